Context: an optimization exercise on an open-source flow, tuned for small area, a short achievable clock period and few clock cycles per item. The choices shown serve that exercise and are no tape-out recipe. RTL that was checked went through simulation tests only; none was proved equivalent to the original. Runs are listed by start time; runs that overlapped did not see each other's results, and the first one shown may already differ from the original design. The series may have gaps, and a smaller design here may also do less where the tests do not look. The RTL of runs 1 and 2 was laid out without a check of its function. Power figures rest on the tool's default switching activity, not on a simulated workload.

[design/flow/config.mk]
export PLATFORM = sky130hd
export DESIGN_NAME = sign_magnitude_alu
export DESIGN_NICKNAME = sign_magnitude_alu
export VERILOG_FILES = /design/flow/design.v
export SDC_FILE = /design/flow/constraint.sdc
export NUM_CORES = 4
export LEC_CHECK = 0
export CAP_MARGIN = 20
export CORE_MARGIN = 2
export CORE_UTILIZATION = 40
export SLEW_MARGIN = 20
[design/flow/constraint.sdc]
create_clock -name core_clock -period 11.0 [get_ports {clock}]
set_input_delay 2.2000 -clock core_clock [delete_from_list [all_inputs] [get_ports {clock}]]
set_output_delay 2.2000 -clock core_clock [all_outputs]
set_load 0.01 [all_outputs]
[design/flow/design.v]
`default_nettype none
package smalu_pkg;
   localparam int MagWidth   = 32;
   localparam int ShiftBits  = $clog2(MagWidth);
   localparam int OpWidth    = 4;
   localparam logic [MagWidth-1:0] MagLimit = MagWidth'(MagWidth);
   localparam logic [OpWidth-1:0] OpAdd  = 4'd0;
   localparam logic [OpWidth-1:0] OpSub  = 4'd1;
   localparam logic [OpWidth-1:0] OpMul  = 4'd2;
   localparam logic [OpWidth-1:0] OpAnd  = 4'd3;
   localparam logic [OpWidth-1:0] OpOr   = 4'd4;
   localparam logic [OpWidth-1:0] OpXor  = 4'd5;
   localparam logic [OpWidth-1:0] OpShl  = 4'd6;
   localparam logic [OpWidth-1:0] OpShr  = 4'd7;
   localparam logic [OpWidth-1:0] OpNot  = 4'd8;
   localparam logic [OpWidth-1:0] OpNeg  = 4'd9;
   localparam logic [OpWidth-1:0] OpPass = 4'd10;
   localparam logic [OpWidth-1:0] OpInc  = 4'd11;
   localparam logic [OpWidth-1:0] OpDec  = 4'd12;
   localparam logic [OpWidth-1:0] OpCmp  = 4'd13;
   typedef struct packed {
      logic [OpWidth-1:0]  op;
      logic                a_sign;
      logic [MagWidth-1:0] a_mag;
      logic                b_sign;
      logic [MagWidth-1:0] b_mag;
   } req_type;
   typedef struct packed {
      logic                result_sign;
      logic [MagWidth-1:0] result_mag;
      logic                overflow;
      logic                less;
      logic                equal;
      logic                greater;
   } rsp_type;
endpackage
`default_nettype wire
`default_nettype none
module smalu_mul_step #(
   parameter int K = 4
) (
   input  wire  [31:0] am,         
   input  wire  [K-1:0] dig,       
   input  wire  [31:0] acc_s,      
   input  wire  [31:0] acc_c,
   input  wire         acc_ci,     
   output logic [31:0] nxt_s,
   output logic [31:0] nxt_c,
   output logic        nxt_ci,
   output logic [K-1:0] low        
);
   localparam int X = 32 + K + 1;
   function automatic logic [2*X-1:0] csa(input logic [X-1:0] a, input logic [X-1:0] b,
                                          input logic [X-1:0] c);
      logic [X-1:0] s, m;
      s = a ^ b ^ c;
      m = (a & b) | (a & c) | (b & c);
      csa = {s, m << 1};
   endfunction
   logic [X-1:0] pp [0:K-1];
   logic [X-1:0] fs, fc;
   always_comb begin
      for (int j = 0; j < K; j++) pp[j] = X'({32{dig[j]}} & am) << j;
   end
   if (K == 4) begin : g4
      logic [X-1:0] s1, c1, s2, c2, s3, c3;
      assign {s1, c1} = csa(X'(acc_s), X'(acc_c), pp[0]);
      assign {s2, c2} = csa(pp[1], pp[2], pp[3]);
      assign {s3, c3} = csa(s1, c1, s2);
      assign {fs, fc} = csa(s3, c3, c2);
   end else begin : g8
      logic [X-1:0] s1, c1, s2, c2, s3, c3, s4, c4, s5, c5, s6, c6, s7, c7, s8, c8;
      assign {s1, c1} = csa(pp[0], pp[1], pp[2]);
      assign {s2, c2} = csa(pp[3], pp[4], pp[5]);
      assign {s3, c3} = csa(pp[6], pp[7], X'(acc_s));
      assign {s4, c4} = csa(s1, c1, s2);
      assign {s5, c5} = csa(c2, s3, c3);
      assign {s6, c6} = csa(s4, c4, s5);
      assign {s7, c7} = csa(s6, c6, c5);
      assign {fs, fc} = csa(s7, c7, X'(acc_c));
   end
   logic [K:0] lsum;
   assign lsum   = {1'b0, fs[K-1:0]} + {1'b0, fc[K-1:0]} + (K+1)'(acc_ci);
   assign low    = lsum[K-1:0];
   assign nxt_ci = lsum[K];
   assign nxt_s  = fs[K+31:K];
   assign nxt_c  = fc[K+31:K];
endmodule
module smalu_core (
   input  smalu_pkg::req_type req,
   input  wire                inv,      
   input  wire                incdec,   
   input  wire  [31:0]        acc_s,    
   input  wire  [31:0]        acc_c,
   input  wire                acc_ci,
   output smalu_pkg::rsp_type rsp
);
   localparam int W = smalu_pkg::MagWidth;
   logic [3:0]   op;
   logic         as, bs;
   logic [W-1:0] am, bm;
   assign op = req.op;
   assign as = req.a_sign;
   assign am = req.a_mag;
   assign bs = req.b_sign;
   assign bm = req.b_mag;
   logic op_mul, op_and, op_or, op_xor, op_shl, op_shr;
   logic op_not, op_neg, op_pass, op_cmp, op_arith;
   assign op_mul   = op == smalu_pkg::OpMul;
   assign op_and   = op == smalu_pkg::OpAnd;
   assign op_or    = op == smalu_pkg::OpOr;
   assign op_xor   = op == smalu_pkg::OpXor;
   assign op_shl   = op == smalu_pkg::OpShl;
   assign op_shr   = op == smalu_pkg::OpShr;
   assign op_not   = op == smalu_pkg::OpNot;
   assign op_neg   = op == smalu_pkg::OpNeg;
   assign op_pass  = op == smalu_pkg::OpPass;
   assign op_cmp   = op == smalu_pkg::OpCmp;
   assign op_arith = (op == smalu_pkg::OpAdd) | (op == smalu_pkg::OpSub) |
                     (op == smalu_pkg::OpInc) | (op == smalu_pkg::OpDec);
   logic [W-1:0] yp;
   assign yp = ({bm[W-1:1] & {(W-1){~incdec}}, bm[0] | incdec}) ^ {W{inv}};
   logic [W-1:0] p, g;
   logic [W-1:0] gg, pp;    
   assign p = am ^ yp;
   assign g = am & yp;
   always_comb begin
      logic [W-1:0] gt, pt;
      gt = g;
      pt = p;
      for (int l = 0; l < 5; l++) begin
         logic [W-1:0] gn, pn;
         gn = gt;
         pn = pt;
         for (int i = 0; i < W; i++) begin
            if (i >= (1 << l)) begin
               gn[i] = gt[i] | (pt[i] & gt[i - (1 << l)]);
               pn[i] = pt[i] & pt[i - (1 << l)];
            end
         end
         gt = gn;
         pt = pn;
      end
      gg = gt;
      pp = pt;
   end
   logic [W-1:0] s0, s1;
   logic         c0, c1;
   assign s0 = p ^ {gg[W-2:0], 1'b0};
   assign s1 = p ^ ({gg[W-2:0], 1'b0} | {pp[W-2:0], 1'b1});
   assign c0 = gg[W-1];
   assign c1 = gg[W-1] | pp[W-1];
   logic         add_rs, add_ov, add_nz;
   logic [W-1:0] add_rm, zq;
   assign add_rm = inv ? (c1 ? s1 : ~s0) : s0;
   assign add_ov = ~inv & c0;
   assign add_rs = as ^ (inv & ~c1);
   assign zq     = inv ? ~p : (p ^ {am[W-2:0] | yp[W-2:0], 1'b0});
   assign add_nz = |zq;
   logic a_nz, b_nz, as_n, bs_n, eq_mag, gt_mag, lt, eq, gt;
   assign a_nz   = |am;
   assign b_nz   = |bm;
   assign as_n   = as & a_nz;
   assign bs_n   = bs & b_nz;
   assign eq_mag = &p;           
   assign gt_mag = c1 & ~eq_mag;
   always_comb begin
      lt = 1'b0;
      eq = 1'b0;
      gt = 1'b0;
      if (as_n != bs_n) begin
         lt = as_n;
         gt = ~as_n;
      end else if (eq_mag) begin
         eq = 1'b1;
      end else begin
         gt = gt_mag ^ as_n;
         lt = ~gt;
      end
   end
   logic         big;
   logic [4:0]   sh;
   logic [W-1:0] am_rev, sin, sout, sout_rev, rmask, lmask;
   assign big = |bm[W-1:5];
   assign sh  = bm[4:0];
   always_comb begin
      for (int i = 0; i < W; i++) am_rev[i] = am[W-1-i];
   end
   assign sin  = op_shl ? am_rev : am;
   assign sout = sin >> sh;
   always_comb begin
      for (int i = 0; i < W; i++) sout_rev[i] = sout[W-1-i];
   end
   assign rmask = {W{1'b1}} >> sh;    
   assign lmask = {W{1'b1}} << sh;    
   logic shl_ov, shl_nz, shr_nz;
   assign shl_ov = big ? a_nz : |(am & ~rmask);
   assign shl_nz = ~big & |(am & rmask);
   assign shr_nz = ~big & |(am & lmask);
   logic mul_ov;
   logic [W-1:0] hz;
   assign hz     = (acc_s ^ acc_c) ^ {acc_s[W-2:0] | acc_c[W-2:0], acc_ci};
   assign mul_ov = |hz;
   logic [W-1:0] rm;
   logic         ov, rs;
   assign rm = ({W{op_arith}} & add_rm) |
               ({W{op_mul}} & bm) |
               ({W{op_and}} & (am & bm)) |
               ({W{op_or}} & (am | bm)) |
               ({W{op_xor}} & (am ^ bm)) |
               ({W{op_shl & ~big}} & sout_rev) |
               ({W{op_shr & ~big}} & sout) |
               ({W{op_not}} & ~am) |
               ({W{op_neg | op_pass}} & am);
   assign ov = (op_arith & add_ov) | (op_mul & mul_ov) | (op_shl & shl_ov);
   assign rs = (op_arith & add_rs & add_nz) |
               (op_mul & (as ^ bs) & b_nz) |
               (op_and & (as & bs) & |(am & bm)) |
               (op_or & (as | bs) & |(am | bm)) |
               (op_xor & (as ^ bs) & |(am ^ bm)) |
               (op_shl & as & shl_nz) |
               (op_shr & as & shr_nz) |
               (op_not & ~as & ~&am) |
               (op_neg & ~as & a_nz) |
               (op_pass & as & a_nz);
   assign rsp.result_sign = rs;
   assign rsp.result_mag  = rm;
   assign rsp.overflow    = ov;
   assign rsp.less        = op_cmp & lt;
   assign rsp.equal       = op_cmp & eq;
   assign rsp.greater     = op_cmp & gt;
endmodule
`default_nettype wire
`default_nettype none
module sign_magnitude_alu (
   input  wire         clock,
   input  wire         reset,
   input  wire         start,
   output logic        busy,
   input  wire  [69:0] req_item,
   output logic        rsp_strobe,
   output logic [36:0] rsp_item
);
   localparam int K        = 4;            
   localparam int MulSteps = 32 / K;
   logic               req_valid_ff;
   logic               mul_busy_ff;
   logic [$clog2(MulSteps)-1:0] step_ff;
   smalu_pkg::req_type req_ff;
   logic [31:0]        acc_s_ff, acc_c_ff;
   logic               acc_ci_ff;
   logic               inv_ff, incdec_ff;
   smalu_pkg::rsp_type rsp_ff, rsp_in;
   logic               rsp_valid_ff;
   smalu_pkg::req_type req_new;
   assign req_new = smalu_pkg::req_type'(req_item);
   logic new_incdec, new_inv;
   always_comb begin
      new_incdec = (req_new.op == smalu_pkg::OpInc) | (req_new.op == smalu_pkg::OpDec);
      unique case (req_new.op)
         smalu_pkg::OpAdd: new_inv = req_new.a_sign ^ req_new.b_sign;
         smalu_pkg::OpSub: new_inv = ~(req_new.a_sign ^ req_new.b_sign);
         smalu_pkg::OpInc: new_inv = req_new.a_sign;
         smalu_pkg::OpDec: new_inv = ~req_new.a_sign;
         smalu_pkg::OpCmp: new_inv = 1'b1;
         default:          new_inv = 1'b0;
      endcase
   end
   logic [31:0]  nxt_s, nxt_c;
   logic         nxt_ci;
   logic [K-1:0] low;
   smalu_mul_step #(.K(K)) u_step (
      .am     (req_ff.a_mag),
      .dig    (req_ff.b_mag[K-1:0]),
      .acc_s  (acc_s_ff),
      .acc_c  (acc_c_ff),
      .acc_ci (acc_ci_ff),
      .nxt_s  (nxt_s),
      .nxt_c  (nxt_c),
      .nxt_ci (nxt_ci),
      .low    (low)
   );
   assign busy = mul_busy_ff;
   always_ff @(posedge clock) begin
      if (!mul_busy_ff) begin
         req_ff       <= req_new;
         req_valid_ff <= start;
         inv_ff       <= new_inv;
         incdec_ff    <= new_incdec;
         mul_busy_ff  <= start & (req_new.op == smalu_pkg::OpMul);
         step_ff      <= '0;
         acc_s_ff     <= '0;
         acc_c_ff     <= '0;
         acc_ci_ff    <= 1'b0;
      end else begin
         req_ff.b_mag <= {low, req_ff.b_mag[31:K]};
         acc_s_ff     <= nxt_s;
         acc_c_ff     <= nxt_c;
         acc_ci_ff    <= nxt_ci;
         step_ff      <= step_ff + 1'b1;
         mul_busy_ff  <= (step_ff != $bits(step_ff)'(MulSteps - 1));
      end
      if (reset) begin
         req_valid_ff <= 1'b0;
         mul_busy_ff  <= 1'b0;
      end
   end
   smalu_core u_core (
      .req    (req_ff),
      .inv    (inv_ff),
      .incdec (incdec_ff),
      .acc_s  (acc_s_ff),
      .acc_c  (acc_c_ff),
      .acc_ci (acc_ci_ff),
      .rsp    (rsp_in)
   );
   always_ff @(posedge clock) begin
      if (reset) begin
         rsp_valid_ff <= 1'b0;
      end else begin
         rsp_valid_ff <= req_valid_ff & ~mul_busy_ff;
      end
      rsp_ff <= rsp_in;
   end
   assign rsp_strobe = rsp_valid_ff;
   assign rsp_item   = rsp_ff;
endmodule
`default_nettype wire
[design/flow/run.sh]
#!/bin/bash
# synth_recipe.tcl (not shown) runs the flow's synth.tcl, then flattens the netlist and writes it again
# the make line also repeats each setting of config.mk as NAME=value (left out here)
make -C /OpenROAD-flow-scripts/flow DESIGN_CONFIG=/design/flow/config.mk WORK_HOME=/design/flow/orfs CLKGATE_MAP_FILE= SYNTH_SCRIPT=/design/flow/synth_recipe.tcl finish
==> flow_summary.json, run 1 <==
{
  "firstDrtPassIters": 10,
  "synthFlopType": "dfxtp_1",
  "synth_nets": 2879,
  "place_hpwl_mm": 70.5,
  "gr-total-overflow": 0,
  "coreArea_sq_mm": 0.0513,
  "final_common_cell": "inv_1",
  "ys_ff_latch": 179,
  "power_leakage_nw": 9.40,
  "crit_arrival_ps": 6150,
  "reg2reg_to": "rsp_ff[23]",
  "grtUsageTotal_pct": 34.5,
  "fin_crit_sh_pct": 52.2,
  "tightest_slew_ps": 1180,
  "viasPerCell": 6.35,
  "critPathRequiredTime_ps": 11400,
  "final_cell_mix": "inv_1, nor2_1, ha_1",
  "cts_root_buf": "clkbuf_16",
  "ys_seq_area_share_pct": 19.2,
  "clock.fmax_ghz": 0.174,
  "grt_max_degree": 103,
  "crit_fanout": 18,
  "drtIter0Drc": 2894,
  "peakVddDrop_uv": 101,
  "dp_slack_ps": 5440,
  "setup_slack_ps": 5250,
  "finClkSkew_ps": 21.6,
  "min_path_type": "register to register",
  "drc": 0,
  "grt_pass1_wl_mm": 134,
  "start_util_pct": 40.4,
  "grt_pass1_vias": 19400,
  "clkSinkCount": 179,
  "criticalPathCategory": "register to register",
  "r2r-start": "req_ff[40]",
  "chipWidth_microns": 232,
  "area_growth_pct": 9.75,
  "p_per_area_mw_per_mm2": 130,
  "fp.dieArea_sq_mm": 0.0537,
  "htree_num_levels": 4,
  "final_layout_size_suffix_gt1_share_pct": 6.57,
  "period_minus_slack_ps": 5750,
  "drv_slew": 0,
  "drt_wl_total_mm": 92.5,
  "tritoncts": "built",
  "rr_worst_depth": 11,
  "syn_avg_cell_area_sq_um": 8.27,
  "clk_transition_reported_paths_ps": 80,
  "nNetsFinal": 2866,
  "rows": 83,
  "status": "no timing/DRC/antenna violations",
  "critPathLaunchType": "register",
  "r2r_slack_ps": 5250,
  "yosys_warnings": 4,
  "synth_top_area_share_pct": 13.4,
  "antenna_found_initial": 5,
  "yosys.cell_types.count": 96,
  "clockBufferDepth": 2,
  "finalSetupTns_ps": 0,
  "clk_latency_ps": 520,
  "fp.dieH_microns": 232,
  "gp_congestion": 1.07,
  "hold_viol_final": 0,
  "via_count": 20300,
  "yosys-top-cells-area": "dfxtp_1, fa_1, ha_1",
  "whs_path_depth": 1,
  "hold_buffers": 0,
  "cts_setup_buffers": 0,
  "worst_hold_slack_ps": 421,
  "slew_headroom_pct": 21.5,
  "synth-edff-count": 40,
  "fillers": 5167,
  "yosys.area.top_type": "dfxtp_1",
  "multiInputGateArea_sq_mm": 0.0147,
  "port_buffers": 111,
  "hold_end": "step_ff[0]",
  "worstSetupEndpointType": "register",
  "rsz0062_at_grt": "no",
  "ant_nets": 0,
  "async_flop_share_pct": 0,
  "maxCapViolations": 0,
  "netlist_area_sq_mm": 0.0207,
  "routedWlPerCell_microns": 29.0,
  "post_cts_resized": 0,
  "seq_area_sq_mm": 0.00399,
  "hp-start": "step_ff[0]",
  "io_pins": 112,
  "cts-buffers-inserted": 17,
  "syn_inst": 2510,
  "finalSetupViolations": 0
}
[cell type report]
type,count,area share (%)
Multi-Input combinational cell,1833,64.7
Timing Repair Buffer,151,6.20
Tap cell,680,3.74
Clock buffer,18,1.88
Inverter,315,5.20
Antenna cell,1,0.0110
Sequential cell,179,17.5
Clock inverter,14,0.736
[where the power goes]
group	leakage (nW)	internal [W]	switching, W
sequential	1.57	0.000725	0.0000649
combinational	7.54	0.000533	0.000960
clock	0.292	0.000342	0.000337
total	9.40	0.00160	0.00136
[synth_stat cells, drive strengths merged, types with 13 or more instances]
library cell	number
inv	305
nor2	256
ha	172
a21oi	154
nand2	147
dfxtp	139
fa	124
clkbuf	109
o21ai	101
xnor2	97
and2	75
buf	74
mux2i	51
a22oi	48
nor4	47
nand4	42
edfxtp	40
nor3	40
mux2	37
nand2b	37
nand3	36
a221oi	31
a31oi	31
mux4	30
o2111ai	27
o22ai	25
o211ai	24
xor2	23
o221ai	17
a211oi	14
and3	13
[per-stage QoR]
stage	instance area, sq um	instances	power, W	utilization [%]
3_3_place_gp	22200	3158	0.00224	43.2
2_1_floorplan	20700	2510	0.00170	-
4_1_cts	22800	3190	0.00292	44.4
5_1_grt	22800	3190	0.00309	44.4
6_report	22800	3191	0.00296	44.4
3_5_place_dp	22200	3158	0.00224	43.2
[kinds of logic after synthesis]
group / share of synthesized area, %
AO/OA/AOI/OAI: 18.9
XOR/XNOR: 5.07
adder cells (fa/ha/maj): 22.4
buffers and inverters: 9.95
flip-flops: 19.2
multiplexers: 7.93
AND/OR/NAND/NOR: 16.6
[metal layers]
| layer | GRT usage, % | share of wire [%] |
|---|---|---|
| met1 | 46.6 | 41 |
| met2 | 48.5 | 40 |
| met3 | 11.2 | 12 |
| met4 | 18.2 | 5.8 |
| met5 | 0 | 0.026 |
[sequential cells by signal (all words and copies together) (netlist names)]
name          cells
incdec_ff         1
inv_ff            1
rsp_ff           37
acc_ci_ff         1
mul_busy_ff       1
req_ff           70
acc_s_ff         31
acc_c_ff         32
req_valid_ff      1
rsp_valid_ff      1
step_ff           3
[worst max path at each step]
stage               startpoint  depth (start not counted)         end
floorplan               inv_ff                         17  rsp_ff[30]
global placement        inv_ff                         15  rsp_ff[23]
detailed placement      inv_ff                         14  rsp_ff[23]
CTS                     inv_ff                         14  rsp_ff[23]
global route            inv_ff                         14  rsp_ff[23]
finish              req_ff[40]                         11  rsp_ff[23]
[worst max-delay path, stage by stage (launching register included)]
cell and delay (ps):
edfxtp_1 690, clkinv_1 670, ha_1 850, nand3_1 190, nor3_1 620, a311oi_1 190, a311oi_1 400, nand2b_1 950
mux2_1 400, a221oi_2 240, xnor2_1 100, a211o_1 310
==> inputs of run 2 (changes only) <==
--- a/design/flow/design.v
+++ b/design/flow/design.v
@@ -91,7 +91,8 @@
    input  wire                inv,      
    input  wire                incdec,   
-   input  wire  [31:0]        acc_s,    
-   input  wire  [31:0]        acc_c,
-   input  wire                acc_ci,
+   input  wire  [31:0]        mul_lo,   
+   input  wire  [31:0]        mul_hs,   
+   input  wire  [31:0]        mul_hc,
+   input  wire                mul_hci,
    output smalu_pkg::rsp_type rsp
 );
@@ -200,10 +201,10 @@
    logic mul_ov;
    logic [W-1:0] hz;
-   assign hz     = (acc_s ^ acc_c) ^ {acc_s[W-2:0] | acc_c[W-2:0], acc_ci};
+   assign hz     = (mul_hs ^ mul_hc) ^ {mul_hs[W-2:0] | mul_hc[W-2:0], mul_hci};
    assign mul_ov = |hz;
    logic [W-1:0] rm;
    logic         ov, rs;
    assign rm = ({W{op_arith}} & add_rm) |
-               ({W{op_mul}} & bm) |
+               ({W{op_mul}} & mul_lo) |
                ({W{op_and}} & (am & bm)) |
                ({W{op_or}} & (am | bm)) |
@@ -215,5 +216,5 @@
    assign ov = (op_arith & add_ov) | (op_mul & mul_ov) | (op_shl & shl_ov);
    assign rs = (op_arith & add_rs & add_nz) |
-               (op_mul & (as ^ bs) & b_nz) |
+               (op_mul & (as ^ bs) & |mul_lo) |
                (op_and & (as & bs) & |(am & bm)) |
                (op_or & (as | bs) & |(am | bm)) |
@@ -299,5 +300,5 @@
          acc_ci_ff    <= nxt_ci;
          step_ff      <= step_ff + 1'b1;
-         mul_busy_ff  <= (step_ff != $bits(step_ff)'(MulSteps - 1));
+         mul_busy_ff  <= (step_ff != $bits(step_ff)'(MulSteps - 2));
       end
       if (reset) begin
@@ -310,8 +311,9 @@
       .inv    (inv_ff),
       .incdec (incdec_ff),
-      .acc_s  (acc_s_ff),
-      .acc_c  (acc_c_ff),
-      .acc_ci (acc_ci_ff),
-      .rsp    (rsp_in)
+      .mul_lo  ({low, req_ff.b_mag[31:K]}),
+      .mul_hs  (nxt_s),
+      .mul_hc  (nxt_c),
+      .mul_hci (nxt_ci),
+      .rsp     (rsp_in)
    );
    always_ff @(posedge clock) begin
==> design/flow/flow/run.sh (new file) <==
#!/bin/bash
# Standard ORFS layout (standard.sh, unchanged synthesis), with timing repair
# aimed below the clock period: repair_timing works towards a setup slack of
# SETUP_SLACK_MARGIN ns, so the achieved period ends near period - margin.
set -euo pipefail
cd "$(dirname "$0")/.."
bash standard.sh SETUP_SLACK_MARGIN=${MARGIN:-8} finish > standard_make.log 2>&1
==> design/flow/standard.sh (new file) <==
#!/bin/bash
# synth_recipe.tcl (not shown) runs the flow's synth.tcl, then flattens the netlist and writes it again
# the make line also repeats each setting of config.mk as NAME=value (left out here)
make -C /OpenROAD-flow-scripts/flow DESIGN_CONFIG=/design/flow/config.mk WORK_HOME=/design/flow/orfs CLKGATE_MAP_FILE= SYNTH_SCRIPT=/design/flow/synth_recipe.tcl "${@:-finish}"
removed: design/flow/run.sh
==> flow_summary.json, run 2 <==
{
  "grt_max_degree": 81,
  "tightest_slew_ps": 1060,
  "max_flop_register": "req_ff",
  "top_regs": "req_ff (70), rsp_ff (37), acc_c_ff (32)",
  "cts-buffers-inserted": 17,
  "fp.dieArea_sq_mm": 0.0522,
  "via_count": 21600,
  "critPathRequiredTime_ps": 11360,
  "final_layout_size_suffix_gt1_share_pct": 29.5,
  "clockBufferDepth": 2,
  "dpl.cell_count": 3147,
  "place_hpwl_mm": 68.0,
  "internal-power_w": 0.00221,
  "drv_slew": 0,
  "grt_pass1_vias": 20600,
  "ant_nets": 0,
  "async_flop_share_pct": 0,
  "period_minus_slack_ps": 4010,
  "syn_inst": 2475,
  "maxCapViolations": 0,
  "synth_common_cells": "nor2_1, inv_1, nand2_1",
  "gr-total-overflow": 0,
  "finalSetupTns_ps": 0,
  "port_buffers": 111,
  "clkSinkCount": 179,
  "gp_congestion": 1.03,
  "yosys.area.top_type": "dfxtp_1",
  "p_per_area_mw_per_mm2": 144,
  "swShare_pct": 44.6,
  "clk_transition_reported_paths_ps": 80,
  "crit_chain": "buf_6, buf_16, nor2_4, xnor2_4, ha_4, inv_4, fa_2, nand3b_1, a211oi_4, nor2_4, a21boi_4, a21boi_4, o31a_1, o211ai_1, xor2_1, o221ai_1",
  "drt_wl_total_mm": 102,
  "firstDrtPassIters": 7,
  "clock.fmax_ghz": 0.249,
  "routedWlPerCell_microns": 29.7,
  "final_cell_mix": "inv_1, nor2_1, buf_4",
  "globalRouteMet3Util_pct": 12.3,
  "fp.dieH_microns": 228,
  "yosys.cell_types.count": 88,
  "power_frac_seq_pct": 19.5,
  "min_path_type": "register to register",
  "crit_fanout": 5,
  "multiInputGateArea_sq_mm": 0.0163,
  "synthFlopType": "dfxtp_1",
  "viasPerCell": 6.29,
  "syn_avg_cell_area_sq_um": 8.14,
  "ys_ff_latch": 179,
  "grtUsageTotal_pct": 37.6,
  "finalSetupViolations": 0,
  "stdcell_count": 3434,
  "slowest_delay_ps": 400,
  "finClkSkew_ps": 19.1,
  "cpMaxStageDelayCell": "a211oi_4",
  "tritoncts": "built",
  "clk_latency_ps": 520,
  "area_growth_pct": 37.2,
  "antenna_found_initial": 2,
  "largest_reg_flops": 70,
  "grt_pass1_wl_mm": 143,
  "seq_area_sq_mm": 0.00403,
  "synth_most_common_cell": "nor2_1",
  "grt-busiest-layer": "met2",
  "yosys-top-cells-area": "dfxtp_1, fa_1, ha_1",
  "crit_arrival_ps": 4370,
  "hold_viol_final": 0,
  "comb_power_share_pct": 63.5,
  "worstSetupEndpointType": "register",
  "power_leakage_nw": 11.5,
  "synth_nets": 2844,
  "htree_num_levels": 4,
  "final_common_cell": "inv_1",
  "chipWidth_microns": 228,
  "critPathLaunchType": "register",
  "clkPwrFrac_pct": 17.0,
  "drtIter0Drc": 3217,
  "drc": 0,
  "yosys_warnings": 4,
  "peakVddDrop_uv": 119,
  "antenna_cells": 0,
  "fillers": 4508,
  "coreArea_sq_mm": 0.0500,
  "worst_hold_slack_ps": 443,
  "switching_power_w": 0.00178,
  "start_util_pct": 40.3,
  "netlist_area_sq_mm": 0.0201,
  "status": "no timing/DRC/antenna violations",
  "criticalPathCategory": "register to register",
  "cts_root_buf": "clkbuf_16",
  "slew_headroom_pct": 29.1,
  "gr-usage-met2_pct": 54.0,
  "fin_crit_sh_pct": 36.5,
  "rsz0062_at_grt": "yes",
  "nNetsFinal": 3118,
  "io_pins": 112,
  "synth-edff-count": 40,
  "rows": 82,
  "synth_top_area_share_pct": 13.8,
  "ys_seq_area_share_pct": 19.8,
  "use_met1_pct": 50.5
}
run 2: cell count changes in the layout (fill, tap and decap cells not counted), sizes merged, moves of 16 or more:
cell	delta
buf	+293
and2	-65
nor2	+46
clkdlybuf4s50	-43
o21ai	+30
nand2	+27
a31oi	-19
clkinvlp	+16
run 2: repair_timing:
item	CTS	global route
setup buffers	137	95
pin swaps	61	118
hold buffers	0	0
gates cloned	17	6
endpoints found under the setup margin	141	87
gates resized for setup	496	266
hold endpoints to repair	0	0
run 2: area by class of cell:
| class | count | share of cell area (%) |
|---|---|---|
| clock buffers | 21 | 1.71 |
| clock inverters | 11 | 0.489 |
| inverters | 320 | 5.32 |
| multi-input cells | 1809 | 59.1 |
| flip-flops and latches | 179 | 14.6 |
| well taps | 672 | 3.04 |
| repair buffers | 417 | 15.5 |
| repair inverters | 5 | 0.222 |
run 2: power by group through the flow:
stage | registers [W] | logic, W | clock network, W
after floorplan | 0.000778 | 0.00111 | 0
after global placement | 0.000784 | 0.00167 | 0
after detailed placement | 0.000785 | 0.00168 | 0
after CTS | 0.000770 | 0.00207 | 0.000685
after global routing | 0.000779 | 0.00264 | 0.000708
final | 0.000776 | 0.00253 | 0.000676
run 2: through the flow:
| stage | area, sq um | util, % | setup WS, ps | total power, W |
|---|---|---|---|---|
| after detailed placement | 22000 | 44.1 | 5890 | 0.00246 |
| after global routing | 27600 | 55.3 | 6910 | 0.00413 |
| after floorplan | 20600 | - | 7090 | 0.00189 |
| final | 27600 | 55.3 | 6990 | 0.00398 |
| after CTS | 25500 | 51.0 | 7090 | 0.00352 |
| after global placement | 22000 | 44.0 | 5880 | 0.00246 |
run 2: kinds of logic after synthesis:
kind of cell             after synthesis  share of synthesized area (%)
AND/OR/NAND/NOR                      736                           16.8
AO/OA/AOI/OAI                        544                           17.8
buffers and inverters                487                           9.63
adder cells (fa/ha/maj)              296                           23.0
flip-flops                           179                           19.8
XOR/XNOR                             123                           5.35
multiplexers                         110                           7.68
run 2: layer usage:
layer	up-vias	share of wire, %	routed length [microns]
met5	-	0	0
met4	0	7.0	7090
met3	412	13	13500
met2	1621	41	41400
met1	10500	39	39900
li1	9084	-	-
run 2: worst paths after layout:
check | from | to | slack, ps | depth (start not counted)
worst max-delay path | incdec_ff | rsp_ff[32] | 6990 | 16
worst min-delay path | step_ff[0] | step_ff[0] | 440 | 1
worst max register to register | incdec_ff | rsp_ff[32] | 6990 | 16
worst min register to register | step_ff[0] | step_ff[0] | 440 | 1
run 2: critical path, delay by kind of cell, from the launching register on:
family                     cells  cell delay, ps
buffers and inverters          3             370
DFF                            1             390
xor gates and xnor gates       2             480
adders and majority gates      2             570
AOI/OAI and AO/OA              6            1490
and+or+nand+nor                3             540
==> inputs of run 3 (changes only) <==
--- a/design/flow/design.v
+++ b/design/flow/design.v
@@ -40,13 +40,14 @@
    parameter int K = 4
 ) (
-   input  wire  [31:0] am,         
+   input  wire  [31:0]  am,        
    input  wire  [K-1:0] dig,       
-   input  wire  [31:0] acc_s,      
-   input  wire  [31:0] acc_c,
-   input  wire         acc_ci,     
-   output logic [31:0] nxt_s,
-   output logic [31:0] nxt_c,
-   output logic        nxt_ci,
-   output logic [K-1:0] low        
+   input  wire  [31:0]  acc_s,     
+   input  wire  [31:0]  acc_c,
+   input  wire          acc_ci,    
+   output logic [31:0]  nxt_s,
+   output logic [31:0]  nxt_c,
+   output logic         nxt_ci,
+   output logic [K-1:0] low,       
+   output logic         hi_nz      
 );
    localparam int X = 32 + K + 1;
@@ -63,21 +64,9 @@
       for (int j = 0; j < K; j++) pp[j] = X'({32{dig[j]}} & am) << j;
    end
-   if (K == 4) begin : g4
-      logic [X-1:0] s1, c1, s2, c2, s3, c3;
-      assign {s1, c1} = csa(X'(acc_s), X'(acc_c), pp[0]);
-      assign {s2, c2} = csa(pp[1], pp[2], pp[3]);
-      assign {s3, c3} = csa(s1, c1, s2);
-      assign {fs, fc} = csa(s3, c3, c2);
-   end else begin : g8
-      logic [X-1:0] s1, c1, s2, c2, s3, c3, s4, c4, s5, c5, s6, c6, s7, c7, s8, c8;
-      assign {s1, c1} = csa(pp[0], pp[1], pp[2]);
-      assign {s2, c2} = csa(pp[3], pp[4], pp[5]);
-      assign {s3, c3} = csa(pp[6], pp[7], X'(acc_s));
-      assign {s4, c4} = csa(s1, c1, s2);
-      assign {s5, c5} = csa(c2, s3, c3);
-      assign {s6, c6} = csa(s4, c4, s5);
-      assign {s7, c7} = csa(s6, c6, c5);
-      assign {fs, fc} = csa(s7, c7, X'(acc_c));
-   end
+   logic [X-1:0] s1, c1, s2, c2, s3, c3;
+   assign {s1, c1} = csa(X'(acc_s), X'(acc_c), pp[0]);
+   assign {s2, c2} = csa(pp[1], pp[2], pp[3]);
+   assign {s3, c3} = csa(s1, c1, s2);
+   assign {fs, fc} = csa(s3, c3, c2);
    logic [K:0] lsum;
    assign lsum   = {1'b0, fs[K-1:0]} + {1'b0, fc[K-1:0]} + (K+1)'(acc_ci);
@@ -86,13 +75,20 @@
    assign nxt_s  = fs[K+31:K];
    assign nxt_c  = fc[K+31:K];
+   logic [K:0]     acc_lo;
+   logic [31:K]    hz;
+   logic [2*K:0]   lo_sum;
+   assign acc_lo = {1'b0, acc_s[K-1:0]} + {1'b0, acc_c[K-1:0]} + (K+1)'(acc_ci);
+   assign hz     = (acc_s[31:K] ^ acc_c[31:K]) ^ {acc_s[30:K] | acc_c[30:K], acc_lo[K]};
+   assign lo_sum  = (2*K+1)'(acc_lo[K-1:0]) + (2*K+1)'(am[K-1:0]) * (2*K+1)'(dig);
+   assign hi_nz  = (|hz) | ((|am[31:K]) & (|dig)) | (|lo_sum[2*K:K]);
 endmodule
 module smalu_core (
    input  smalu_pkg::req_type req,
-   input  wire                inv,      
-   input  wire                incdec,   
-   input  wire  [31:0]        mul_lo,   
-   input  wire  [31:0]        mul_hs,   
-   input  wire  [31:0]        mul_hc,
-   input  wire                mul_hci,
+   input  wire                inv,       
+   input  wire                big,       
+   input  wire                a_nz,      
+   input  wire                b_nz,      
+   input  wire  [31:0]        mul_lo,    
+   input  wire                mul_hnz,   
    output smalu_pkg::rsp_type rsp
 );
@@ -100,10 +96,10 @@
    logic [3:0]   op;
    logic         as, bs;
-   logic [W-1:0] am, bm;
+   logic [W-1:0] am, yb;
    assign op = req.op;
    assign as = req.a_sign;
    assign am = req.a_mag;
    assign bs = req.b_sign;
-   assign bm = req.b_mag;
+   assign yb = req.b_mag;
    logic op_mul, op_and, op_or, op_xor, op_shl, op_shr;
    logic op_not, op_neg, op_pass, op_cmp, op_arith;
@@ -120,10 +116,8 @@
    assign op_arith = (op == smalu_pkg::OpAdd) | (op == smalu_pkg::OpSub) |
                      (op == smalu_pkg::OpInc) | (op == smalu_pkg::OpDec);
-   logic [W-1:0] yp;
-   assign yp = ({bm[W-1:1] & {(W-1){~incdec}}, bm[0] | incdec}) ^ {W{inv}};
    logic [W-1:0] p, g;
    logic [W-1:0] gg, pp;    
-   assign p = am ^ yp;
-   assign g = am & yp;
+   assign p = am ^ yb;
+   assign g = am & yb;
    always_comb begin
       logic [W-1:0] gt, pt;
@@ -157,12 +151,10 @@
    assign add_ov = ~inv & c0;
    assign add_rs = as ^ (inv & ~c1);
-   assign zq     = inv ? ~p : (p ^ {am[W-2:0] | yp[W-2:0], 1'b0});
+   assign zq     = inv ? ~p : (p ^ {am[W-2:0] | yb[W-2:0], 1'b0});
    assign add_nz = |zq;
-   logic a_nz, b_nz, as_n, bs_n, eq_mag, gt_mag, lt, eq, gt;
-   assign a_nz   = |am;
-   assign b_nz   = |bm;
+   logic as_n, bs_n, eq_mag, gt_mag, lt, eq, gt;
    assign as_n   = as & a_nz;
    assign bs_n   = bs & b_nz;
-   assign eq_mag = &p;           
+   assign eq_mag = &p;
    assign gt_mag = c1 & ~eq_mag;
    always_comb begin
@@ -180,46 +172,33 @@
       end
    end
-   logic         big;
    logic [4:0]   sh;
-   logic [W-1:0] am_rev, sin, sout, sout_rev, rmask, lmask;
-   assign big = |bm[W-1:5];
-   assign sh  = bm[4:0];
-   always_comb begin
-      for (int i = 0; i < W; i++) am_rev[i] = am[W-1-i];
-   end
-   assign sin  = op_shl ? am_rev : am;
-   assign sout = sin >> sh;
+   logic [W-1:0] sout, sout_rev, keep;
+   assign sh   = yb[4:0];
+   assign sout = am >> sh;
    always_comb begin
       for (int i = 0; i < W; i++) sout_rev[i] = sout[W-1-i];
    end
-   assign rmask = {W{1'b1}} >> sh;    
-   assign lmask = {W{1'b1}} << sh;    
-   logic shl_ov, shl_nz, shr_nz;
-   assign shl_ov = big ? a_nz : |(am & ~rmask);
-   assign shl_nz = ~big & |(am & rmask);
-   assign shr_nz = ~big & |(am & lmask);
-   logic mul_ov;
-   logic [W-1:0] hz;
-   assign hz     = (mul_hs ^ mul_hc) ^ {mul_hs[W-2:0] | mul_hc[W-2:0], mul_hci};
-   assign mul_ov = |hz;
+   assign keep = {W{1'b1}} << sh;    
+   logic shl_ov, sh_nz;
+   assign shl_ov = big ? a_nz : |(am & ~keep);
+   assign sh_nz  = ~big & |(am & keep);
    logic [W-1:0] rm;
    logic         ov, rs;
    assign rm = ({W{op_arith}} & add_rm) |
                ({W{op_mul}} & mul_lo) |
-               ({W{op_and}} & (am & bm)) |
-               ({W{op_or}} & (am | bm)) |
-               ({W{op_xor}} & (am ^ bm)) |
+               ({W{op_and}} & (am & yb)) |
+               ({W{op_or}} & (am | yb)) |
+               ({W{op_xor}} & (am ^ yb)) |
                ({W{op_shl & ~big}} & sout_rev) |
                ({W{op_shr & ~big}} & sout) |
                ({W{op_not}} & ~am) |
                ({W{op_neg | op_pass}} & am);
-   assign ov = (op_arith & add_ov) | (op_mul & mul_ov) | (op_shl & shl_ov);
+   assign ov = (op_arith & add_ov) | (op_mul & mul_hnz) | (op_shl & shl_ov);
    assign rs = (op_arith & add_rs & add_nz) |
                (op_mul & (as ^ bs) & |mul_lo) |
-               (op_and & (as & bs) & |(am & bm)) |
-               (op_or & (as | bs) & |(am | bm)) |
-               (op_xor & (as ^ bs) & |(am ^ bm)) |
-               (op_shl & as & shl_nz) |
-               (op_shr & as & shr_nz) |
+               (op_and & (as & bs) & |(am & yb)) |
+               (op_or & (as | bs) & (a_nz | b_nz)) |
+               (op_xor & (as ^ bs) & |(am ^ yb)) |
+               ((op_shl | op_shr) & as & sh_nz) |
                (op_not & ~as & ~&am) |
                (op_neg & ~as & a_nz) |
@@ -245,16 +224,18 @@
    localparam int K        = 4;            
    localparam int MulSteps = 32 / K;
+   localparam int StepW    = $clog2(MulSteps);
    logic               req_valid_ff;
    logic               mul_busy_ff;
-   logic [$clog2(MulSteps)-1:0] step_ff;
+   logic [StepW-1:0]   step_ff;
    smalu_pkg::req_type req_ff;
+   logic               inv_ff, big_ff, a_nz_ff, b_nz_ff;
    logic [31:0]        acc_s_ff, acc_c_ff;
    logic               acc_ci_ff;
-   logic               inv_ff, incdec_ff;
    smalu_pkg::rsp_type rsp_ff, rsp_in;
    logic               rsp_valid_ff;
-   smalu_pkg::req_type req_new;
+   smalu_pkg::req_type req_new, req_set;
+   logic               new_inv, new_incdec;
+   logic [31:0]        new_y, a_rev;
    assign req_new = smalu_pkg::req_type'(req_item);
-   logic new_incdec, new_inv;
    always_comb begin
       new_incdec = (req_new.op == smalu_pkg::OpInc) | (req_new.op == smalu_pkg::OpDec);
@@ -267,7 +248,14 @@
          default:          new_inv = 1'b0;
       endcase
+      for (int i = 0; i < 32; i++) a_rev[i] = req_new.a_mag[31-i];
+   end
+   assign new_y = new_incdec ? 32'd1 : req_new.b_mag;
+   always_comb begin
+      req_set       = req_new;
+      req_set.b_mag = new_y ^ {32{new_inv}};
+      if (req_new.op == smalu_pkg::OpShl) req_set.a_mag = a_rev;
    end
    logic [31:0]  nxt_s, nxt_c;
-   logic         nxt_ci;
+   logic         nxt_ci, hi_nz;
    logic [K-1:0] low;
    smalu_mul_step #(.K(K)) u_step (
@@ -280,13 +268,16 @@
       .nxt_c  (nxt_c),
       .nxt_ci (nxt_ci),
-      .low    (low)
+      .low    (low),
+      .hi_nz  (hi_nz)
    );
    assign busy = mul_busy_ff;
    always_ff @(posedge clock) begin
       if (!mul_busy_ff) begin
-         req_ff       <= req_new;
-         req_valid_ff <= start;
+         req_ff       <= req_set;
          inv_ff       <= new_inv;
-         incdec_ff    <= new_incdec;
+         big_ff       <= |req_new.b_mag[31:5];
+         a_nz_ff      <= |req_new.a_mag;
+         b_nz_ff      <= |req_new.b_mag;
+         req_valid_ff <= start;
          mul_busy_ff  <= start & (req_new.op == smalu_pkg::OpMul);
          step_ff      <= '0;
@@ -300,5 +291,5 @@
          acc_ci_ff    <= nxt_ci;
          step_ff      <= step_ff + 1'b1;
-         mul_busy_ff  <= (step_ff != $bits(step_ff)'(MulSteps - 2));
+         mul_busy_ff  <= (step_ff != StepW'(MulSteps - 2));
       end
       if (reset) begin
@@ -308,11 +299,11 @@
    end
    smalu_core u_core (
-      .req    (req_ff),
-      .inv    (inv_ff),
-      .incdec (incdec_ff),
+      .req     (req_ff),
+      .inv     (inv_ff),
+      .big     (big_ff),
+      .a_nz    (a_nz_ff),
+      .b_nz    (b_nz_ff),
       .mul_lo  ({low, req_ff.b_mag[31:K]}),
-      .mul_hs  (nxt_s),
-      .mul_hc  (nxt_c),
-      .mul_hci (nxt_ci),
+      .mul_hnz (hi_nz),
       .rsp     (rsp_in)
    );
==> design/flow/flow/run.sh (replaced) <==
#!/bin/bash
# The standard layout (standard.sh: unchanged synthesis, floorplan, placement, CTS,
# routing), with timing repair aimed below the clock period: ORFS's repair_timing steps
# work towards a setup slack of SETUP_SLACK_MARGIN ns instead of 0, so the layout's
# achieved period ends near (period - margin). The SDC and every other setting are the standard flow's.
# make's full output goes to standard_make.log in the work folder; ORFS keeps each step's
# log under orfs/logs/.
set -euo pipefail
cd "$(dirname "$0")/.."
bash standard.sh SETUP_SLACK_MARGIN=7.2 finish > standard_make.log 2>&1
==> flow_summary.json, run 3 <==
{
  "tightest_slew_ps": 1200,
  "grt-busiest-layer": "met2",
  "max_flop_register": "req_ff",
  "drt_wl_total_mm": 92.7,
  "netlist_area_sq_mm": 0.0196,
  "syn_inst": 2448,
  "rr_worst_depth": 11,
  "clk_latency_ps": 520,
  "top_regs": "req_ff (70), rsp_ff (37), acc_c_ff (32)",
  "critPathRequiredTime_ps": 11420,
  "ant_nets": 0,
  "final_common_cell": "inv_1",
  "clock.fmax_ghz": 0.237,
  "clkSinkCount": 181,
  "io_pins": 112,
  "port_buffers": 111,
  "peakVddDrop_uv": 85.1,
  "coreArea_sq_mm": 0.0486,
  "start_util_pct": 40.3,
  "status": "no timing/DRC/antenna violations",
  "gp_congestion": 1.05,
  "min_path_type": "register to register",
  "r2r_slack_ps": 6790,
  "yosys.area.top_type": "dfxtp_1",
  "stdcell_count": 3178,
  "rsz0062_at_grt": "yes",
  "seq_area_sq_mm": 0.00406,
  "period_minus_slack_ps": 4210,
  "ys_ff_latch": 181,
  "synth_common_cells": "inv_1, nand2_1, nor2_1",
  "use_met1_pct": 48.9,
  "finalSetupTns_ps": 0,
  "worstSetupEndpointType": "register",
  "finalSetupViolations": 0,
  "criticalPathCategory": "register to register",
  "globalRouteMet3Util_pct": 10.3,
  "routedWlPerCell_microns": 29.2,
  "antenna_found_initial": 7,
  "nNetsFinal": 2860,
  "synth-edff-count": 42,
  "async_flop_share_pct": 0,
  "fp.dieH_microns": 225,
  "cts-buffers-inserted": 17,
  "whs_path_depth": 1,
  "crit_fanout": 12,
  "multiInputGateArea_sq_mm": 0.0143,
  "chipWidth_microns": 225,
  "area_growth_pct": 18.5,
  "fillers": 4760,
  "fp.dieArea_sq_mm": 0.0508,
  "drv_slew": 0,
  "rows": 81,
  "fin_crit_sh_pct": 38.3,
  "critPathLaunchType": "register",
  "clk_transition_reported_paths_ps": 100,
  "final_cell_mix": "inv_1, nand2_1, nor2_1",
  "yosys-top-cells-area": "dfxtp_1, fa_1, ha_1",
  "crit_arrival_ps": 4630,
  "largest_reg_flops": 70,
  "htree_num_levels": 4,
  "place_hpwl_mm": 67.2,
  "hold_viol_final": 0,
  "grtUsageTotal_pct": 36.4,
  "syn_avg_cell_area_sq_um": 8.01,
  "drtIter0Drc": 2905,
  "yosys.cell_types.count": 85,
  "power_leakage_nw": 9.54,
  "finClkSkew_ps": 25.8,
  "viasPerCell": 6.41,
  "final_layout_size_suffix_gt1_share_pct": 13.6,
  "grt_max_degree": 111,
  "synth_top_area_share_pct": 14.2,
  "via_count": 20400,
  "gr-usage-met2_pct": 52.3,
  "gr-total-overflow": 0,
  "maxCapViolations": 0,
  "synthFlopType": "dfxtp_1",
  "tritoncts": "built",
  "synth_nets": 2772,
  "grt_pass1_vias": 19400,
  "yosys_warnings": 4,
  "firstDrtPassIters": 6,
  "clockBufferDepth": 2,
  "drc": 0,
  "grt_pass1_wl_mm": 134,
  "p_per_area_mw_per_mm2": 148,
  "ys_seq_area_share_pct": 20.6,
  "cts_root_buf": "clkbuf_16",
  "slew_headroom_pct": 19.8,
  "dpl.cell_count": 3071,
  "synth_most_common_cell": "inv_1"
}
## run 3: area by class of cell
type	count	area share, %
multi-input cells	1813	61.4
flip-flops and latches	181	17.5
repair buffers	232	9.75
inverters	286	5.08
well taps	622	3.35
clock buffers	18	1.94
clock inverters	14	0.582
repair inverters	5	0.318
diodes	7	0.0754
## run 3: repair_timing
item,4_1_cts,5_1_grt
resized for setup,91,40
endpoints found under the setup margin,69,58
pin swaps,18,13
cloned,10,1
setup buffers,42,14
hold buffers,0,0
## run 3: worst max-delay path: stages (launching register included)
cell,delay (ps)
edfxtp_1,330
buf_4,230
inv_1,250
ha_1,470
buf_4,270
nand2_1,170
nor4_1,700
nand3_1,330
a211oi_1,550
o21ai_0,170
and4_1,300
a311o_1,330
## run 3: worst paths after layout
kind | from | end
setup / recovery | req_ff[53] | rsp_ff[36]
hold / removal | step_ff[0] | step_ff[0]
setup reg to reg | req_ff[53] | rsp_ff[36]
hold reg to reg | step_ff[0] | step_ff[0]
## run 3: routing by layer
| metal | part of all wire, % | vias to the layer above |
|---|---|---|
| met5 | 0.079 | - |
| met4 | 6.2 | 4 |
| met3 | 12 | 345 |
| met2 | 41 | 1447 |
| met1 | 40 | 9834 |
| li1 | - | 8730 |
## run 3: kinds of logic after synthesis
group                      count (synthesis)  synth area share, %
muxes                                     88                 6.48
xor gates and xnor gates                 103                 4.60
DFF                                      181                 20.6
adders and majority gates                253                 21.0
AOI/OAI and AO/OA                        581                 19.2
buffers and inverters                    455                 9.11
and+or+nand+nor                          787                 19.0
## run 3: per-stage QoR
step	hold WS [ps]	total power (W)	util (%)	worst slack, ps	instance area (sq um)
CTS	458	0.00331	47.1	6930	22900
detailed placement	446	0.00251	43.8	5590	21300
floorplan	402	0.00188	-	6970	19700
global placement	412	0.00251	43.8	5790	21300
global route	494	0.00358	47.7	6690	23200
finish	451	0.00343	47.7	6790	23200
## run 3: power by group
group          internal, W  leakage [nW]  total, W  switching (W)
logic             0.000721          7.68   0.00196        0.00124
clock network     0.000314         0.283  0.000649       0.000335
registers         0.000746          1.58  0.000820      0.0000743
total              0.00178          9.54   0.00343        0.00165
Testbench counts for the RTL of run 3, summed over its fixed seeds: cycles 23,167, items 16,000.
==> inputs of run 4 (changes only) <==
--- a/design/flow/design.v
+++ b/design/flow/design.v
@@ -48,6 +48,5 @@
    output logic [31:0]  nxt_c,
    output logic         nxt_ci,
-   output logic [K-1:0] low,       
-   output logic         hi_nz      
+   output logic [K-1:0] low        
 );
    localparam int X = 32 + K + 1;
@@ -75,11 +74,4 @@
    assign nxt_s  = fs[K+31:K];
    assign nxt_c  = fc[K+31:K];
-   logic [K:0]     acc_lo;
-   logic [31:K]    hz;
-   logic [2*K:0]   lo_sum;
-   assign acc_lo = {1'b0, acc_s[K-1:0]} + {1'b0, acc_c[K-1:0]} + (K+1)'(acc_ci);
-   assign hz     = (acc_s[31:K] ^ acc_c[31:K]) ^ {acc_s[30:K] | acc_c[30:K], acc_lo[K]};
-   assign lo_sum  = (2*K+1)'(acc_lo[K-1:0]) + (2*K+1)'(am[K-1:0]) * (2*K+1)'(dig);
-   assign hi_nz  = (|hz) | ((|am[31:K]) & (|dig)) | (|lo_sum[2*K:K]);
 endmodule
 module smalu_core (
@@ -89,6 +81,8 @@
    input  wire                a_nz,      
    input  wire                b_nz,      
-   input  wire  [31:0]        mul_lo,    
-   input  wire                mul_hnz,   
+   input  wire                mul_short,   
+   input  wire  [31:0]        acc_s,       
+   input  wire  [31:0]        acc_c,
+   input  wire                acc_ci,
    output smalu_pkg::rsp_type rsp
 );
@@ -183,8 +177,15 @@
    assign shl_ov = big ? a_nz : |(am & ~keep);
    assign sh_nz  = ~big & |(am & keep);
+   logic [16:0]  acc_lo;
+   logic [W-1:0] mul_rm;
+   logic         mul_ov;
+   assign acc_lo = {1'b0, acc_s[15:0]} + {1'b0, acc_c[15:0]} + 17'(acc_ci);
+   assign mul_rm = mul_short ? {acc_lo[15:0], yb[31:16]} : yb;
+   assign mul_ov = (|acc_s[31:16]) | (|acc_c[31:16]) |
+                   (mul_short ? acc_lo[16] : ((|acc_s[15:0]) | (|acc_c[15:0]) | acc_ci));
    logic [W-1:0] rm;
    logic         ov, rs;
    assign rm = ({W{op_arith}} & add_rm) |
-               ({W{op_mul}} & mul_lo) |
+               ({W{op_mul}} & mul_rm) |
                ({W{op_and}} & (am & yb)) |
                ({W{op_or}} & (am | yb)) |
@@ -194,7 +195,7 @@
                ({W{op_not}} & ~am) |
                ({W{op_neg | op_pass}} & am);
-   assign ov = (op_arith & add_ov) | (op_mul & mul_hnz) | (op_shl & shl_ov);
+   assign ov = (op_arith & add_ov) | (op_mul & mul_ov) | (op_shl & shl_ov);
    assign rs = (op_arith & add_rs & add_nz) |
-               (op_mul & (as ^ bs) & |mul_lo) |
+               (op_mul & (as ^ bs) & |mul_rm) |
                (op_and & (as & bs) & |(am & yb)) |
                (op_or & (as | bs) & (a_nz | b_nz)) |
@@ -224,8 +225,10 @@
    localparam int K        = 4;            
    localparam int MulSteps = 32 / K;
-   localparam int StepW    = $clog2(MulSteps);
+   localparam int StepW    = $clog2(MulSteps + 1);
    logic               req_valid_ff;
-   logic               mul_busy_ff;
-   logic [StepW-1:0]   step_ff;
+   logic               busy_ff;        
+   logic [StepW-1:0]   step_ff;        
+   logic               short_ff;       
+   logic               hold;
    smalu_pkg::req_type req_ff;
    logic               inv_ff, big_ff, a_nz_ff, b_nz_ff;
@@ -257,5 +260,5 @@
    end
    logic [31:0]  nxt_s, nxt_c;
-   logic         nxt_ci, hi_nz;
+   logic         nxt_ci;
    logic [K-1:0] low;
    smalu_mul_step #(.K(K)) u_step (
@@ -268,10 +271,13 @@
       .nxt_c  (nxt_c),
       .nxt_ci (nxt_ci),
-      .low    (low),
-      .hi_nz  (hi_nz)
+      .low    (low)
    );
-   assign busy = mul_busy_ff;
+   logic new_mul, new_short;
+   assign new_mul   = start & (req_new.op == smalu_pkg::OpMul);
+   assign new_short = ~|req_new.b_mag[31:16];
+   assign hold      = |step_ff;
+   assign busy      = busy_ff;
    always_ff @(posedge clock) begin
-      if (!mul_busy_ff) begin
+      if (!hold) begin
          req_ff       <= req_set;
          inv_ff       <= new_inv;
@@ -280,6 +286,7 @@
          b_nz_ff      <= |req_new.b_mag;
          req_valid_ff <= start;
-         mul_busy_ff  <= start & (req_new.op == smalu_pkg::OpMul);
-         step_ff      <= '0;
+         short_ff     <= new_short;
+         busy_ff      <= new_mul;
+         step_ff      <= !new_mul ? '0 : new_short ? StepW'(MulSteps / 2) : StepW'(MulSteps);
          acc_s_ff     <= '0;
          acc_c_ff     <= '0;
@@ -290,10 +297,11 @@
          acc_c_ff     <= nxt_c;
          acc_ci_ff    <= nxt_ci;
-         step_ff      <= step_ff + 1'b1;
-         mul_busy_ff  <= (step_ff != StepW'(MulSteps - 2));
+         step_ff      <= step_ff - 1'b1;
+         busy_ff      <= (step_ff != StepW'(1));
       end
       if (reset) begin
          req_valid_ff <= 1'b0;
-         mul_busy_ff  <= 1'b0;
+         busy_ff      <= 1'b0;
+         step_ff      <= '0;
       end
    end
@@ -304,6 +312,8 @@
       .a_nz    (a_nz_ff),
       .b_nz    (b_nz_ff),
-      .mul_lo  ({low, req_ff.b_mag[31:K]}),
-      .mul_hnz (hi_nz),
+      .mul_short (short_ff),
+      .acc_s   (acc_s_ff),
+      .acc_c   (acc_c_ff),
+      .acc_ci  (acc_ci_ff),
       .rsp     (rsp_in)
    );
@@ -312,5 +322,5 @@
          rsp_valid_ff <= 1'b0;
       end else begin
-         rsp_valid_ff <= req_valid_ff & ~mul_busy_ff;
+         rsp_valid_ff <= req_valid_ff & ~hold;
       end
       rsp_ff <= rsp_in;
==> design/flow/flow/run.sh (replaced) <==
#!/bin/bash
# The standard layout (standard.sh: unchanged synthesis, floorplan, placement, CTS,
# routing) with two changes to how the layout is made:
#  - timing repair aimed below the clock period: ORFS's repair_timing steps work towards
#    a setup slack of SETUP_SLACK_MARGIN ns instead of 0, so the achieved period ends near
#    (period - margin);
#  - port buffers: every input and output still gets its own buffer, a buf_4 instead of
#    the slow delay-buffer cell buffer_ports picks by default.
# The SDC and every other setting are the standard flow's. make's full output goes to
# standard_make.log in the work folder; ORFS keeps each step's log under orfs/logs/.
set -euo pipefail
cd "$(dirname "$0")/.."
bash standard.sh SETUP_SLACK_MARGIN=7.6 \
  "BUFFER_PORTS_ARGS=-buffer_cell sky130_fd_sc_hd__buf_4" finish > standard_make.log 2>&1
==> flow_summary.json, run 4 <==
{
  "antenna_found_initial": 9,
  "maxCapViolations": 0,
  "fp.dieArea_sq_mm": 0.0506,
  "clockBufferDepth": 2,
  "critPathLaunchType": "register",
  "synth-edff-count": 43,
  "fin_crit_sh_pct": 32.5,
  "netlist_area_sq_mm": 0.0195,
  "syn_avg_cell_area_sq_um": 8.01,
  "drv_slew": 0,
  "ys_seq_area_share_pct": 21.0,
  "status": "no timing/DRC/antenna violations",
  "worstSetupEndpointType": "register",
  "io_pins": 112,
  "synth_nets": 2732,
  "top_regs": "req_ff (70), rsp_ff (37), acc_c_ff (32)",
  "final_common_cell": "buf_4",
  "finalSetupTns_ps": 0,
  "final_layout_size_suffix_gt1_share_pct": 21.8,
  "largest_reg_flops": 70,
  "critPathRequiredTime_ps": 11410,
  "firstDrtPassIters": 6,
  "start_util_pct": 40.7,
  "clk_latency_ps": 520,
  "hold_viol_final": 0,
  "synth_top_area_share_pct": 14.3,
  "grt_pass1_vias": 19200,
  "hold_buffers": 0,
  "clock.fmax_ghz": 0.280,
  "rows": 80,
  "place_hpwl_mm": 73.8,
  "crit_fanout": 2,
  "slew_headroom_pct": 16.4,
  "yosys.area.top_type": "dfxtp_1",
  "routedWlPerCell_microns": 30.8,
  "clk_transition_reported_paths_ps": 80,
  "cts_root_buf": "clkbuf_16",
  "coreArea_sq_mm": 0.0479,
  "fillers": 4619,
  "async_flop_share_pct": 0,
  "r2r-start": "acc_c_ff[0]",
  "startpoint": "acc_c_ff[0]",
  "crit_arrival_ps": 3980,
  "htree_num_levels": 4,
  "grt_max_degree": 113,
  "max_flop_register": "req_ff",
  "fp.dieH_microns": 225,
  "criticalPathCategory": "register to register",
  "drc": 0,
  "cts-buffers-inserted": 17,
  "yosys-top-cells-area": "dfxtp_1, fa_1, edfxtp_1",
  "gr-total-overflow": 0,
  "synth_most_common_cell": "nand2_1",
  "yosys_warnings": 4,
  "tritoncts": "built",
  "chipWidth_microns": 225,
  "via_count": 20900,
  "finalSetupViolations": 0,
  "finClkSkew_ps": 29.8,
  "viasPerCell": 6.48,
  "final_cell_mix": "buf_4, nand2_1, nor2_1",
  "synth_common_cells": "nand2_1, inv_1, nor2_1",
  "drtIter0Drc": 2896,
  "port_buffers": 111,
  "syn_inst": 2440,
  "grt_pass1_wl_mm": 138,
  "ant_nets": 0,
  "ys_ff_latch": 183,
  "period_minus_slack_ps": 3570,
  "clkSinkCount": 183,
  "area_growth_pct": 22.9,
  "hp-start": "step_ff[0]",
  "tightest_slew_ps": 1250,
  "drt_wl_total_mm": 99.4,
  "min_path_type": "register to register",
  "grtUsageTotal_pct": 38.2,
  "nNetsFinal": 2890,
  "rsz0062_at_grt": "yes",
  "yosys.cell_types.count": 92,
  "gp_congestion": 1.09,
  "synthFlopType": "dfxtp_1"
}
run 4: cell count changes after synthesis, moves of 11 or more:
cell     delta
ha_1       -31
a21oi_1    -22
mux2i_1    +53
buf_2      +16
mux4_2     -13
and2_1     +13
xnor2_1    -15
nand3_1    -11
nand2_1    +12
nor3_1     +11
inv_1      -52
run 4: cell type report:
| cell class | instances | area (sq um) | share of cell area [%] |
|---|---|---|---|
| diodes | 3 | 7.51 | 0.0313 |
| flip-flops and latches | 183 | 4130 | 17.2 |
| clock buffers | 18 | 450 | 1.88 |
| clock inverters | 14 | 183 | 0.761 |
| inverters | 235 | 973 | 4.06 |
| well taps | 615 | 769 | 3.21 |
| repair buffers | 316 | 2930 | 12.2 |
| repair inverters | 2 | 22.5 | 0.0938 |
| multi-input cells | 1843 | 14500 | 60.6 |
run 4: stage by stage:
stage          hold WS, ps  instances  area, sq um  setup WS [ps]  util, %
3_5_place_dp           449       3049        21000           6330     43.7
5_1_grt                498       3226        24000           7280     50.1
3_3_place_gp           443       3049        21000           6450     43.7
4_1_cts                464       3125        22600           7530     47.2
2_1_floorplan          425       2440        19700           7510        -
6_report               458       3229        24000           7430     50.1
run 4: critical path, stage by stage (launching register included):
cell,delay (ps)
dfxtp_4,370
fa_2,210
inv_2,40
fa_2,700
nor4bb_1,250
nand3b_1,120
a22o_4,290
a2111oi_4,320
o311ai_2,190
nor4_1,230
and4_1,260
nand3_2,160
a311o_1,330
run 4: repair_timing:
action                     4_1_cts  5_1_grt
gates resized for setup        123      113
setup endpoints to repair       49       45
pin swaps                       17       33
setup buffers                   39       90
gates cloned                     5       11
run 4: per-layer routing:
metal  vias up  part of all wire, %  global-route usage (%)
met5         -                0.053                       0
met1     10200                   40                    51.2
met3       356                   13                    11.0
met2      1495                   41                    55.4
li1       8872                    -                       -
met4         8                  6.3                    20.5
run 4: path summary, 6_finish.rpt:
kind	to	slack [ps]	cells past startpoint
max	rsp_ff[36]	7430	12
min	step_ff[0]	460	1
max reg2reg	rsp_ff[36]	7430	12
min reg2reg	step_ff[0]	460	1
run 4: kinds of logic after synthesis:
| group | count (synthesis) | share of synthesized area, % |
|---|---|---|
| buf+inv | 414 | 8.40 |
| flops | 183 | 21.0 |
| fa+ha+maj | 219 | 18.9 |
| mux | 124 | 7.49 |
| simple gates | 803 | 19.5 |
| compound gates | 604 | 20.6 |
| xor+xnor | 93 | 4.21 |
Testbench counts for the RTL of run 4, summed over its fixed seeds: cycles 21,296, items 16,000.
Power of run 4 is not shown: default switching activity piles up to over one toggle a cycle in this logic, so the estimate is an artifact.
==> inputs of run 5 (changes only) <==
--- a/design/flow/config.mk
+++ b/design/flow/config.mk
@@ -8,4 +8,4 @@
 export CAP_MARGIN = 20
 export CORE_MARGIN = 2
-export CORE_UTILIZATION = 40
+export CORE_UTILIZATION = 70
 export SLEW_MARGIN = 20
==> flow_summary.json, run 5 <==
{
  "syn_avg_cell_area_sq_um": 8.01,
  "netlist_area_sq_mm": 0.0195,
  "clkSinkCount": 183,
  "synthFlopType": "dfxtp_1",
  "synth-edff-count": 43,
  "yosys-top-cells-area": "dfxtp_1, fa_1, edfxtp_1",
  "yosys.area.top_type": "dfxtp_1",
  "rows": 61,
  "synth_most_common_cell": "nand2_1",
  "synth_nets": 2732,
  "cts_root_buf": "clkbuf_16",
  "gr-total-overflow": 387,
  "yosys_warnings": 4,
  "chipWidth_microns": 171,
  "place_hpwl_mm": 63.7,
  "synth_top_area_share_pct": 14.3,
  "gp_congestion": 1.18,
  "synth_common_cells": "nand2_1, inv_1, nor2_1",
  "yosys.cell_types.count": 92,
  "async_flop_share_pct": 0,
  "place_area_sq_mm": 0.0204,
  "grtUsageTotal_pct": 86.5,
  "htree_num_levels": 4,
  "syn_inst": 2440,
  "error_line": "[ERROR GRT-0232] Routing congestion too high. Check the congestion heatmap in the GUI.",
  "port_buffers": 111,
  "io_pins": 112,
  "ys_seq_area_share_pct": 21.0,
  "ys_ff_latch": 183,
  "clockBufferDepth": 2,
  "cts-buffers-inserted": 17,
  "start_util_pct": 70.7,
  "status": "aborted with a tool error",
  "haltStage": "global routing",
  "grt_max_degree": 129,
  "fp.dieH_microns": 171
}
==> run 5: cell counts after synthesis <==
No cell type changed its count.
==> run 5: timing repair <==
action / 4_1_cts
setup buffers: 39
setup endpoints to repair: 80
hold buffers: 0
pin swaps: 6
gates cloned: 8
resized for setup: 108
endpoints found under the hold margin: 0
==> run 5: stage by stage <==
stage          instances  setup slack (ps)  hold slack, ps
4_1_cts             2862              7600             470
2_1_floorplan       2440              7510             425
3_3_place_gp        2783              6540             437
3_5_place_dp        2783              6370             466
==> run 5: routing by layer <==
layer,GRT usage (%),GRT overflow
met1,87.0,40
met2,96.2,163
met3,76.0,37
met4,88.5,145
met5,55.0,2
==> run 5: cell families after synthesis <==
family,share of synthesized area (%)
AO/OA/AOI/OAI,20.6
XOR/XNOR,4.21
adder cells (fa/ha/maj),18.9
buffers and inverters,8.40
flip-flops,21.0
multiplexers,7.49
AND/OR/NAND/NOR,19.5
==> run 5: worst min path at each step <==
stage	cells past startpoint	endpoint	slack (ps)	startpoint
2_1_floorplan	2	req_valid_ff	430	req_valid_ff
3_3_place_gp	1	step_ff[0]	440	step_ff[0]
3_5_place_dp	1	step_ff[0]	470	step_ff[0]
4_1_cts	1	step_ff[0]	470	step_ff[0]
==> inputs of run 6 (changes only) <==
--- a/design/flow/config.mk
+++ b/design/flow/config.mk
@@ -8,4 +8,4 @@
 export CAP_MARGIN = 20
 export CORE_MARGIN = 2
-export CORE_UTILIZATION = 70
+export CORE_UTILIZATION = 50
 export SLEW_MARGIN = 20
==> flow_summary.json, run 6 <==
{
  "status": "no timing/DRC/antenna violations",
  "rsz0062_at_grt": "yes",
  "yosys-top-cells-area": "dfxtp_1, fa_1, edfxtp_1",
  "crit_fanout": 35,
  "area_growth_pct": 19.6,
  "worstSetupEndpointType": "register",
  "critPathLaunchType": "register",
  "period_minus_slack_ps": 3590,
  "ant_nets": 0,
  "nNetsFinal": 2843,
  "synth_common_cells": "nand2_1, inv_1, nor2_1",
  "top_regs": "req_ff (70), rsp_ff (37), acc_c_ff (32)",
  "ys_seq_area_share_pct": 21.0,
  "fp.dieArea_sq_mm": 0.0407,
  "fillers": 3392,
  "syn_inst": 2440,
  "rows": 72,
  "r2r_slack_ps": 7410,
  "start_util_pct": 50.6,
  "seq_area_sq_mm": 0.00413,
  "clock.fmax_ghz": 0.279,
  "coreArea_sq_mm": 0.0386,
  "synth_top_area_share_pct": 14.3,
  "r2r-start": "req_ff[0]",
  "antenna_found_initial": 2,
  "tightest_slew_ps": 1250,
  "port_buffers": 111,
  "gr-usage-met2_pct": 66.8,
  "hold_viol_final": 0,
  "final_common_cell": "nand2_1",
  "grt_pass1_wl_mm": 141,
  "grt-busiest-layer": "met2",
  "io_pins": 112,
  "synth_most_common_cell": "nand2_1",
  "whs_path_depth": 2,
  "final_cell_mix": "nand2_1, buf_4, nor2_1",
  "slew_headroom_pct": 14.5,
  "largest_reg_flops": 70,
  "drtIter0Drc": 3544,
  "globalRouteMet3Util_pct": 21.5,
  "drc": 0,
  "chipWidth_microns": 202,
  "finalSetupViolations": 0,
  "hp-start": "req_valid_ff",
  "routedWlPerCell_microns": 31.8,
  "yosys_warnings": 4,
  "criticalPathCategory": "register to register",
  "place_hpwl_mm": 70.7,
  "critPathRequiredTime_ps": 11420,
  "grt_pass1_vias": 20300,
  "clkSinkCount": 183,
  "min_path_type": "register to register",
  "netlist_area_sq_mm": 0.0195,
  "clk_transition_reported_paths_ps": 80,
  "drv_slew": 0,
  "yosys.cell_types.count": 92,
  "finalSetupTns_ps": 0,
  "via_count": 21200,
  "yosys.area.top_type": "dfxtp_1",
  "htree_num_levels": 4,
  "drt_wl_total_mm": 98.2,
  "cts_root_buf": "clkbuf_16",
  "final_layout_size_suffix_gt1_share_pct": 20.6,
  "clk_latency_ps": 520,
  "async_flop_share_pct": 0,
  "multiInputGateArea_sq_mm": 0.0146,
  "use_met1_pct": 58.5,
  "synth_nets": 2732,
  "viasPerCell": 6.88,
  "gr-total-overflow": 0,
  "tritoncts": "built",
  "grtUsageTotal_pct": 48.1,
  "ys_ff_latch": 183,
  "crit_arrival_ps": 4000,
  "clockBufferDepth": 2,
  "reg2reg_to": "rsp_ff[21]",
  "fp.dieH_microns": 202,
  "synthFlopType": "dfxtp_1",
  "hold_end": "req_valid_ff",
  "syn_avg_cell_area_sq_um": 8.01,
  "finClkSkew_ps": 24.1,
  "synth-edff-count": 43,
  "firstDrtPassIters": 7,
  "grt_max_degree": 84,
  "max_flop_register": "req_ff",
  "maxCapViolations": 0,
  "gp_congestion": 1.10,
  "rr_worst_depth": 9,
  "fin_crit_sh_pct": 32.6,
  "cts-buffers-inserted": 17
}
==> run 6: cell counts after synthesis <==
No cell type changed its count.
==> run 6: worst max path at each step <==
stage | start | to | slack (ps) | depth (start not counted)
6_report | req_ff[0] | rsp_ff[21] | 7410 | 9
3_5_place_dp | req_ff[4] | rsp_ff[15] | 6430 | 12
4_1_cts | req_ff[60] | rsp_ff[32] | 7550 | 13
2_1_floorplan | req_item[65] | req_ff[23] | 7510 | 8
3_3_place_gp | req_ff[4] | rsp_ff[15] | 6430 | 12
5_1_grt | req_ff[48] | rsp_ff[32] | 7510 | 11
==> run 6: cells by family (layout without fill, tap and decap cells) <==
group / Yosys count / count (layout) / synth area share, %
adders and majority gates: 219 / 219 / 18.9
buffers and inverters: 414 / 538 / 8.40
DFF: 183 / 183 / 21.0
xor gates and xnor gates: 93 / 93 / 4.21
AOI/OAI and AO/OA: 604 / 604 / 20.6
other: 0 / 4 / 0
and+or+nand+nor: 803 / 803 / 19.5
muxes: 124 / 124 / 7.49
==> run 6: metrics by stage <==
step | util, % | area, sq um | instances | setup WS (ps) | hold WS (ps)
floorplan | - | 19700 | 2440 | 7510 | 425
global placement | 53.6 | 20700 | 2935 | 6430 | 436
detailed placement | 53.6 | 20700 | 2935 | 6430 | 442
CTS | 58.2 | 22500 | 3033 | 7550 | 454
global route | 60.4 | 23400 | 3083 | 7510 | 490
finish | 60.5 | 23400 | 3086 | 7410 | 456
==> run 6: what timing repair did <==
action | 4_1_cts | 5_1_grt
cloned | 8 | 3
hold buffers | 0 | 0
pin swaps | 17 | 26
setup buffers | 58 | 44
gates resized for setup | 130 | 91
endpoints found under the setup margin | 65 | 62
==> run 6: critical path: stages, from the launching register on <==
cell,delay (ps)
dfxtp_2,440
inv_2,80
buf_4,310
nor2_1,260
a21oi_1,90
nor3_1,830
mux2i_1,200
o21ai_0,760
a21oi_1,300
o21ai_1,190
==> run 6: cell type report <==
type,instances,share of cell area (%)
repair buffers,269,10.1
clock inverters,14,0.766
repair inverters,2,0.0910
multi-input cells,1843,62.5
diodes,4,0.0428
inverters,235,4.18
well taps,518,2.77
clock buffers,18,1.85
flip-flops and latches,183,17.7
==> run 6: metal layers <==
metal  share of wire [%]  vias up
li1                    -     8794
met5                0.16        -
met3                  15      559
met1                  37    10100
met4                 9.1        6
met2                  40     1720
Power of run 6 is left out for the same reason.

-- afterwards: timing with drivers on the ports --
In the flow no input, the clock included, has a driving cell. The finished layouts below were timed again as built, in two steps.
Step 1, drivers: a clkbuf_16 drives clock and a buf_2 each remaining input, both assumed.
Step 2 adds t to the input delays and takes it off the output delays; t is the mean of the earliest and latest rising clock arrival at the registers after step 1. Input paths then give back, and output paths get back, about the clock's delay inside the block.
Three values: ideal, step 1, step 2; two values: the first two.
| run | shift t [ns] | setup WS [ns] | worst hold slack (ns) | latest minus earliest clock arrival (ns) | worst slew at a driven data input, ns |
|---|---|---|---|---|---|
| run 1 | 0.564 | 5.253 / 5.253 / 5.253 | 0.421 / 0.421 / 0.421 | 0.022 / 0.022 | 0.06 |
| run 2 | 0.568 | 6.988 / 6.988 / 6.988 | 0.443 / 0.443 / 0.443 | 0.019 / 0.019 | 0.06 |
| run 3 | 0.562 | 6.786 / 6.786 / 6.732 | 0.451 / 0.451 / 0.451 | 0.026 / 0.026 | 0.05 |
| run 4 | 0.573 | 7.430 / 7.430 / 7.112 | 0.458 / 0.458 / 0.458 | 0.033 / 0.033 | 0.04 |
| run 6 | 0.572 | 7.412 / 7.412 / 7.114 | 0.456 / 0.456 / 0.456 | 0.025 / 0.024 | 0.05 |
After both steps setup and hold are still met in every run listed. For run 4, which loses most, drivers alone change the setup slack by 0.000 ns; drivers and shift together by -0.318 ns.
